Context: an optimization exercise on an open-source flow, tuned for small area, a short achievable clock period and few clock cycles per item. The choices shown serve that exercise and are no tape-out recipe.
RTL that was checked went through simulation tests only; none was proved equivalent to the original.
Order is by start time. A run may have started before the one above it ended, and the first run may already hold edits.
Not every run is shown, and edits may drop behaviour that the tests do not exercise.
No functional check of the RTL was part of runs 1 to 3.
No activity file was given, so power comes from the tool's default toggle rates.

==> design/flow/design.v <==
package pid_mc_pkg;
  localparam logic [2:0] ADDR_SP  = 3'd0;
  localparam logic [2:0] ADDR_P   = 3'd1;
  localparam logic [2:0] ADDR_I   = 3'd2;
  localparam logic [2:0] ADDR_D   = 3'd3;
  localparam logic [2:0] ADDR_MIN = 3'd4;
  localparam logic [2:0] ADDR_MAX = 3'd5;
  localparam logic [2:0] ADDR_POL = 3'd6;
endpackage
module pid_mac #(
  parameter int WE  = 19,
  parameter int WK  = 18,
  parameter int W_S = 33
) (
  input  logic signed [WK-1:0]  k1,
  input  logic signed [WK-1:0]  k2,
  input  logic signed [WK-1:0]  k3,
  input  logic signed [WE-1:0]  e,
  input  logic signed [WE-1:0]  e1,
  input  logic signed [WE-1:0]  e2,
  output logic signed [W_S-1:0] delta
);
  logic signed [WE+WK-1:0] p1, p2, p3;
  always_comb begin
    p1    = k1 * e;
    p2    = k2 * e1;
    p3    = k3 * e2;
    delta = W_S'(p1) + W_S'(p2) + W_S'(p3);
  end
endmodule
module pid_core_mc #(
  parameter int N_CH      = 8,
  parameter int W_CH      = 3,
  parameter int W_IN      = 18,
  parameter int W_OUT     = 32,
  parameter int W_EP      = 16,
  parameter int LIM_SHIFT = 16
) (
  input  logic                    clk_in,
  input  logic                    reset_n_in,
  input  logic signed [W_IN-1:0]  data_in,
  input  logic [W_CH-1:0]         data_chan_in,
  input  logic                    data_valid_in,
  output logic                    data_ready_out,
  input  logic                    param_wr_in,
  input  logic [W_CH-1:0]         param_chan_in,
  input  logic [2:0]              param_addr_in,
  input  logic signed [W_EP-1:0]  param_data_in,
  input  logic                    update_en_in,
  input  logic                    update_in,
  input  logic                    clear_in,
  input  logic [W_CH-1:0]         clear_chan_in,
  output logic signed [W_OUT-1:0] data_out,
  output logic [W_CH-1:0]         data_chan_out,
  output logic                    data_valid_out
);
  localparam int WE = W_IN + 1;    
  localparam int WK = W_EP + 2;    
  localparam int WS = W_OUT + 1;   
  localparam int NP = 6;           
  logic                   a_vld, a_clr, a_upd, a_wr;
  logic signed [W_IN-1:0] a_x;
  logic [W_CH-1:0]        a_ch, a_clr_ch, a_wr_ch;
  logic [2:0]             a_wr_addr;
  logic [W_EP-1:0]        a_wr_data;
  assign data_ready_out = reset_n_in;
  always_ff @(posedge clk_in) begin
    a_vld <= reset_n_in && data_valid_in;
    a_clr <= reset_n_in && clear_in;
    a_upd <= reset_n_in && update_in && update_en_in;
    a_wr  <= reset_n_in && param_wr_in;
    a_x       <= data_in;
    a_ch      <= data_chan_in;
    a_clr_ch  <= clear_chan_in;
    a_wr_ch   <= param_chan_in;
    a_wr_addr <= param_addr_in;
    a_wr_data <= param_data_in;
  end
  logic [N_CH-1:0][W_EP-1:0] sp_sh, p_sh, i_sh, d_sh, mn_sh, mx_sh;
  logic [N_CH-1:0][W_EP-1:0] sp_ac, p_ac, i_ac, d_ac, mn_ac, mx_ac;
  logic [N_CH-1:0][NP-1:0]   v_sh, v_ac;
  logic [N_CH-1:0]           pol_sh, pol_ac;
  always_ff @(posedge clk_in) begin
    if (a_upd) begin
      sp_ac <= sp_sh; p_ac <= p_sh; i_ac <= i_sh; d_ac <= d_sh;
      mn_ac <= mn_sh; mx_ac <= mx_sh;
    end
    if (a_wr) begin
      case (a_wr_addr)
        pid_mc_pkg::ADDR_SP:  sp_sh[a_wr_ch] <= a_wr_data;
        pid_mc_pkg::ADDR_P:   p_sh[a_wr_ch]  <= a_wr_data;
        pid_mc_pkg::ADDR_I:   i_sh[a_wr_ch]  <= a_wr_data;
        pid_mc_pkg::ADDR_D:   d_sh[a_wr_ch]  <= a_wr_data;
        pid_mc_pkg::ADDR_MIN: mn_sh[a_wr_ch] <= a_wr_data;
        pid_mc_pkg::ADDR_MAX: mx_sh[a_wr_ch] <= a_wr_data;
        default: ;
      endcase
    end
  end
  always_ff @(posedge clk_in) begin
    if (!reset_n_in) begin
      v_sh   <= '0;
      v_ac   <= '0;
      pol_sh <= '0;
      pol_ac <= '0;
    end else begin
      if (a_upd) begin
        v_ac   <= v_sh;
        pol_ac <= pol_sh;
      end
      if (a_wr) begin
        if (a_wr_addr == pid_mc_pkg::ADDR_POL) pol_sh[a_wr_ch] <= a_wr_data[0];
        else if (a_wr_addr != 3'd7) v_sh[a_wr_ch][a_wr_addr] <= 1'b1;
      end
    end
  end
  logic [N_CH-1:0][WE-1:0] e1_h, e2_h;
  logic [N_CH-1:0]         hz;       
  logic [NP-1:0]          bv;
  logic signed [W_EP-1:0] b_sp, b_p, b_i, b_d;
  logic signed [WE-1:0]   b_e, b_e1, b_e2;
  logic                   b_hz;
  always_comb begin
    bv   = v_ac[a_ch];
    b_hz = hz[a_ch];
    b_sp = bv[0] ? sp_ac[a_ch] : '0;
    b_p  = bv[1] ? p_ac[a_ch]  : '0;
    b_i  = bv[2] ? i_ac[a_ch]  : '0;
    b_d  = bv[3] ? d_ac[a_ch]  : '0;
    b_e1 = b_hz ? '0 : e1_h[a_ch];
    b_e2 = b_hz ? '0 : e2_h[a_ch];
    b_e  = pol_ac[a_ch] ? WE'(a_x) - WE'(b_sp) : WE'(b_sp) - WE'(a_x);
  end
  always_ff @(posedge clk_in) begin
    if (a_vld) begin
      e1_h[a_ch] <= b_e;
      e2_h[a_ch] <= b_e1;
    end
  end
  always_ff @(posedge clk_in) begin
    if (!reset_n_in) hz <= '1;
    else begin
      if (a_vld) hz[a_ch] <= 1'b0;
      if (a_clr) hz[a_clr_ch] <= 1'b1;
    end
  end
  logic                   c_vld, c_hz, c_inv, c_mxdef;
  logic [W_CH-1:0]        c_ch;
  logic signed [WK-1:0]   c_k1, c_k2, c_k3;
  logic signed [WE-1:0]   c_e, c_e1, c_e2;
  logic signed [W_EP-1:0] c_mn, c_mx;
  always_ff @(posedge clk_in) begin
    if (!reset_n_in) c_vld <= 1'b0;
    else             c_vld <= a_vld;
    c_ch    <= a_ch;
    c_hz    <= b_hz;
    c_e     <= b_e;
    c_e1    <= b_e1;
    c_e2    <= b_e2;
    c_k1    <= WK'(b_p) + WK'(b_i) + WK'(b_d);
    c_k2    <= -(WK'(b_p)) - (WK'(b_d) <<< 1);
    c_k3    <= WK'(b_d);
    c_mn    <= bv[4] ? mn_ac[a_ch] : {1'b1, {(W_EP-1){1'b0}}};
    c_mx    <= mx_ac[a_ch];
    c_mxdef <= !bv[5];
    c_inv   <= bv[5] && (bv[4] ? $signed(mn_ac[a_ch]) : $signed({1'b1, {(W_EP-1){1'b0}}}))
                        > $signed(mx_ac[a_ch]);
  end
  logic signed [WS-1:0] c_delta;
  pid_mac #(.WE(WE), .WK(WK), .W_S(WS)) u_mac_i (
    .k1(c_k1), .k2(c_k2), .k3(c_k3),
    .e(c_e), .e1(c_e1), .e2(c_e2),
    .delta(c_delta)
  );
  logic                   d_vld, d_hz, d_inv, d_mxdef;
  logic [W_CH-1:0]        d_ch;
  logic signed [WS-1:0]   d_delta;
  logic signed [W_EP-1:0] d_mn, d_mx;
  always_ff @(posedge clk_in) begin
    if (!reset_n_in) d_vld <= 1'b0;
    else             d_vld <= c_vld;
    d_ch    <= c_ch;
    d_hz    <= c_hz;
    d_inv   <= c_inv;
    d_mxdef <= c_mxdef;
    d_mn    <= c_mn;
    d_mx    <= c_mx;
    d_delta <= c_delta;
  end
  logic [N_CH-1:0][W_OUT-1:0] u_h;
  logic signed [W_OUT-1:0]    d_up, d_u;
  logic signed [WS-1:0]       d_s, d_lo, d_hi;
  always_comb begin
    d_up = d_hz ? '0 : u_h[d_ch];
    d_s  = WS'(d_up) + d_delta;
    d_lo = WS'(d_mn) <<< LIM_SHIFT;
    d_hi = d_mxdef ? WS'({1'b0, {(W_OUT-1){1'b1}}}) : WS'(d_mx) <<< LIM_SHIFT;
    if (d_inv)            d_u = W_OUT'(d_hi);
    else if (d_s > d_hi)  d_u = W_OUT'(d_hi);
    else if (d_s < d_lo)  d_u = W_OUT'(d_lo);
    else                  d_u = W_OUT'(d_s);
  end
  always_ff @(posedge clk_in) begin
    if (d_vld) u_h[d_ch] <= d_u;
  end
  always_ff @(posedge clk_in) begin
    if (!reset_n_in) data_valid_out <= 1'b0;
    else             data_valid_out <= d_vld;
    data_out      <= d_u;
    data_chan_out <= d_ch;
  end
endmodule
==> design/flow/run.sh <==
#!/bin/bash
# synth_recipe.tcl (not shown) runs the flow's synth.tcl, then flattens the netlist and writes it again
# the make line also repeats each setting of config.mk as NAME=value (left out here)
make -C /OpenROAD-flow-scripts/flow DESIGN_CONFIG=/design/flow/config.mk WORK_HOME=/design/flow/orfs CLKGATE_MAP_FILE= SYNTH_SCRIPT=/design/flow/synth_recipe.tcl finish
==> design/flow/config.mk <==
export PLATFORM = sky130hd
export DESIGN_NAME = pid_core_mc
export DESIGN_NICKNAME = pid_core_mc
export VERILOG_FILES = /design/flow/design.v
export SDC_FILE = /design/flow/constraint.sdc
export NUM_CORES = 4
export LEC_CHECK = 0
export CAP_MARGIN = 20
export CORE_MARGIN = 2
export CORE_UTILIZATION = 40
export SLEW_MARGIN = 20
==> design/flow/constraint.sdc <==
create_clock -name core_clock -period 15.0 [get_ports {clk_in}]
set_input_delay 3.0000 -clock core_clock [delete_from_list [all_inputs] [get_ports {clk_in}]]
set_output_delay 3.0000 -clock core_clock [all_outputs]
set_load 0.01 [all_outputs]
==> run notes, run 1 <==
clock skew=59.8 ps; io pins=90; dpl ws=6270 ps; PwrDens=103 mW/mm^2; top post-synthesis cells by area=edfxtp_1 45%, fa_1 15%, dfxtp_1 6.1%; Mapped Area=0.140 sq mm; WP data arrival=9530 ps; Resize count post-CTS=0; top layer in use=met5; GRT Util Overall=22.3%; FF+latch count, synth=2,522; number of global-route vias before repair=90,500; CTS H-Tree Depth=5; Post-synth EDFFs=2,096; DRC=0; Critical Path Most Common Cell=fa_1; most frequent cells after synthesis=2,096 x edfxtp_1, 2,078 x nand2_1, 1,301 x inv_1; share of layout cells above drive strength 1=8.88%; Worst-Skew Late Latency=930 ps; critical path's largest stage delay=710 ps; Total Wirelength=397 mm; internal power=0.0121 W; crit path launch=c_e2[18]; wl on met1=162 mm; CTS tree=done; Worst-path clk slew=60 ps; area grow syn2layout=11.0%; Seq pwr share=49.5%; port bufs=89; fillcell total=31,300; max cap viols=0; CP required=15,710 ps; largest net degree at the start of global routing=194; Setup Buffers After CTS=0; WL/cell=24.7 um; yosys warns=2; PnR worst setup slack=6180 ps; max_slew headroom=21.7%; Clock Power Share=43.2%; Final Max Slew Viols=0; total grt overflow=0; GP Congestion=0.934; die width=595 um; final HPWL from detailed placement=276 mm; Clock Tree Root=clkbuf_16; unrepaired setup endpoints after global routing=no; critical path class=reg2reg; Switching Share=24.1%; outcome=finished clean; via/cell ratio=5.44; post-synth top area share=45.1%; Row Count=216; hold crit path type=reg2reg; initial antenna violation count=36; Synth area leader=edfxtp_1; die height=595 um; global-route wire length before repair=592 mm; Main synth FF type=edfxtp_1; Peak VDD IR=104 uV; Startpoint Class=flop; Pleak=64.4 nW; Buf/Inv on CP=5; 1st-pass router iterations=6; sequential share of the synthesized area=51.2%; CP Max Fanout=15; share of flip-flops with an asynchronous set or reset=0%; final setup fails=0; Final Util=44.7%; worst slew pin tran=1180 ps; minimum clock period=8820 ps; DR vias=87,300; clock buffer depth=4; area of the multi-input gates=0.0615 sq mm; Worst setup EP type=flop; reg-to-reg critical path startpoint=c_e2[18]; clock sinks=2,522; Cell variety after synth=97; Antenna Nets Post-Route=0; met3 wire length=26.3 mm; core area=0.347 sq mm; cts hold-fix bufs=0; die area=0.354 sq mm; CP delay by family, top=adder cells; Setup TNS=0 ps; CP max-delay cell=dfxtp_1; Iter 0 DRT Violations=8,564; Final #Nets=12,700; logic gate share of total power=7.3%; fin crit share=58.8%; Final Hold Vio Count=0; net switching power figure=0.00385 W; storage element area=0.0715 sq mm; Synth Instances=11,200; Starting Density=40.3%; most frequent cell after synthesis=edfxtp_1; met2 wire length=193 mm; worst hold start=c_mn[5]; maximum clock rate=113 MHz; Mapped Nets=12,700; Post-Syn Area per Cell=12.4 sq um; CTS Buf Count=279
[routing by layer]
| layer | vias to the layer above | global-route usage, % |
|---|---|---|
| li1 | 38000 | - |
| met1 | 45400 | 29.5 |
| met2 | 3220 | 37.1 |
| met3 | 620 | 3.13 |
| met4 | 6 | 8.50 |
| met5 | - | 0.162 |
[area by class of cell]
cell class / instances / area share [%]
inverters: 1308 / 3.17
clock inverters: 126 / 0.884
flip-flops and latches: 2522 / 46.2
clock buffers: 379 / 5.04
diodes: 42 / 0.0678
multi-input cells: 6866 / 39.7
well taps: 4578 / 3.70
repair buffers: 221 / 1.29
[final timing paths]
path / endpoint / slack (ps) / cells after the start
max reg2reg: d_delta[32] / 6180 / 25
max: d_delta[32] / 6180 / 25
min reg2reg: d_mn[5] / 310 / 0
min: d_mn[5] / 310 / 0
[registers in the layout, indices dropped and copies added, names as in the netlist, 128 cells and up]
signal / count
u_h: 256
e1_h: 152
e2_h: 152
d_ac: 128
d_sh: 128
i_ac: 128
i_sh: 128
mn_ac: 128
mn_sh: 128
mx_ac: 128
mx_sh: 128
p_ac: 128
p_sh: 128
sp_ac: 128
sp_sh: 128
[logic make-up after synthesis]
family,after synthesis,share of synthesized area [%]
fa+ha+maj,1457,18.7
xor+xnor,155,1.02
simple gates,3179,10.0
mux,442,6.32
flops,2522,51.2
buf+inv,1824,4.95
compound gates,1633,7.76
[per-stage QoR]
stage	std cells	area, sq um	hold slack, ps	power [W]
after floorplan	11200	140000	310	0.00874
after global placement	15500	146000	312	0.00919
after detailed placement	15500	146000	312	0.00922
after CTS	16000	155000	298	0.0161
after global routing	16000	155000	305	0.0165
final	16000	155000	306	0.0160
[cell usage in the layout, fill, tap and decap left out, types with 10 or more instances in the layout]
master / n
nand4_1: 21
and3_1: 26
mux2i_1: 70
and2_1: 498
fa_1: 1056
o21a_1: 65
clkbuf_16: 287
inv_1: 1300
xnor2_1: 112
nand2_1: 2065
nor2b_1: 95
inv_6: 10
bufinv_16: 18
nor3_1: 39
mux4_2: 348
a211oi_1: 16
nand3_1: 58
o21ai_1: 67
o221ai_1: 25
a21o_1: 602
o21bai_1: 11
clkbuf_8: 27
or3_1: 10
ha_1: 401
o21ai_0: 446
dfxtp_1: 418
buf_4: 120
nor2_1: 243
a21oi_1: 198
clkdlybuf4s50_1: 88
a22o_1: 88
mux2_2: 16
clkinv_2: 37
diode_2: 42
clkbuf_1: 63
xor2_1: 35
clkinv_1: 32
edfxtp_1: 2096
nand2b_1: 55
o31ai_1: 12
[power groups by stage]
stage / combinational (W) / clock [W] / sequential, W
CTS: 0.00116 / 0.00703 / 0.00792
finish: 0.00116 / 0.00692 / 0.00792
global placement: 0.00113 / 0 / 0.00806
floorplan: 0.000684 / 0 / 0.00805
global route: 0.00125 / 0.00729 / 0.00794
detailed placement: 0.00116 / 0 / 0.00807
## Run 2: large edit since run 1, in outline
design/flow/design.v: 212 -> 3195 lines; modules unchanged: 0
  pid_mac: edited, 21 -> 2939 lines, shown in part
  pid_core_mc: edited, 182 -> 247 lines
==> module pid_mac, changes in run 2, first 97 of 2959 lines <==
@@ -1,21 +1,2939 @@
-module pid_mac #(
-  parameter int WE  = 19,
-  parameter int WK  = 18,
-  parameter int W_S = 33
-) (
-  input  logic signed [WK-1:0]  k1,
-  input  logic signed [WK-1:0]  k2,
-  input  logic signed [WK-1:0]  k3,
-  input  logic signed [WE-1:0]  e,
-  input  logic signed [WE-1:0]  e1,
-  input  logic signed [WE-1:0]  e2,
-  output logic signed [W_S-1:0] delta
+module pid_mac (
+  input  logic [23:0]        one,    
+  input  logic [23:0]        two,    
+  input  logic [23:0]        neg,    
+  input  logic signed [19:0] d1,
+  input  logic signed [18:0] e0,
+  input  logic signed [20:0] d2,
+  output logic [32:0] sum_a,
+  output logic [32:0] sum_b
 );
-  logic signed [WE+WK-1:0] p1, p2, p3;
-  always_comb begin
-    p1    = k1 * e;
-    p2    = k2 * e1;
-    p3    = k3 * e2;
-    delta = W_S'(p1) + W_S'(p2) + W_S'(p3);
-  end
+  logic r1;
+  logic r2;
+  logic r3;
+  logic r4;
+  logic r5;
+  logic r6;
+  logic r7;
+  logic r8;
+  logic r9;
+  logic r10;
+  logic r11;
+  logic r12;
+  logic r13;
+  logic r14;
+  logic r15;
+  logic r16;
+  logic r17;
+  logic r18;
+  logic r19;
+  logic r20;
+  logic r21;
+  logic r22;
+  logic r23;
+  logic r24;
+  logic r25;
+  logic r26;
+  logic r27;
+  logic r28;
+  logic r29;
+  logic r30;
+  logic r31;
+  logic r32;
+  logic r33;
+  logic r34;
+  logic r35;
+  logic r36;
+  logic r37;
+  logic r38;
+  logic r39;
+  logic r40;
+  logic r41;
+  logic r42;
+  logic r43;
+  logic r44;
+  logic r45;
+  logic r46;
+  logic r47;
+  logic r48;
+  logic r49;
+  logic r50;
+  logic r51;
+  logic r52;
+  logic r53;
+  logic r54;
+  logic r55;
+  logic r56;
+  logic r57;
+  logic r58;
+  logic r59;
+  logic r60;
+  logic r61;
+  logic r62;
+  logic r63;
+  logic r64;
+  logic r65;
+  logic r66;
+  logic r67;
==> module pid_core_mc as of run 2 <==
module pid_core_mc #(
  parameter int N_CH      = 8,
  parameter int W_CH      = 3,
  parameter int W_IN      = 18,
  parameter int W_OUT     = 32,
  parameter int W_EP      = 16,
  parameter int LIM_SHIFT = 16
) (
  input  logic                    clk_in,
  input  logic                    reset_n_in,
  input  logic signed [W_IN-1:0]  data_in,
  input  logic [W_CH-1:0]         data_chan_in,
  input  logic                    data_valid_in,
  output logic                    data_ready_out,
  input  logic                    param_wr_in,
  input  logic [W_CH-1:0]         param_chan_in,
  input  logic [2:0]              param_addr_in,
  input  logic signed [W_EP-1:0]  param_data_in,
  input  logic                    update_en_in,
  input  logic                    update_in,
  input  logic                    clear_in,
  input  logic [W_CH-1:0]         clear_chan_in,
  output logic signed [W_OUT-1:0] data_out,
  output logic [W_CH-1:0]         data_chan_out,
  output logic                    data_valid_out
);
  localparam int WE = W_IN + 1;    
  localparam int WS = W_OUT + 1;   
  localparam int NP = 6;           
  localparam logic [W_EP-1:0] MN_DEF = {1'b1, {(W_EP-1){1'b0}}};
  logic                   a_vld, a_clr, a_upd, a_wr, a_rst;
  logic signed [W_IN-1:0] a_x;
  logic [W_CH-1:0]        a_ch, a_clr_ch, a_wr_ch;
  logic [N_CH-1:0]        a_oh;
  logic [2:0]             a_wr_addr;
  logic [W_EP-1:0]        a_wr_data;
  assign data_ready_out = reset_n_in;
  always_ff @(posedge clk_in) begin
    a_vld <= reset_n_in && data_valid_in;
    a_clr <= reset_n_in && clear_in;
    a_upd <= reset_n_in && update_in && update_en_in;
    a_wr  <= reset_n_in && param_wr_in;
    a_rst <= !reset_n_in;
    a_x       <= data_in;
    a_ch      <= data_chan_in;
    for (int c = 0; c < N_CH; c++) a_oh[c] <= data_chan_in == W_CH'(c);
    a_clr_ch  <= clear_chan_in;
    a_wr_ch   <= param_chan_in;
    a_wr_addr <= param_addr_in;
    a_wr_data <= param_data_in;
  end
  logic [N_CH-1:0][W_EP-1:0] sp_sh, p_sh, i_sh, d_sh, mn_sh, mx_sh;
  logic [N_CH-1:0][W_EP-1:0] sp_ac, p_ac, i_ac, d_ac, mn_ac, mx_ac;
  logic [N_CH-1:0][NP-1:0]   v_sh, v_ac;
  logic [N_CH-1:0]           pol_sh, pol_ac;
  always_ff @(posedge clk_in) begin
    if (a_upd) begin
      sp_ac <= sp_sh; p_ac <= p_sh; i_ac <= i_sh; d_ac <= d_sh;
      mn_ac <= mn_sh; mx_ac <= mx_sh;
    end
    if (a_wr) begin
      case (a_wr_addr)
        pid_mc_pkg::ADDR_SP:  sp_sh[a_wr_ch] <= a_wr_data;
        pid_mc_pkg::ADDR_P:   p_sh[a_wr_ch]  <= a_wr_data;
        pid_mc_pkg::ADDR_I:   i_sh[a_wr_ch]  <= a_wr_data;
        pid_mc_pkg::ADDR_D:   d_sh[a_wr_ch]  <= a_wr_data;
        pid_mc_pkg::ADDR_MIN: mn_sh[a_wr_ch] <= a_wr_data;
        pid_mc_pkg::ADDR_MAX: mx_sh[a_wr_ch] <= a_wr_data;
        default: ;
      endcase
    end
  end
  always_ff @(posedge clk_in) begin
    if (a_rst) begin
      v_sh   <= '0;
      v_ac   <= '0;
      pol_sh <= '0;
      pol_ac <= '0;
    end else begin
      if (a_upd) begin
        v_ac   <= v_sh;
        pol_ac <= pol_sh;
      end
      if (a_wr) begin
        if (a_wr_addr == pid_mc_pkg::ADDR_POL) pol_sh[a_wr_ch] <= a_wr_data[0];
        else if (a_wr_addr != 3'd7) v_sh[a_wr_ch][a_wr_addr] <= 1'b1;
      end
    end
  end
  logic [N_CH-1:0][WE-1:0] e1_h, e2_h;
  logic [N_CH-1:0]         hz;       
  logic [NP-1:0]          bv;
  logic                   b_pol;
  logic signed [W_EP-1:0] b_sp, b_p, b_i, b_d, b_mn, b_mx;
  logic signed [WE-1:0]   b_e, b_e1, b_e2, b_pos, b_neg;
  logic signed [WE:0]     b_d1;
  logic signed [WE+1:0]   b_d2;
  logic [3*W_EP/2-1:0]    b_bone, b_btwo, b_bneg;
  logic [3*W_EP-1:0]      b_g;
  always_comb begin
    bv    = '0;
    b_pol = 1'b0;
    b_sp  = '0;
    b_p   = '0;
    b_i   = '0;
    b_d   = '0;
    b_mn  = '0;
    b_mx  = '0;
    b_e1  = '0;
    b_e2  = '0;
    for (int c = 0; c < N_CH; c++) begin
      bv    = bv    | ({NP{a_oh[c]}} & v_ac[c]);
      b_pol = b_pol | (a_oh[c] & pol_ac[c]);
      b_sp  = b_sp  | ({W_EP{a_oh[c] & v_ac[c][0]}} & sp_ac[c]);
      b_p   = b_p   | ({W_EP{a_oh[c] & v_ac[c][1]}} & p_ac[c]);
      b_i   = b_i   | ({W_EP{a_oh[c] & v_ac[c][2]}} & i_ac[c]);
      b_d   = b_d   | ({W_EP{a_oh[c] & v_ac[c][3]}} & d_ac[c]);
      b_mn  = b_mn  | ({W_EP{a_oh[c]}} & mn_ac[c]);
      b_mx  = b_mx  | ({W_EP{a_oh[c]}} & mx_ac[c]);
      b_e1  = b_e1  | ({WE{a_oh[c] & !hz[c]}} & e1_h[c]);
      b_e2  = b_e2  | ({WE{a_oh[c] & !hz[c]}} & e2_h[c]);
    end
    if (!bv[4]) b_mn = MN_DEF;
    b_pos = b_pol ? WE'(a_x) : WE'(b_sp);
    b_neg = b_pol ? WE'(b_sp) : WE'(a_x);
    b_e   = b_pos - b_neg;
    b_d1  = (WE+1)'(b_pos) - (WE+1)'(b_neg) - (WE+1)'(b_e1);
    b_d2  = (WE+2)'(b_pos) - (WE+2)'(b_neg) - ((WE+2)'(b_e1) <<< 1) + (WE+2)'(b_e2);
    b_g = {b_d, b_i, b_p};
    for (int r = 0; r < 3*W_EP/2; r++) begin
      logic g2, g1, g0;
      g2 = b_g[(r/(W_EP/2))*W_EP + 2*(r%(W_EP/2)) + 1];
      g1 = b_g[(r/(W_EP/2))*W_EP + 2*(r%(W_EP/2))];
      g0 = (r%(W_EP/2)) == 0 ? 1'b0 : b_g[(r/(W_EP/2))*W_EP + 2*(r%(W_EP/2)) - 1];
      b_bone[r] = g1 ^ g0;
      b_btwo[r] = (g2 & !g1 & !g0) | (!g2 & g1 & g0);
      b_bneg[r] = g2;
    end
  end
  always_ff @(posedge clk_in) begin
    for (int c = 0; c < N_CH; c++) begin
      if (a_vld && a_oh[c]) begin
        e1_h[c] <= b_e;
        e2_h[c] <= b_e1;
      end
    end
  end
  always_ff @(posedge clk_in) begin
    if (a_rst) hz <= '1;
    else begin
      for (int c = 0; c < N_CH; c++) begin
        if (a_vld && a_oh[c]) hz[c] <= 1'b0;
        if (a_clr && a_clr_ch == W_CH'(c)) hz[c] <= 1'b1;
      end
    end
  end
  logic                   c_vld, c_inv, c_mxdef;
  logic [W_CH-1:0]        c_ch;
  logic [3*W_EP/2-1:0]    c_one, c_two, c_neg;
  logic signed [WE:0]     c_d1;
  logic signed [WE-1:0]   c_e;
  logic signed [WE+1:0]   c_d2;
  logic signed [W_EP-1:0] c_mn, c_mx;
  logic                   c_hz;
  always_ff @(posedge clk_in) begin
    if (!reset_n_in) c_vld <= 1'b0;
    else             c_vld <= a_vld;
    c_ch    <= a_ch;
    c_hz    <= |(a_oh & hz);
    c_one   <= b_bone;
    c_two   <= b_btwo;
    c_neg   <= b_bneg;
    c_e     <= b_e;
    c_d1    <= b_d1;
    c_d2    <= b_d2;
    c_mn    <= b_mn;
    c_mx    <= b_mx;
    c_mxdef <= !bv[5];
    c_inv   <= bv[5] && (b_mn > b_mx);
  end
  logic [WS-1:0] c_sa, c_sb;
  pid_mac u_mac_i (
    .one(c_one), .two(c_two), .neg(c_neg),
    .d1(c_d1), .e0(c_e), .d2(c_d2),
    .sum_a(c_sa), .sum_b(c_sb)
  );
  logic [N_CH-1:0][W_OUT-1:0] u_h;
  logic [N_CH-1:0]        c_oh;
  logic [W_OUT-1:0]       c_up;
  logic                   c_hit;
  always_comb begin
    for (int c = 0; c < N_CH; c++) c_oh[c] = c_ch == W_CH'(c);
    c_hit = data_valid_out && data_chan_out == c_ch;
    c_up  = '0;
    for (int c = 0; c < N_CH; c++) c_up = c_up | ({W_OUT{c_oh[c]}} & u_h[c]);
    if (c_hit) c_up = data_out;
    if (c_hz)  c_up = '0;
  end
  logic                   d_vld, d_fwd, d_inv, d_mxdef;
  logic [W_CH-1:0]        d_ch;
  logic [WS-1:0]          d_sa, d_sb;
  logic signed [W_EP-1:0] d_mn, d_mx;
  logic [W_OUT-1:0]       d_up;
  always_ff @(posedge clk_in) begin
    if (!reset_n_in) d_vld <= 1'b0;
    else             d_vld <= c_vld;
    d_ch    <= c_ch;
    d_fwd   <= d_vld && d_ch == c_ch && !c_hz;
    d_up    <= c_up;
    d_inv   <= c_inv;
    d_mxdef <= c_mxdef;
    d_mn    <= c_mn;
    d_mx    <= c_mx;
    d_sa    <= c_sa;
    d_sb    <= c_sb;
  end
  logic signed [W_OUT-1:0]    d_u, d_lo, d_hi;
  logic [WS-1:0]              d_s, d_upx, d_cs, d_cc;
  logic signed [WS-LIM_SHIFT-1:0] d_shi, d_m;
  logic                       d_gt, d_lt;
  always_comb begin
    d_upx = WS'($signed(d_fwd ? data_out : d_up));
    d_cs  = d_upx ^ d_sa ^ d_sb;
    d_cc  = {((d_upx[WS-2:0] & d_sa[WS-2:0]) | (d_upx[WS-2:0] & d_sb[WS-2:0]) |
              (d_sa[WS-2:0] & d_sb[WS-2:0])), 1'b0};
    d_s   = d_cs + d_cc;
    d_shi = d_s[WS-1:LIM_SHIFT];
    d_m  = d_mxdef ? (WS-LIM_SHIFT)'({1'b0, {(W_EP-1){1'b1}}}) : (WS-LIM_SHIFT)'(d_mx);
    d_lt = d_shi < (WS-LIM_SHIFT)'(d_mn);
    d_gt = d_shi > d_m || (!d_mxdef && d_shi == d_m && |d_s[LIM_SHIFT-1:0]);
    d_lo = {d_mn, {LIM_SHIFT{1'b0}}};
    d_hi = d_mxdef ? {1'b0, {(W_OUT-1){1'b1}}} : {d_mx, {LIM_SHIFT{1'b0}}};
    if (d_inv || d_gt) d_u = d_hi;
    else if (d_lt)     d_u = d_lo;
    else               d_u = d_s[W_OUT-1:0];
  end
  always_ff @(posedge clk_in) begin
    for (int c = 0; c < N_CH; c++)
      if (data_valid_out && data_chan_out == W_CH'(c)) u_h[c] <= data_out;
  end
  always_ff @(posedge clk_in) begin
    if (!reset_n_in) data_valid_out <= 1'b0;
    else             data_valid_out <= d_vld;
    data_out      <= d_u;
    data_chan_out <= d_ch;
  end
endmodule
removed: design/flow/run.sh
==> design/flow/flow/run.sh (new file) <==
#!/bin/bash
set -euo pipefail
bash standard.sh SETUP_SLACK_MARGIN=8.5 finish > standard_flow.log 2>&1
==> design/flow/standard.sh (new file) <==
#!/bin/bash
# synth_recipe.tcl (not shown) runs the flow's synth.tcl, then flattens the netlist and writes it again
# the make line also repeats each setting of config.mk as NAME=value (left out here)
make -C /OpenROAD-flow-scripts/flow DESIGN_CONFIG=/design/flow/config.mk WORK_HOME=/design/flow/orfs CLKGATE_MAP_FILE= SYNTH_SCRIPT=/design/flow/synth_recipe.tcl "${@:-finish}"
--- a/design/flow/config.mk
+++ b/design/flow/config.mk
@@ -6,4 +6,5 @@
 export NUM_CORES = 4
 export LEC_CHECK = 0
+export ABC_CLOCK_PERIOD_IN_PS = 6000
 export CAP_MARGIN = 20
 export CORE_MARGIN = 2
==> run 2 against run 1 <==
Net effect:
- still clean on timing, DRC and antenna
- flip-flop and latch count up 97
- sequential power up 7.2%
- worst hold slack better by 21 ps
- combinational power up 34%
- utilization up 0.62 points
==> run notes, run 2 <==
most used routing layer=met2 (unchanged); Startpoint Class=input pin (was flop); Main synth FF type=edfxtp_1 (unchanged); largest net degree at the start of global routing=169 (was 194); Peak VDD IR=93.9 uV (was 104 uV); most common cell after layout, fill and taps aside=edfxtp_1 (unchanged); net switching power figure=0.00422 W (was 0.00385 W); Final Max Slew Viols=0 (unchanged); Worst-path clk slew=60 ps (about the same); CP cell instances=buf_2 > clkdlybuf4s15_2; Top reg by flops=u_h (unchanged); Switching Share=24.9% (was 24.1%); Synth area leader=edfxtp_1 (unchanged); Total Wirelength=381 mm (was 397 mm); core area=0.297 sq mm (was 0.347 sq mm); M1 GR Usage=32.2% (was 29.5%); via/cell ratio=5.89 (was 5.44); die height=551 um (was 595 um); hold crit path type=reg2reg (unchanged); Clock Tree Root=clkbuf_16 (unchanged); Setup TNS=0 ps (unchanged); max_slew headroom=17.6% (was 21.7%); Cell variety after synth=72 (was 97); met3 usage=5.70% (was 3.13%); share of layout cells above drive strength 1=8.72% (was 8.88%); Post-Syn Area per Cell=14.0 sq um (was 12.4 sq um); initial antenna violation count=27 (was 36); die area=0.303 sq mm (was 0.354 sq mm); clock skew=86.3 ps (was 59.8 ps); cts hold-fix bufs=0 (unchanged); Mapped Area=0.120 sq mm (was 0.140 sq mm); share of flip-flops with an asynchronous set or reset=0% (unchanged); minimum clock period=6410 ps (was 8820 ps); Clock Power Share=40.6% (was 43.2%); port bufs=89 (unchanged); sequential share of the synthesized area=61.4% (was 51.2%); WP data arrival=3410 ps (was 9530 ps); Mapped Nets=9,307 (was 12,700); final HPWL from detailed placement=241 mm (was 276 mm); critical path's largest stage delay=250 ps (was 710 ps); Starting Density=40.3% (about the same); unrepaired setup endpoints after global routing=no (unchanged); fin crit share=42.7% (was 58.8%); die width=551 um (was 595 um); Pleak=49.1 nW (was 64.4 nW); most frequent cell after synthesis=edfxtp_1 (unchanged); DRC=0 (unchanged); clock buffer depth=4 (unchanged); Buf/Inv on CP=2 (was 5); PwrDens=126 mW/mm^2 (was 103 mW/mm^2); final setup fails=0 (unchanged); maximum clock rate=156 MHz (was 113 MHz); max reg flops=256 (unchanged); top post-synthesis cells by area=edfxtp_1 53%, fa_1 8.9%, dfxtp_1 8.8% (was edfxtp_1 45%, fa_1 15%, dfxtp_1 6.1%); Synth Instances=8,533 (was 11,200); GP Congestion=0.930 (was 0.934); clock sinks=2,619 (was 2,522); most frequent cells in the layout=2,096 x edfxtp_1, 863 x a22oi_1, 806 x a21o_1 (was 2,096 x edfxtp_1, 2,065 x nand2_1, 1,300 x inv_1); CP delay by family, top=buffers and inverters (was adder cells); worst slew pin tran=1230 ps (was 1180 ps); Iter 0 DRT Violations=8,582 (was 8,564); DR vias=74,800 (was 87,300); total grt overflow=0 (unchanged); max cap viols=0 (unchanged); Antenna Nets Post-Route=0 (unchanged); number of global-route vias before repair=75,400 (was 90,500); Post-synth EDFFs=2,096 (unchanged); internal power=0.0127 W (was 0.0121 W); global-route wire length before repair=542 mm (was 592 mm); post-synth top area share=52.6% (was 45.1%); CP Max Fanout=9 (was 15); 1st-pass router iterations=6 (unchanged); CP required=12,000 ps (was 15,710 ps); most frequent cells after synthesis=2,096 x edfxtp_1, 863 x a22oi_1, 806 x a21o_1 (was 2,096 x edfxtp_1, 2,078 x nand2_1, 1,301 x inv_1); Final Hold Vio Count=0 (unchanged); io pins=90 (unchanged); logic gate share of total power=9.2% (was 7.3%); area grow syn2layout=12.5% (was 11.0%); Fin Hold WS=326 ps (was 306 ps); Worst-Skew Late Latency=900 ps (was 930 ps); GRT Util Overall=24.7% (was 22.3%); critical path class=in2out (was reg2reg); CP max-delay cell=clkdlybuf4s15_2 (was dfxtp_1); Worst setup EP type=output pin (was flop); Largest regs=u_h x256, e1_h x152, e2_h x152 (unchanged); CTS Buf Count=278 (was 279); GR Util met2=38.9% (was 37.1%); WL/cell=30.0 um (was 24.7 um); Row Count=200 (was 216); Seq pwr share=50.2% (was 49.5%); outcome=finished clean (unchanged); CTS H-Tree Depth=5 (unchanged); CTS tree=done (unchanged); Final #Nets=9,301 (was 12,700); FF+latch count, synth=2,619 (was 2,522); yosys warns=1 (was 2)
-- run 2: area by class of cell --
type,count,area [sq um]
fillers,26100,163000
flip-flops and latches,2619,73400
multi-input cells,4774,42300
clock buffers,369,7650
well taps,3939,4930
repair buffers,304,2730
inverters,550,2060
clock inverters,129,1350
diodes,14,35.0
-- run 2: repair_timing --
item | CTS | global route
setup buffers | 5 | 4
pin swaps | 6 | 8
gates resized for setup | 31 | 21
hold endpoints to repair | 0 | 0
setup endpoints to repair | 36 | 38
cloned | 3 | 1
-- run 2: cell families (layout without fill, tap and decap cells) --
| group | after synthesis | count (layout) | synth area share (%) |
|---|---|---|---|
| AO/OA/AOI/OAI | 2345 | 2345 | 14.6 |
| buffers and inverters | 1140 | 1352 | 3.60 |
| AND/OR/NAND/NOR | 985 | 985 | 4.07 |
| other | 0 | 14 | 0 |
| multiplexers | 110 | 110 | 0.960 |
| flip-flops | 2619 | 2619 | 61.4 |
| adder cells (fa/ha/maj) | 721 | 721 | 10.9 |
| XOR/XNOR | 613 | 613 | 4.50 |
-- run 2: power groups by stage --
stage	sequential, W	clock (W)	combinational [W]
2_1_floorplan	0.00846	0	0.000848
3_3_place_gp	0.00861	0	0.00139
3_5_place_dp	0.00863	0	0.00140
4_1_cts	0.00847	0.00694	0.00153
5_1_grt	0.00851	0.00721	0.00166
6_report	0.00849	0.00686	0.00156
-- run 2: path summary, 6_finish.rpt --
check / cells after the start / endpoint / from / slack, ps
max reg2reg: 17 / c_d1[18] / a_oh[7] / 8760
max: 2 / data_ready_out / reset_n_in / 8590
min: 0 / d_mx[11] / c_mx[11] / 330
min reg2reg: 0 / d_mx[11] / c_mx[11] / 330
-- run 2: stage by stage --
step                cells  area [sq um]  util [%]  setup slack (ps)  total power, W
finish              12700        135000      45.3              8590          0.0169
detailed placement  12200        125000      42.1              7370          0.0100
global placement    12200        125000      42.1              7410          0.0100
global route        12700        135000      45.3              8490          0.0174
floorplan            8533        120000         -              8390         0.00931
CTS                 12700        134000      45.2              8510          0.0169
-- run 2: layer usage --
metal	up-vias	routed length, um	share of wire, %
met2	3821	172000	45
met5	-	94	0.025
met3	905	36300	9.5
met4	14	20700	5.4
met1	38500	151000	40
li1	31600	-	-
==> run 3, diff against run 2 <==
--- a/design/flow/config.mk
+++ b/design/flow/config.mk
@@ -9,4 +9,5 @@
 export CAP_MARGIN = 20
 export CORE_MARGIN = 2
-export CORE_UTILIZATION = 40
+export CORE_UTILIZATION = 55
+export CTS_BUF_LIST = sky130_fd_sc_hd__clkbuf_8
 export SLEW_MARGIN = 20
==> run 3 against run 2 <==
Net effect:
- via count grew 2.2%
- sequential power about the same
- clock-buffer cell count is 98 higher
- first-iteration DRC count is 7.3% higher
- critical endpoint unchanged
- largest cell class unchanged
==> run notes, run 3 <==
outcome=finished clean (unchanged); Pleak=49.6 nW (was 49.1 nW); top post-synthesis cells by area=edfxtp_1 53%, fa_1 8.9%, dfxtp_1 8.8% (unchanged); most frequent cells in the layout=2,096 x edfxtp_1, 863 x a22oi_1, 806 x a21o_1 (unchanged); CP required=12,000 ps (about the same); WL/cell=34.0 um (was 30.0 um); most common cell after layout, fill and taps aside=edfxtp_1 (unchanged); via/cell ratio=6.41 (was 5.89); most frequent cells after synthesis=2,096 x edfxtp_1, 863 x a22oi_1, 806 x a21o_1 (unchanged); fin cells=11,900 (was 12,700); fin crit share=42.7% (about the same); unrepaired setup endpoints after global routing=no (unchanged); CP delay by family, top=buffers and inverters (unchanged); max reg flops=256 (unchanged); DR vias=76,400 (was 74,800); Buf/Inv on CP=2 (unchanged); cts hold-fix bufs=0 (unchanged); Starting Density=55.2% (was 40.3%); CP Depth=2 (unchanged); hold crit path type=reg2reg (unchanged); largest net degree at the start of global routing=171 (was 169); maximum clock rate=156 MHz (about the same); Final Max Slew Viols=0 (unchanged); Setup TNS=0 ps (unchanged); 1st-pass router iterations=6 (unchanged); Placed Cells incl. Taps=11,100 (was 12,200); FF+latch count, synth=2,619 (unchanged); initial antenna violation count=16 (was 27); Synth Instances=8,533 (unchanged); most frequent cell after synthesis=edfxtp_1 (unchanged); die height=470 um (was 551 um); Final Hold Vio Count=0 (unchanged); Clock Tree Root=clkbuf_8 (was clkbuf_16); Critical Path Sink=data_ready_out (unchanged); final HPWL from detailed placement=260 mm (was 241 mm); CTS Buf Count=425 (was 278); Iter 0 DRT Violations=9,206 (was 8,582); die width=470 um (was 551 um); Worst-Skew Late Latency=1150 ps (was 900 ps); GP Congestion=0.961 (was 0.930); WP data arrival=3410 ps (about the same); Top reg by flops=u_h (unchanged); Worst-path clk slew=50 ps (was 60 ps); Reg-to-Reg End=c_d2[20] (was c_d1[18]); Worst setup EP type=output pin (unchanged); CTS tree=done (unchanged); Fin Hold WS=323 ps (was 326 ps); clock buffer depth=4 (unchanged); Final #Nets=9,484 (was 9,301); minimum clock period=6410 ps (about the same); critical path class=in2out (unchanged); sequential share of the synthesized area=61.4% (unchanged); Peak VDD IR=119 uV (was 93.9 uV); Antenna Nets Post-Route=0 (unchanged); clock skew=134 ps (was 86.3 ps); Post-Syn Area per Cell=14.0 sq um (unchanged); Mapped Area=0.120 sq mm (unchanged); Row Count=171 (was 200); Startpoint Class=input pin (unchanged); worst-case reg-to-reg path depth=24 (was 17); share of flip-flops with an asynchronous set or reset=0% (unchanged); global-route wire length before repair=568 mm (was 542 mm); worst slew pin tran=1280 ps (was 1230 ps); max_slew headroom=14.3% (was 17.6%); total power=0.0160 W (was 0.0169 W); Synth area leader=edfxtp_1 (unchanged); CP max-delay cell=clkdlybuf4s15_2 (unchanged); R2R setup slack=8730 ps (was 8760 ps); Hold Path Cell Cnt=0 (unchanged); Largest regs=u_h x256, e1_h x152, e2_h x152 (unchanged); GRT Util Overall=36.4% (was 24.7%); die area=0.221 sq mm (was 0.303 sq mm); critical path's largest stage delay=240 ps (was 250 ps); area grow syn2layout=10.8% (was 12.5%); post-synth top area share=52.6% (unchanged); max cap viols=0 (unchanged); Cell variety after synth=72 (unchanged); PnR worst setup slack=8590 ps (about the same); Main synth FF type=edfxtp_1 (unchanged); final setup fails=0 (unchanged); PwrDens=121 mW/mm^2 (was 126 mW/mm^2); port bufs=89 (unchanged); dpl ws=7760 ps (was 7370 ps); core area=0.217 sq mm (was 0.297 sq mm); clock sinks=2,619 (unchanged); share of layout cells above drive strength 1=10.5% (was 8.72%); io pins=90 (unchanged); fillcell total=16,800 (was 26,100); DRC=0 (unchanged); reg-to-reg critical path startpoint=a_oh[2] (was a_oh[7]); number of global-route vias before repair=76,200 (was 75,400); CP cell instances=buf_2 > clkdlybuf4s15_2 (unchanged); Total Wirelength=405 mm (was 381 mm); Post-synth EDFFs=2,096 (unchanged); CTS H-Tree Depth=5 (unchanged); CP Max Fanout=9 (unchanged); Mapped Nets=9,307 (unchanged); crit path launch=reset_n_in (unchanged); yosys warns=1 (unchanged); total grt overflow=0 (unchanged)
run 3: cell counts after synthesis:
Identical to the previous run, type by type.
run 3: layout make-up:
cell class                      count  area, sq um  share of cell area, %
Sequential cell                  2619        73500                   55.5
Multi-Input combinational cell   4774        42400                   32.0
Clock buffer                      467         6430                   4.85
Tap cell                         2854         3570                   2.70
Timing Repair Buffer              340         2920                   2.21
Inverter                          550         2060                   1.56
Clock inverter                    303         1560                   1.17
Antenna cell                       16         40.0                 0.0302
run 3: worst min path at each step:
stage,from,endpoint,slack (ps)
floorplan,a_ch[0],c_ch[0],310
global route,c_mn[8],d_mn[8],320
detailed placement,c_mx[0],d_mx[0],310
finish,c_mn[8],d_mn[8],320
global placement,c_mx[10],d_mx[10],310
CTS,c_mn[14],d_mn[14],320
run 3: metal layers:
metal / global-route usage, % / up-vias / wire, um
li1: - / 31900 / -
met1: 46.7 / 39200 / 153000
met2: 58.2 / 4395 / 190000
met3: 8.67 / 962 / 39600
met4: 17.6 / 12 / 22300
met5: 0.173 / - / 121
run 3: report_power, final:
group          switching, W  leakage, nW  internal [W]
clock network       0.00284         4.70       0.00303
logic               0.00112         21.5      0.000577
registers          0.000327         23.5       0.00813
total               0.00428         49.6        0.0117
run 3: per-stage QoR:
step,util [%],instance area [sq um]
final,61.2,132000
after global routing,61.1,132000
after CTS,61.1,132000
after detailed placement,57.3,124000
after global placement,57.2,124000
after floorplan,-,120000
run 3: kinds of logic (layout without fill, tap and decap cells):
logic type	after synthesis	in the layout	synth area share [%]
xor gates and xnor gates	613	613	4.50
DFF	2619	2619	61.4
other	0	16	0
buffers and inverters	1140	1660	3.60
and+or+nand+nor	985	985	4.07
muxes	110	110	0.960
AOI/OAI and AO/OA	2345	2345	14.6
adders and majority gates	721	721	10.9
run 3: repair_timing:
action | CTS | global route
resized for setup | 31 | 15
setup buffers | 5 | 10
cloned | 3 | 0
pin swaps | 4 | 7
endpoints found under the setup margin | 34 | 37
==> run 4, diff against run 3 <==
--- a/design/flow/design.v
+++ b/design/flow/design.v
@@ -2984,9 +2984,11 @@
   logic [W_EP-1:0]        a_wr_data;
   assign data_ready_out = reset_n_in;
+  logic a_ok;
+  assign a_ok = !a_rst;
   always_ff @(posedge clk_in) begin
-    a_vld <= reset_n_in && data_valid_in;
-    a_clr <= reset_n_in && clear_in;
-    a_upd <= reset_n_in && update_in && update_en_in;
-    a_wr  <= reset_n_in && param_wr_in;
+    a_vld <= data_valid_in;
+    a_clr <= clear_in;
+    a_upd <= update_in && update_en_in;
+    a_wr  <= param_wr_in;
     a_rst <= !reset_n_in;
     a_x       <= data_in;
@@ -3026,9 +3028,9 @@
       pol_ac <= '0;
     end else begin
-      if (a_upd) begin
+      if (a_upd && a_ok) begin
         v_ac   <= v_sh;
         pol_ac <= pol_sh;
       end
-      if (a_wr) begin
+      if (a_wr && a_ok) begin
         if (a_wr_addr == pid_mc_pkg::ADDR_POL) pol_sh[a_wr_ch] <= a_wr_data[0];
         else if (a_wr_addr != 3'd7) v_sh[a_wr_ch][a_wr_addr] <= 1'b1;
@@ -3112,6 +3114,5 @@
   logic                   c_hz;
   always_ff @(posedge clk_in) begin
-    if (!reset_n_in) c_vld <= 1'b0;
-    else             c_vld <= a_vld;
+    c_vld   <= a_vld && a_ok;
     c_ch    <= a_ch;
     c_hz    <= |(a_oh & hz);
@@ -3137,7 +3138,8 @@
   logic [W_OUT-1:0]       c_up;
   logic                   c_hit;
+  logic                   e_vld;     
   always_comb begin
     for (int c = 0; c < N_CH; c++) c_oh[c] = c_ch == W_CH'(c);
-    c_hit = data_valid_out && data_chan_out == c_ch;
+    c_hit = e_vld && a_ok && data_chan_out == c_ch;
     c_up  = '0;
     for (int c = 0; c < N_CH; c++) c_up = c_up | ({W_OUT{c_oh[c]}} & u_h[c]);
@@ -3151,8 +3153,7 @@
   logic [W_OUT-1:0]       d_up;
   always_ff @(posedge clk_in) begin
-    if (!reset_n_in) d_vld <= 1'b0;
-    else             d_vld <= c_vld;
+    d_vld   <= c_vld && a_ok;
     d_ch    <= c_ch;
-    d_fwd   <= d_vld && d_ch == c_ch && !c_hz;
+    d_fwd   <= d_vld && a_ok && d_ch == c_ch && !c_hz;
     d_up    <= c_up;
     d_inv   <= c_inv;
@@ -3165,8 +3166,10 @@
   logic signed [W_OUT-1:0]    d_u, d_lo, d_hi;
   logic [WS-1:0]              d_s, d_upx, d_cs, d_cc;
+  logic signed [W_OUT-1:0]    d_upv;
   logic signed [WS-LIM_SHIFT-1:0] d_shi, d_m;
   logic                       d_gt, d_lt;
   always_comb begin
-    d_upx = WS'($signed(d_fwd ? data_out : d_up));
+    d_upv = d_fwd ? data_out : d_up;
+    d_upx = WS'(d_upv);
     d_cs  = d_upx ^ d_sa ^ d_sb;
     d_cc  = {((d_upx[WS-2:0] & d_sa[WS-2:0]) | (d_upx[WS-2:0] & d_sb[WS-2:0]) |
@@ -3185,9 +3188,9 @@
   always_ff @(posedge clk_in) begin
     for (int c = 0; c < N_CH; c++)
-      if (data_valid_out && data_chan_out == W_CH'(c)) u_h[c] <= data_out;
+      if (e_vld && data_chan_out == W_CH'(c)) u_h[c] <= data_out;
   end
+  assign data_valid_out = e_vld && a_ok;
   always_ff @(posedge clk_in) begin
-    if (!reset_n_in) data_valid_out <= 1'b0;
-    else             data_valid_out <= d_vld;
+    e_vld         <= d_vld && a_ok;
     data_out      <= d_u;
     data_chan_out <= d_ch;
--- a/design/flow/config.mk
+++ b/design/flow/config.mk
@@ -9,5 +9,4 @@
 export CAP_MARGIN = 20
 export CORE_MARGIN = 2
-export CORE_UTILIZATION = 55
-export CTS_BUF_LIST = sky130_fd_sc_hd__clkbuf_8
+export CORE_UTILIZATION = 40
 export SLEW_MARGIN = 20
==> run 4 against run 3 <==
Net effect:
- sequential power grew 2%
- global-route usage shrank 11 points
- routed wire length shrank 3.1%
- first-iteration DRC count grew 8.4%
- setup slack lost 3.8 ps
- final cell count grew 6.8%
- non-clock buffer count shrank 10
- clock-buffer cell count shrank 110
- critical path depth grew 21
- clock skew shrank 42 ps
- combinational power grew 2%
- clock power grew 16%
- largest cell class unchanged
==> run notes, run 4 <==
io pins=90 (unchanged); GP Congestion=0.966 (was 0.961); Worst-Skew Late Latency=900 ps (was 1150 ps); top post-synthesis cells by area=edfxtp_1 53%, fa_1 8.9%, dfxtp_1 8.7% (was edfxtp_1 53%, fa_1 8.9%, dfxtp_1 8.8%); maximum clock rate=156 MHz (about the same); CP max-delay cell=or4b_4 (was clkdlybuf4s15_2); reg-to-reg critical path startpoint=d_fwd (was a_oh[2]); Mapped Area=0.120 sq mm (about the same); core area=0.297 sq mm (was 0.217 sq mm); unrepaired setup endpoints after global routing=yes (was no); Post-Syn Area per Cell=14.0 sq um (about the same); sequential share of the synthesized area=61.3% (was 61.4%); dpl ws=6910 ps (was 7760 ps); total grt overflow=0 (unchanged); Final Cell Area=0.135 sq mm (was 0.132 sq mm); fin crit share=42.7% (about the same); number of global-route vias before repair=75,800 (was 76,200); Worst-path clk slew=60 ps (was 50 ps); hold endpoint=d_mx[10] (was d_mn[8]); CP delay by family, top=simple AND/OR/NAND/NOR gates (was buffers and inverters); yosys warns=1 (unchanged); Placement Cell Area=0.125 sq mm (was 0.124 sq mm); die width=551 um (was 470 um); largest net degree at the start of global routing=128 (was 171); minimum clock period=6410 ps (about the same); max reg flops=256 (unchanged); critical path class=reg2reg (was in2out); Row Count=200 (was 171); cts hold-fix bufs=0 (unchanged); hold crit path type=reg2reg (unchanged); clock sinks=2,619 (unchanged); Top reg by flops=u_h (unchanged); clock skew=91.2 ps (was 134 ps); crit path launch=d_fwd (was reset_n_in); Mapped Nets=9,329 (was 9,307); Setup TNS=0 ps (unchanged); Worst setup EP type=flop (was output pin); PwrDens=127 mW/mm^2 (was 121 mW/mm^2); final setup fails=0 (unchanged); clock buffer depth=4 (unchanged); PnR worst setup slack=8590 ps (about the same); Final Hold Vio Count=0 (unchanged); die height=551 um (was 470 um); DR vias=76,500 (was 76,400); CP cell instances=buf_12 > buf_4 > mux2_2 > fa_1 > ha_4 > nand3_1 > o22ai_4 > o31ai_4 > o31a_1 > o21a_1 > or3_4 > nand3_4 > nand3_2 > and2_4 > ha_4 > nand3_2 > or3_1 > or4_4 > o211a_1 > or4b_4 > o21ai_4 > buf_12 > mux2_2 (was buf_2 > clkdlybuf4s15_2); Post-synth EDFFs=2,096 (unchanged); area grow syn2layout=12.7% (was 10.8%); Starting Density=40.3% (was 55.2%); final HPWL from detailed placement=247 mm (was 260 mm); Clock Tree Root=clkbuf_16 (was clkbuf_8); share of layout cells above drive strength 1=9.40% (was 10.5%); via/cell ratio=6.01 (was 6.41); Synth area leader=edfxtp_1 (unchanged); most frequent cell after synthesis=edfxtp_1 (unchanged); worst slew pin tran=1260 ps (was 1280 ps); CTS H-Tree Depth=5 (unchanged); total power=0.0172 W (was 0.0160 W); Peak VDD IR=122 uV (was 119 uV); share of flip-flops with an asynchronous set or reset=0% (unchanged); Largest regs=u_h x256, e1_h x152, e2_h x152 (unchanged); worst-case reg-to-reg path depth=23 (was 24); 1st-pass router iterations=6 (unchanged); Total Wirelength=393 mm (was 405 mm); Main synth FF type=edfxtp_1 (unchanged); R2R setup slack=8590 ps (was 8730 ps); global-route wire length before repair=555 mm (was 568 mm); Hold Path Cell Cnt=0 (unchanged); Final Max Slew Viols=0 (unchanged); max cap viols=0 (unchanged); Final #Nets=9,341 (was 9,484); worst hold start=c_mx[10] (was c_mn[8]); Final Util=45.4% (was 61.2%); Buf/Inv on CP=3 (was 2); die area=0.304 sq mm (was 0.221 sq mm); most common cell after layout, fill and taps aside=edfxtp_1 (unchanged); Iter 0 DRT Violations=9,982 (was 9,206); CTS Buf Count=275 (was 425); WL/cell=30.8 um (was 34.0 um); GRT Util Overall=25.4% (was 36.4%); critical path's largest stage delay=530 ps (was 240 ps); Cell variety after synth=73 (was 72); most frequent cells after synthesis=2,096 x edfxtp_1, 860 x a22oi_1, 814 x a21o_1 (was 2,096 x edfxtp_1, 863 x a22oi_1, 806 x a21o_1); initial antenna violation count=19 (was 16); CP Max Fanout=8 (was 9); Startpoint Class=flop (was input pin); outcome=finished clean (unchanged); FF+latch count, synth=2,619 (unchanged); CTS tree=done (unchanged); Reg-to-Reg End=data_out[31] (was c_d2[20]); most frequent cells in the layout=2,096 x edfxtp_1, 860 x a22oi_1, 814 x a21o_1 (was 2,096 x edfxtp_1, 863 x a22oi_1, 806 x a21o_1); post-synth top area share=52.6% (about the same); port bufs=89 (unchanged); Synth Instances=8,555 (was 8,533); Pleak=49.3 nW (was 49.6 nW); max_slew headroom=15.6% (was 14.3%); Antenna Nets Post-Route=0 (unchanged); WP data arrival=7110 ps (was 3410 ps); CP required=15,700 ps (was 12,000 ps); DRC=0 (unchanged)
[run 4: cell types whose count changed after synthesis, sizes merged, moves of 6 or more]
cell    delta
nand2     -11
o21ai      +6
mux2i     -14
nor2      +17
buf       +11
a21o       +8
o21bai    +11
[run 4: where the power goes]
part           internal, W  total [W]  switching [W]  leakage [nW]
registers          0.00819    0.00865       0.000457          23.6
logic             0.000644    0.00174        0.00110          21.3
clock network      0.00390    0.00678        0.00288          4.33
total               0.0127     0.0172        0.00444          49.3
[run 4: worst max path at each step]
| stage | end | slack, ps | cells past startpoint |
|---|---|---|---|
| global route | data_out[31] | 8440 | 23 |
| CTS | data_out[27] | 8510 | 24 |
| finish | data_out[31] | 8590 | 23 |
| floorplan | sp_sh[0] | 5150 | 3 |
| detailed placement | data_out[1] | 6910 | 23 |
| global placement | data_out[0] | 6810 | 23 |
[run 4: what timing repair did]
action                     in CTS  in global routing
setup buffers                  17                  5
setup endpoints to repair      34                 51
gates resized for setup        54                 46
gates cloned                    4                  1
pin swaps                      23                 14
[run 4: cells by family after synthesis]
family / synth area share (%)
AO/OA/AOI/OAI: 14.8
XOR/XNOR: 4.51
adder cells (fa/ha/maj): 10.9
buffers and inverters: 3.63
flip-flops: 61.3
multiplexers: 0.879
AND/OR/NAND/NOR: 3.98
[run 4: final cells by class]
cell class	instances	area (sq um)
Fill cell	26300	162000
Sequential cell	2619	73400
Multi-Input combinational cell	4788	42700
Clock buffer	357	7490
Tap cell	3939	4930
Timing Repair Buffer	330	2900
Inverter	553	2080
Clock inverter	137	1380
Antenna cell	11	27.5
[run 4: metrics by stage]
stage	cells	hold WS (ps)
floorplan	8555	310
global route	12700	312
detailed placement	12200	312
finish	12700	316
global placement	12200	313
CTS	12700	309
[run 4: routing by layer]
layer,global-route usage (%),vias up,share of wire (%)
met5,0,-,0.019
met4,11.0,10,4.9
met3,6.06,989,11
met2,39.6,4472,45
met1,33.9,39400,39
li1,-,31600,-
Testbench counts for the RTL of run 4, summed over its fixed seeds: cycles 6,432, items 6,400.
==> run 5, diff against run 4 <==
==> design/flow/flow/run.sh (replaced) <==
#!/bin/bash
set -euo pipefail
bash standard.sh SETUP_SLACK_MARGIN=8.8 finish > standard_flow.log 2>&1
--- a/design/flow/config.mk
+++ b/design/flow/config.mk
@@ -9,4 +9,5 @@
 export CAP_MARGIN = 20
 export CORE_MARGIN = 2
-export CORE_UTILIZATION = 40
+export CORE_UTILIZATION = 55
+export CTS_BUF_LIST = sky130_fd_sc_hd__clkbuf_8
 export SLEW_MARGIN = 20
==> run 5 against run 4 <==
Net effect:
- flip-flop and latch count stayed put
- die area is 27% lower
- fmax is 2.1% higher
- setup slack better by 130 ps
- clock power is 15% lower
- synthesized cell count stayed put
- routed wire length is 1.5% higher
- non-clock buffer count is 45 higher
- utilization is 16 points higher
- combinational power is 22% higher
- largest cell class unchanged
- highest routed layer unchanged
==> run notes, run 5 <==
reg-to-reg critical path startpoint=d_fwd (unchanged); unrepaired setup endpoints after global routing=yes (unchanged); Top reg by flops=u_h (unchanged); Starting Density=55.2% (was 40.3%); Post-synth EDFFs=2,096 (unchanged); die width=470 um (was 551 um); Worst-path clk slew=70 ps (was 60 ps); critical path's largest stage delay=500 ps (was 530 ps); GRT Util Overall=35.7% (was 25.4%); WL/cell=33.3 um (was 30.8 um); share of flip-flops with an asynchronous set or reset=0% (unchanged); worst hold start=c_mx[7] (was c_mx[10]); Buf/Inv on CP=3 (unchanged); Main synth FF type=edfxtp_1 (unchanged); Total Wirelength=399 mm (was 393 mm); io pins=90 (unchanged); fin crit share=41.9% (was 42.7%); clock sinks=2,619 (unchanged); worst slew pin tran=1210 ps (was 1260 ps); Pleak=49.9 nW (was 49.3 nW); port bufs=89 (unchanged); number of global-route vias before repair=76,200 (was 75,800); max reg flops=256 (unchanged); global-route wire length before repair=561 mm (was 555 mm); largest net degree at the start of global routing=182 (was 128); 1st-pass router iterations=6 (unchanged); total grt overflow=0 (unchanged); CTS H-Tree Depth=5 (unchanged); Synth area leader=edfxtp_1 (unchanged); die height=470 um (was 551 um); GP Congestion=0.942 (was 0.966); CTS Buf Count=427 (was 275); FF+latch count, synth=2,619 (unchanged); worst-case reg-to-reg path depth=23 (unchanged); CTS tree=done (unchanged); yosys warns=1 (unchanged); max cap viols=0 (unchanged); most frequent cell after synthesis=edfxtp_1 (unchanged); Placement Cell Area=0.124 sq mm (was 0.125 sq mm); Startpoint Class=flop (unchanged); die area=0.221 sq mm (was 0.304 sq mm); Peak VDD IR=114 uV (was 122 uV); CP delay by family, top=compound AO/OA/AOI/OAI gates (was simple AND/OR/NAND/NOR gates); Antenna Nets Post-Route=0 (unchanged); max_slew headroom=19.3% (was 15.6%); Worst setup EP type=flop (unchanged); most frequent cells after synthesis=2,096 x edfxtp_1, 860 x a22oi_1, 814 x a21o_1 (unchanged); Largest regs=u_h x256, e1_h x152, e2_h x152 (unchanged); Hold Path Cell Cnt=0 (unchanged); WP data arrival=7260 ps (was 7110 ps); Final Max Slew Viols=0 (unchanged); Final Hold Vio Count=0 (unchanged); DR vias=76,400 (was 76,500); hold crit path type=reg2reg (unchanged); share of layout cells above drive strength 1=11.4% (was 9.40%); Worst-Skew Late Latency=1150 ps (was 900 ps); Row Count=171 (was 200); total power=0.0164 W (was 0.0172 W); DRC=0 (unchanged); Post-Syn Area per Cell=14.0 sq um (unchanged); PwrDens=123 mW/mm^2 (was 127 mW/mm^2); Iter 0 DRT Violations=9,245 (was 9,982); Reg-to-Reg End=data_out[31] (unchanged); CP required=15,980 ps (was 15,700 ps); Mapped Nets=9,329 (unchanged); Setup TNS=0 ps (unchanged); critical path class=reg2reg (unchanged); minimum clock period=6280 ps (was 6410 ps); CP Max Fanout=8 (unchanged); initial antenna violation count=15 (was 19); CP max-delay cell=or4b_4 (unchanged); post-synth top area share=52.6% (unchanged); final HPWL from detailed placement=254 mm (was 247 mm); Final Cell Area=0.133 sq mm (was 0.135 sq mm); R2R setup slack=8720 ps (was 8590 ps); clock buffer depth=4 (unchanged); Mapped Area=0.120 sq mm (unchanged); core area=0.217 sq mm (was 0.297 sq mm); Clock Tree Root=clkbuf_8 (was clkbuf_16); most frequent cells in the layout=2,096 x edfxtp_1, 860 x a22oi_1, 814 x a21o_1 (unchanged); CP cell instances=buf_12 > mux2_4 > fa_1 > ha_4 > fa_2 > a21oi_4 > o22ai_4 > o31ai_4 > o31a_1 > o21ai_2 > a2111oi_4 > o41ai_2 > xor2_1 > buf_4 > ha_4 > nand2_4 > or3_4 > or4_4 > o211a_4 > or4b_4 > o21ai_4 > buf_12 > mux2_2 (was buf_12 > buf_4 > mux2_2 > fa_1 > ha_4 > nand3_1 > o22ai_4 > o31ai_4 > o31a_1 > o21a_1 > or3_4 > nand3_4 > nand3_2 > and2_4 > ha_4 > nand3_2 > or3_1 > or4_4 > o211a_1 > or4b_4 > o21ai_4 > buf_12 > mux2_2); Cell variety after synth=73 (unchanged); cts hold-fix bufs=0 (unchanged); sequential share of the synthesized area=61.3% (unchanged); maximum clock rate=159 MHz (was 156 MHz); final setup fails=0 (unchanged); hold endpoint=d_mx[7] (was d_mx[10]); clock skew=106 ps (was 91.2 ps); outcome=finished clean (unchanged); area grow syn2layout=11.3% (was 12.7%); top post-synthesis cells by area=edfxtp_1 53%, fa_1 8.9%, dfxtp_1 8.7% (unchanged); most common cell after layout, fill and taps aside=edfxtp_1 (unchanged); Synth Instances=8,555 (unchanged); Final #Nets=9,538 (was 9,341); fillcell total=16,800 (was 26,300); via/cell ratio=6.38 (was 6.01)
[run 5: worst max path at each step]
stage	start	end	slack, ps	depth (start not counted)
after floorplan	a_wr_addr[2]	sp_sh[0]	5150	3
after global placement	d_fwd	data_out[0]	6900	23
after detailed placement	d_fwd	data_out[4]	7010	23
after CTS	d_fwd	data_out[14]	8610	24
after global routing	d_fwd	data_out[9]	8480	24
final	d_fwd	data_out[31]	8720	23
[run 5: what timing repair did]
item / in CTS / in global routing
setup endpoints to repair: 67 / 51
gates resized for setup: 88 / 69
pin swaps: 39 / 42
gates cloned: 4 / 1
setup buffers: 20 / 16
[run 5: area by class of cell]
class,instances,area [sq um],area share (%)
sequential,2619,73400,55.1
timing repair buffer,375,3290,2.47
clock buffer,462,6360,4.77
inverter,553,2080,1.56
tap,2854,3570,2.68
multi-input combinational,4788,42900,32.2
antenna,22,55.1,0.0413
clock inverter,293,1480,1.11
[run 5: per-layer routing]
metal	part of all wire, %	GRT usage (%)
met4	5.2	17.0
met1	38	46.3
met5	0.016	0
met3	9.2	8.23
met2	47	57.3
[run 5: worst reg2reg max path, cell delays in order (launching register included)]
cell and delay [ps]:
dfxtp_4 370, buf_12 130, mux2_4 310, fa_1 480, ha_4 190, fa_2 360
a21oi_4 190, o22ai_4 120, o31ai_4 270, o31a_1 250, o21ai_2 120, a2111oi_4 360
o41ai_2 140, xor2_1 180, buf_4 160, ha_4 270, nand2_4 50, or3_4 320
or4_4 430, o211a_4 280, or4b_4 500, o21ai_4 180, buf_12 170, mux2_2 340
[run 5: kinds of logic after synthesis]
logic type | after synthesis | synth area share [%]
compound gates | 2382 | 14.8
fa+ha+maj | 721 | 10.9
buf+inv | 1149 | 3.63
mux | 100 | 0.879
xor+xnor | 615 | 4.51
simple gates | 969 | 3.98
flops | 2619 | 61.3
[run 5: power breakdown]
group | switching, W | total, W | internal (W)
Combinational | 0.00138 | 0.00213 | 0.000752
Sequential | 0.000302 | 0.00850 | 0.00820
Clock | 0.00279 | 0.00577 | 0.00298
[run 5: per-stage QoR]
step	util, %	setup WS [ps]	cells	hold slack (ps)
after global placement	57.3	6900	11100	311
after global routing	61.4	8480	11900	302
final	61.5	8720	12000	292
after detailed placement	57.3	7010	11100	312
after floorplan	-	5150	8555	310
after CTS	61.2	8610	11900	293
==> run 6, diff against run 5 <==
--- a/design/flow/design.v
+++ b/design/flow/design.v
@@ -2980,5 +2980,6 @@
   logic signed [W_IN-1:0] a_x;
   logic [W_CH-1:0]        a_ch, a_clr_ch, a_wr_ch;
-  logic [N_CH-1:0]        a_oh;
+  logic [N_CH-1:0]        a_oh;      
+  logic [N_CH-1:0]        a_ohv;     
   logic [2:0]             a_wr_addr;
   logic [W_EP-1:0]        a_wr_data;
@@ -2995,4 +2996,5 @@
     a_ch      <= data_chan_in;
     for (int c = 0; c < N_CH; c++) a_oh[c] <= data_chan_in == W_CH'(c);
+    for (int c = 0; c < N_CH; c++) a_ohv[c] <= data_valid_in && data_chan_in == W_CH'(c);
     a_clr_ch  <= clear_chan_in;
     a_wr_ch   <= param_chan_in;
@@ -3048,6 +3050,8 @@
   logic [3*W_EP/2-1:0]    b_bone, b_btwo, b_bneg;
   logic [3*W_EP-1:0]      b_g;
+  logic                   b_hz;
   always_comb begin
     bv    = '0;
+    b_hz  = 1'b0;
     b_pol = 1'b0;
     b_sp  = '0;
@@ -3061,14 +3065,21 @@
     for (int c = 0; c < N_CH; c++) begin
       bv    = bv    | ({NP{a_oh[c]}} & v_ac[c]);
+      b_hz  = b_hz  | (a_ohv[c] & hz[c]);
       b_pol = b_pol | (a_oh[c] & pol_ac[c]);
-      b_sp  = b_sp  | ({W_EP{a_oh[c] & v_ac[c][0]}} & sp_ac[c]);
-      b_p   = b_p   | ({W_EP{a_oh[c] & v_ac[c][1]}} & p_ac[c]);
-      b_i   = b_i   | ({W_EP{a_oh[c] & v_ac[c][2]}} & i_ac[c]);
-      b_d   = b_d   | ({W_EP{a_oh[c] & v_ac[c][3]}} & d_ac[c]);
+      b_sp  = b_sp  | ({W_EP{a_oh[c]}} & sp_ac[c]);
+      b_p   = b_p   | ({W_EP{a_oh[c]}} & p_ac[c]);
+      b_i   = b_i   | ({W_EP{a_oh[c]}} & i_ac[c]);
+      b_d   = b_d   | ({W_EP{a_oh[c]}} & d_ac[c]);
       b_mn  = b_mn  | ({W_EP{a_oh[c]}} & mn_ac[c]);
       b_mx  = b_mx  | ({W_EP{a_oh[c]}} & mx_ac[c]);
-      b_e1  = b_e1  | ({WE{a_oh[c] & !hz[c]}} & e1_h[c]);
-      b_e2  = b_e2  | ({WE{a_oh[c] & !hz[c]}} & e2_h[c]);
+      b_e1  = b_e1  | ({WE{a_ohv[c]}} & e1_h[c]);
+      b_e2  = b_e2  | ({WE{a_ohv[c]}} & e2_h[c]);
     end
+    b_sp = b_sp & {W_EP{bv[0]}};
+    b_p  = b_p  & {W_EP{bv[1]}};
+    b_i  = b_i  & {W_EP{bv[2]}};
+    b_d  = b_d  & {W_EP{bv[3]}};
+    b_e1 = b_e1 & {WE{!b_hz}};
+    b_e2 = b_e2 & {WE{!b_hz}};
     if (!bv[4]) b_mn = MN_DEF;
     b_pos = b_pol ? WE'(a_x) : WE'(b_sp);
@@ -3090,5 +3101,5 @@
   always_ff @(posedge clk_in) begin
     for (int c = 0; c < N_CH; c++) begin
-      if (a_vld && a_oh[c]) begin
+      if (a_ohv[c]) begin
         e1_h[c] <= b_e;
         e2_h[c] <= b_e1;
@@ -3100,5 +3111,5 @@
     else begin
       for (int c = 0; c < N_CH; c++) begin
-        if (a_vld && a_oh[c]) hz[c] <= 1'b0;
+        if (a_ohv[c]) hz[c] <= 1'b0;
         if (a_clr && a_clr_ch == W_CH'(c)) hz[c] <= 1'b1;
       end
@@ -3116,5 +3127,5 @@
     c_vld   <= a_vld && a_ok;
     c_ch    <= a_ch;
-    c_hz    <= |(a_oh & hz);
+    c_hz    <= b_hz;
     c_one   <= b_bone;
     c_two   <= b_btwo;
@@ -3165,8 +3176,14 @@
   end
   logic signed [W_OUT-1:0]    d_u, d_lo, d_hi;
-  logic [WS-1:0]              d_s, d_upx, d_cs, d_cc;
+  logic [WS-1:0]              d_upx, d_cs, d_cc, d_nvl, d_nvg;
   logic signed [W_OUT-1:0]    d_upv;
-  logic signed [WS-LIM_SHIFT-1:0] d_shi, d_m;
+  logic [WS:0]                d_y, d_zl, d_zg;
   logic                       d_gt, d_lt;
+  function automatic logic [WS:0] csa_sum(input logic [WS-1:0] x, y, z);
+    csa_sum = {1'b0, x ^ y ^ z};
+  endfunction
+  function automatic logic [WS:0] csa_carry(input logic [WS-1:0] x, y, z, input logic cin);
+    csa_carry = {(x & y) | (x & z) | (y & z), cin};
+  endfunction
   always_comb begin
     d_upv = d_fwd ? data_out : d_up;
@@ -3175,14 +3192,17 @@
     d_cc  = {((d_upx[WS-2:0] & d_sa[WS-2:0]) | (d_upx[WS-2:0] & d_sb[WS-2:0]) |
               (d_sa[WS-2:0] & d_sb[WS-2:0])), 1'b0};
-    d_s   = d_cs + d_cc;
-    d_shi = d_s[WS-1:LIM_SHIFT];
-    d_m  = d_mxdef ? (WS-LIM_SHIFT)'({1'b0, {(W_EP-1){1'b1}}}) : (WS-LIM_SHIFT)'(d_mx);
-    d_lt = d_shi < (WS-LIM_SHIFT)'(d_mn);
-    d_gt = d_shi > d_m || (!d_mxdef && d_shi == d_m && |d_s[LIM_SHIFT-1:0]);
-    d_lo = {d_mn, {LIM_SHIFT{1'b0}}};
-    d_hi = d_mxdef ? {1'b0, {(W_OUT-1){1'b1}}} : {d_mx, {LIM_SHIFT{1'b0}}};
+    d_nvl = {d_mn[W_EP-1], ~d_mn, {LIM_SHIFT{1'b1}}};
+    d_nvg = d_mxdef ? {2'b00, {(WS-2){1'b1}}}
+                    : {d_mx[W_EP-1], ~d_mx, {(LIM_SHIFT-1){1'b1}}, 1'b0};
+    d_y   = {1'b0, d_cs} + {1'b0, d_cc};
+    d_zl  = csa_sum(d_cs, d_cc, d_nvl) + csa_carry(d_cs, d_cc, d_nvl, 1'b1);
+    d_zg  = csa_sum(d_cs, d_cc, d_nvg) + csa_carry(d_cs, d_cc, d_nvg, 1'b1);
+    d_lt  = (d_zl[WS] ^ d_zl[WS-1]) == (d_y[WS] ^ d_y[WS-1]);
+    d_gt  = (d_zg[WS] ^ d_zg[WS-1]) != (d_y[WS] ^ d_y[WS-1]);
+    d_lo  = {d_mn, {LIM_SHIFT{1'b0}}};
+    d_hi  = d_mxdef ? {1'b0, {(W_OUT-1){1'b1}}} : {d_mx, {LIM_SHIFT{1'b0}}};
     if (d_inv || d_gt) d_u = d_hi;
     else if (d_lt)     d_u = d_lo;
-    else               d_u = d_s[W_OUT-1:0];
+    else               d_u = d_y[W_OUT-1:0];
   end
   always_ff @(posedge clk_in) begin
==> design/flow/flow/run.sh (replaced) <==
#!/bin/bash
set -euo pipefail
bash standard.sh SETUP_SLACK_MARGIN=8.85 "BUFFER_PORTS_ARGS=-buffer_cell sky130_fd_sc_hd__buf_4" finish > standard_flow.log 2>&1
==> run 6 against run 5 <==
Net effect:
- fmax grew 1.3%
- worst hold slack got worse by 35 ps
- die area increased by 1.8%
- setup slack improved by 78 ps
- utilization fell by 0.43 points
- sequential power grew 4.8%
- synthesized cell count grew 8.8%
- combinational power increased by 3%
- global-route usage down 2.0 points
- cell area rose by 0.77%
- power rose by 4.4%
- clock skew rose by 41 ps
- critical path type is now in2out
==> run notes, run 6 <==
yosys warns=1 (unchanged); max reg flops=256 (unchanged); largest net degree at the start of global routing=162 (was 182); Final Max Slew Viols=0 (unchanged); most common cell after layout, fill and taps aside=edfxtp_1 (unchanged); via/cell ratio=6.16 (was 6.38); fin crit share=41.4% (was 41.9%); total grt overflow=0 (unchanged); FF+latch count, synth=2,627 (was 2,619); Final Cell Area=0.134 sq mm (was 0.133 sq mm); critical path class=in2out (was reg2reg); clock sinks=2,627 (was 2,619); clock buffer depth=4 (unchanged); Worst-path clk slew=60 ps (was 70 ps); R2R setup slack=8860 ps (was 8720 ps); CP Depth=2 (was 23); Seq pwr share=52.0% (was 51.8%); Critical Path Sink=data_ready_out (was data_out[31]); maximum clock rate=161 MHz (was 159 MHz); Pleak=50.6 nW (was 49.9 nW); max cap viols=0 (unchanged); top post-synthesis cells by area=edfxtp_1 52%, fa_1 9.3%, dfxtp_1 8.7% (was edfxtp_1 53%, fa_1 8.9%, dfxtp_1 8.7%); critical path's largest stage delay=110 ps (was 500 ps); clock skew=147 ps (was 106 ps); Startpoint Class=input pin (was flop); logic gate share of total power=12.8% (was 13.0%); PwrDens=127 mW/mm^2 (was 123 mW/mm^2); Cell variety after synth=82 (was 73); worst-case reg-to-reg path depth=19 (was 23); crit path launch=reset_n_in (was d_fwd); unrepaired setup endpoints after global routing=yes (unchanged); Post-synth EDFFs=2,096 (unchanged); Largest regs=u_h x256, e1_h x152, e2_h x152 (unchanged); final setup fails=0 (unchanged); net switching power figure=0.00497 W (was 0.00447 W); hold crit path type=reg2reg (unchanged); max_slew headroom=21.3% (was 19.3%); Total Wirelength=380 mm (was 399 mm); worst slew pin tran=1170 ps (was 1210 ps); Antenna Nets Post-Route=0 (unchanged); Top reg by flops=u_h (unchanged); port bufs=89 (unchanged); most frequent cells after synthesis=2,096 x edfxtp_1, 1,206 x nand2_1, 953 x a22oi_1 (was 2,096 x edfxtp_1, 860 x a22oi_1, 814 x a21o_1); die width=475 um (was 470 um); Clock Tree Root=clkbuf_8 (unchanged); Peak VDD IR=103 uV (was 114 uV); core area=0.220 sq mm (was 0.217 sq mm); Post-Syn Area per Cell=13.1 sq um (was 14.0 sq um); Iter 0 DRT Violations=8,826 (was 9,245); WP data arrival=3200 ps (was 7260 ps); Placement Cell Area=0.126 sq mm (was 0.124 sq mm); Mapped Area=0.122 sq mm (was 0.120 sq mm); CTS H-Tree Depth=5 (unchanged); post-synth top area share=51.7% (was 52.6%); reg-to-reg critical path startpoint=a_oh[1] (was d_fwd); CP max-delay cell=buf_6 (was or4b_4); final HPWL from detailed placement=251 mm (was 254 mm); minimum clock period=6200 ps (was 6280 ps); Switching Share=29.0% (was 27.3%); CP cell instances=buf_8 > buf_6 (was buf_12 > mux2_4 > fa_1 > ha_4 > fa_2 > a21oi_4 > o22ai_4 > o31ai_4 > o31a_1 > o21ai_2 > a2111oi_4 > o41ai_2 > xor2_1 > buf_4 > ha_4 > nand2_4 > or3_4 > or4_4 > o211a_4 > or4b_4 > o21ai_4 > buf_12 > mux2_2); most frequent cell after synthesis=edfxtp_1 (unchanged); share of layout cells above drive strength 1=10.2% (was 11.4%); outcome=finished clean (unchanged); area grow syn2layout=10.2% (was 11.3%); GP Congestion=0.970 (was 0.942); number of global-route vias before repair=78,600 (was 76,200); Main synth FF type=edfxtp_1 (unchanged); io pins=90 (unchanged); Final #Nets=10,200 (was 9,538); Clock Power Share=35.2% (about the same); CP delay by family, top=buffers and inverters (was compound AO/OA/AOI/OAI gates); 1st-pass router iterations=7 (was 6); CTS tree=done (unchanged); WL/cell=29.9 um (was 33.3 um); global-route wire length before repair=550 mm (was 561 mm); Reg-to-Reg End=c_d2[20] (was data_out[31]); most frequent cells in the layout=2,096 x edfxtp_1, 1,201 x nand2_1, 953 x a22oi_1 (was 2,096 x edfxtp_1, 860 x a22oi_1, 814 x a21o_1); Setup TNS=0 ps (unchanged); Synth area leader=edfxtp_1 (unchanged); Mapped Nets=10,200 (was 9,329); share of flip-flops with an asynchronous set or reset=0% (unchanged); die height=475 um (was 470 um); internal power=0.0121 W (was 0.0119 W); GRT Util Overall=33.8% (was 35.7%); Starting Density=55.4% (was 55.2%); die area=0.225 sq mm (was 0.221 sq mm); Final Hold Vio Count=0 (unchanged); Buf/Inv on CP=2 (was 3); CP required=12,000 ps (was 15,980 ps); CTS Buf Count=430 (was 427); initial antenna violation count=17 (was 15); Synth Instances=9,310 (was 8,555); Worst-Skew Late Latency=1160 ps (was 1150 ps); DRC=0 (unchanged); DR vias=78,300 (was 76,400); sequential share of the synthesized area=60.4% (was 61.3%); CP Max Fanout=2 (was 8); Worst setup EP type=output pin (was flop); Row Count=172 (was 171)
## run 6: changes by cell type after synthesis, moves of 51 or more
cell	previous run	this run
nand2_1	167	1206
a21o_1	814	278
inv_1	553	663
a22o_1	195	99
a22oi_1	860	953
nor2_1	387	329
nand3_1	48	99
## run 6: layout make-up
cell class	instances	area, sq um
inverter	664	2490
fill	17400	85700
clock buffer	490	6740
antenna	9	22.5
clock inverter	290	1550
sequential	2627	73600
tap	2958	3700
multi-input combinational	5402	43800
timing repair buffer	275	2240
## run 6: worst min path at each step
stage | from | to | slack [ps] | cells past startpoint
after floorplan | a_ch[0] | c_ch[0] | 310 | 0
after global placement | c_mx[4] | d_mx[4] | 310 | 0
after detailed placement | c_mn[3] | d_mn[3] | 310 | 0
after CTS | c_mx[1] | d_mx[1] | 250 | 0
after global routing | c_mx[1] | d_mx[1] | 280 | 0
final | c_mx[1] | d_mx[1] | 260 | 0
## run 6: power groups by stage
stage	combinational, W	clock [W]	sequential (W)
4_1_cts	0.00211	0.00612	0.00889
5_1_grt	0.00233	0.00642	0.00891
2_1_floorplan	0.00139	0	0.00863
6_report	0.00219	0.00602	0.00891
3_3_place_gp	0.00208	0	0.00903
3_5_place_dp	0.00210	0	0.00904
## run 6: cell families after synthesis
| family | after synthesis | share of synthesized area, % |
|---|---|---|
| xor gates and xnor gates | 618 | 4.46 |
| and+or+nand+nor | 1943 | 6.79 |
| buffers and inverters | 1281 | 3.96 |
| AOI/OAI and AO/OA | 1922 | 11.7 |
| muxes | 132 | 1.15 |
| adders and majority gates | 787 | 11.6 |
| DFF | 2627 | 60.4 |
## run 6: stage by stage
| stage | std cells | util (%) | hold slack (ps) | worst slack (ps) | total power [W] |
|---|---|---|---|---|---|
| 2_1_floorplan | 9310 | - | 310 | 5150 | 0.0100 |
| 3_3_place_gp | 11900 | 57.1 | 311 | 8520 | 0.0111 |
| 3_5_place_dp | 11900 | 57.1 | 312 | 8600 | 0.0111 |
| 4_1_cts | 12700 | 60.9 | 246 | 8800 | 0.0171 |
| 5_1_grt | 12700 | 61.0 | 284 | 8790 | 0.0177 |
| 6_report | 12700 | 61.0 | 257 | 8800 | 0.0171 |
## run 6: what timing repair did
item | CTS | global route
gates resized for setup | 9 | 24
hold buffers | 0 | 0
setup endpoints to repair | 41 | 87
pin swaps | 1 | 1
setup buffers | 2 | 6
## run 6: layer usage
layer	track usage [%]	wire length, um
met5	0	55
met4	18.8	24600
met3	6.17	31400
met2	52.7	174000
met1	44.9	150000
Testbench counts for the RTL of run 6, summed over its fixed seeds: cycles 6,432, items 6,400.
==> run 7, diff against run 6 <==
--- a/design/flow/config.mk
+++ b/design/flow/config.mk
@@ -10,4 +10,5 @@
 export CORE_MARGIN = 2
 export CORE_UTILIZATION = 55
-export CTS_BUF_LIST = sky130_fd_sc_hd__clkbuf_8
+export CTS_CLUSTER_DIAMETER = 60
+export CTS_CLUSTER_SIZE = 20
 export SLEW_MARGIN = 20
==> run 7 against run 6 <==
Net effect:
- clock-buffer cell count shrank 252
- fmax stayed put
- utilization is 1.0 points lower
- critical path type unchanged
- synthesized area is the same
- sequential power about the same
- via count fell by 1.8%
- register-to-register slack improved by 170 ps
- worst hold slack improved by 69 ps
- sequential share of layout area increased by 0.96 points
- still clean
- first-iteration DRC count fell by 1.5%
- combinational power barely moved
- power decreased by 5.0%
==> run notes, run 7 <==
outcome=finished clean (unchanged); Synth area leader=edfxtp_1 (unchanged); Post-synth EDFFs=2,096 (unchanged); post-synth top area share=51.7% (unchanged); 1st-pass router iterations=8 (was 7); minimum clock period=6200 ps (about the same); port bufs=89 (unchanged); CTS H-Tree Depth=4 (was 5); top post-synthesis cells by area=edfxtp_1 52%, fa_1 9.3%, dfxtp_1 8.7% (unchanged); clock skew=55.9 ps (was 147 ps); largest net degree at the start of global routing=162 (unchanged); CP required=12,000 ps (about the same); die width=475 um (unchanged); share of flip-flops with an asynchronous set or reset=0% (unchanged); GP Congestion=0.970 (unchanged); Antenna Nets Post-Route=0 (unchanged); fin crit share=41.4% (about the same); Setup TNS=0 ps (unchanged); yosys warns=1 (unchanged); Worst setup EP type=output pin (unchanged); Starting Density=55.4% (unchanged); most common cell after layout, fill and taps aside=edfxtp_1 (unchanged); CP max-delay cell=buf_6 (unchanged); PwrDens=123 mW/mm^2 (was 127 mW/mm^2); PnR worst setup slack=8800 ps (about the same); Buf/Inv on CP=2 (unchanged); final setup fails=0 (unchanged); number of global-route vias before repair=76,100 (was 78,600); critical path's largest stage delay=110 ps (about the same); sequential share of the synthesized area=60.4% (unchanged); most frequent cells in the layout=2,096 x edfxtp_1, 1,202 x nand2_1, 953 x a22oi_1 (was 2,096 x edfxtp_1, 1,201 x nand2_1, 953 x a22oi_1); io pins=90 (unchanged); Fin Hold WS=326 ps (was 257 ps); CP cell instances=buf_8 > buf_6 (unchanged); Peak VDD IR=123 uV (was 103 uV); Total Wirelength=376 mm (was 380 mm); Main synth FF type=edfxtp_1 (unchanged); hold crit path type=reg2reg (unchanged); Worst-Skew Late Latency=870 ps (was 1160 ps); dpl ws=8600 ps (unchanged); Iter 0 DRT Violations=8,691 (was 8,826); critical path class=in2out (unchanged); maximum clock rate=161 MHz (unchanged); worst slew pin tran=1190 ps (was 1170 ps); DR vias=76,900 (was 78,300); Post-Syn Area per Cell=13.1 sq um (unchanged); Mapped Area=0.122 sq mm (unchanged); FF+latch count, synth=2,627 (unchanged); Row Count=172 (unchanged); initial antenna violation count=16 (was 17); total power=0.0163 W (was 0.0171 W); most frequent cell after synthesis=edfxtp_1 (unchanged); Cell variety after synth=82 (unchanged); GRT Util Overall=33.4% (was 33.8%); CTS Buf Count=178 (was 430); die height=475 um (unchanged); max cap viols=0 (unchanged); Largest regs=u_h x256, e1_h x152, e2_h x152 (unchanged); Pleak=48.6 nW (was 50.6 nW); Top reg by flops=u_h (unchanged); final HPWL from detailed placement=251 mm (unchanged); Mapped Nets=10,200 (unchanged); Clock Tree Root=clkbuf_16 (was clkbuf_8); CP delay by family, top=buffers and inverters (unchanged); clock buffer depth=3 (was 4); global-route wire length before repair=542 mm (was 550 mm); Final Max Slew Viols=0 (unchanged); WP data arrival=3200 ps (about the same); die area=0.225 sq mm (unchanged); area grow syn2layout=8.29% (was 10.2%); max reg flops=256 (unchanged); via/cell ratio=6.28 (was 6.16); Final #Nets=9,985 (was 10,200); CTS tree=done (unchanged); total grt overflow=0 (unchanged); most frequent cells after synthesis=2,096 x edfxtp_1, 1,206 x nand2_1, 953 x a22oi_1 (unchanged); clock sinks=2,627 (unchanged); Synth Instances=9,310 (unchanged); fin cells=12,300 (was 12,700); WL/cell=30.7 um (was 29.9 um); CP Max Fanout=2 (unchanged); core area=0.220 sq mm (unchanged); Placed Cells incl. Taps=11,900 (unchanged); max_slew headroom=20.2% (was 21.3%); share of layout cells above drive strength 1=7.79% (was 10.2%); Startpoint Class=input pin (unchanged); Final Hold Vio Count=0 (unchanged); unrepaired setup endpoints after global routing=yes (unchanged); Worst-path clk slew=80 ps (was 60 ps); DRC=0 (unchanged)
-- run 7: cell counts after synthesis --
No cell type changed its count.
-- run 7: repair_timing --
action | 4_1_cts | 5_1_grt
endpoints found under the setup margin | 32 | 78
setup buffers | 2 | 5
hold buffers | 0 | 0
gates resized for setup | 8 | 21
pin swaps | 1 | 0
-- run 7: report_power, final --
group          switching (W)  internal [W]  leakage, nW  total, W
clock network        0.00264       0.00255         2.93   0.00519
registers           0.000647       0.00825         23.6   0.00890
logic                0.00146      0.000706         22.1   0.00216
-- run 7: layout make-up --
type | count | area, sq um
antenna | 5 | 12.5
clock buffer | 238 | 4930
clock inverter | 86 | 1120
fill | 17500 | 88000
inverter | 664 | 2490
multi-input combinational | 5402 | 43800
sequential | 2627 | 73600
tap | 2958 | 3700
timing repair buffer | 272 | 2200
-- run 7: kinds of logic (layout without fill, tap and decap cells) --
family	count (synthesis)	count (layout)	synth area share, %
other	0	5	0
flip-flops	2627	2627	60.4
multiplexers	132	132	1.15
XOR/XNOR	618	618	4.46
adder cells (fa/ha/maj)	787	787	11.6
AND/OR/NAND/NOR	1943	1943	6.79
buffers and inverters	1281	1260	3.96
AO/OA/AOI/OAI	1922	1922	11.7
-- run 7: layer usage --
| layer | up-vias | share of wire [%] | global-route usage (%) |
|---|---|---|---|
| met5 | - | 0.014 | 0 |
| met4 | 8 | 6.2 | 17.1 |
| met3 | 826 | 8.0 | 5.42 |
| met2 | 3754 | 46 | 52.6 |
| met1 | 39300 | 40 | 45.0 |
| li1 | 33000 | - | - |
-- run 7: metrics by stage --
| stage | area (sq um) | util, % |
|---|---|---|
| 2_1_floorplan | 122000 | - |
| 3_3_place_gp | 126000 | 57.1 |
| 3_5_place_dp | 126000 | 57.1 |
| 4_1_cts | 132000 | 59.9 |
| 5_1_grt | 132000 | 60.0 |
| 6_report | 132000 | 60.0 |
-- run 7: worst paths after layout --
path / startpoint / to / slack, ps / cells after the start
max: reset_n_in / data_ready_out / 8800 / 2
max reg2reg: a_oh[5] / e1_h[74] / 9030 / 18
min reg2reg: c_mn[3] / d_mn[3] / 330 / 0
min: c_mn[3] / d_mn[3] / 330 / 0
==> run 8, diff against run 7 <==
--- a/design/flow/config.mk
+++ b/design/flow/config.mk
@@ -9,6 +9,6 @@
 export CAP_MARGIN = 20
 export CORE_MARGIN = 2
-export CORE_UTILIZATION = 55
-export CTS_CLUSTER_DIAMETER = 60
-export CTS_CLUSTER_SIZE = 20
+export CORE_UTILIZATION = 62
+export CTS_CLUSTER_DIAMETER = 75
+export CTS_CLUSTER_SIZE = 26
 export SLEW_MARGIN = 20
==> run 8 against run 7 <==
Net effect:
- still clean on timing, DRC and antenna
- clock power fell by 14%
- sequential power about the same
- register-to-register slack improved by 30 ps
- die area decreased by 11%
- via count increased by 0.50%
- critical path depth stayed put
- first-iteration DRC count rose by 10%
- global-route usage is 3.4 points higher
- final cell count shrank 3.4%
==> run notes, run 8 <==
critical path class=in2out (unchanged); Pleak=47.9 nW (was 48.6 nW); crit path launch=reset_n_in (unchanged); sequential share of the synthesized area=60.4% (unchanged); Largest regs=u_h x256, e1_h x152, e2_h x152 (unchanged); io pins=90 (unchanged); largest net degree at the start of global routing=162 (unchanged); Worst-Skew Late Latency=860 ps (was 870 ps); logic gate share of total power=13.7% (was 13.3%); via/cell ratio=6.53 (was 6.28); global-route wire length before repair=530 mm (was 542 mm); CP cell instances=buf_6 > buf_6 (was buf_8 > buf_6); Fin Hold WS=333 ps (was 326 ps); Worst setup EP type=output pin (unchanged); Starting Density=62.4% (was 55.4%); Switching Share=29.6% (was 29.2%); Peak VDD IR=117 uV (was 123 uV); max cap viols=0 (unchanged); cts hold-fix bufs=0 (unchanged); 1st-pass router iterations=8 (unchanged); most common cell after layout, fill and taps aside=edfxtp_1 (unchanged); CTS tree=done (unchanged); Main synth FF type=edfxtp_1 (unchanged); Final Hold Vio Count=0 (unchanged); Critical Path Most Common Cell=buf_6; Iter 0 DRT Violations=9,595 (was 8,691); CTS H-Tree Depth=4 (unchanged); Top reg by flops=u_h (unchanged); share of flip-flops with an asynchronous set or reset=0% (unchanged); dpl ws=8760 ps (was 8600 ps); GR Util met2=57.1% (was 52.6%); post-synth top area share=51.7% (unchanged); reg-to-reg critical path startpoint=a_oh[7] (was a_oh[5]); Mapped Nets=10,200 (unchanged); die height=447 um (was 475 um); Final #Nets=9,924 (was 9,985); fin cells=11,800 (was 12,300); final HPWL from detailed placement=244 mm (was 251 mm); Clock Tree Root=clkbuf_16 (unchanged); CTS Buf Count=137 (was 178); Worst-path clk slew=90 ps (was 80 ps); initial antenna violation count=16 (unchanged); critical path's largest stage delay=110 ps (about the same); fillcell total=14,400 (was 17,500); fin crit share=41.3% (was 41.4%); Post-Syn Area per Cell=13.1 sq um (unchanged); most frequent cells after synthesis=2,096 x edfxtp_1, 1,206 x nand2_1, 953 x a22oi_1 (unchanged); Seq pwr share=57.6% (was 54.8%); Cell variety after synth=82 (unchanged); port bufs=89 (unchanged); max reg flops=256 (unchanged); WL/cell=30.9 um (was 30.7 um); most used routing layer=met2 (unchanged); maximum clock rate=161 MHz (about the same); Synth Instances=9,310 (unchanged); worst hold start=c_mn[6] (was c_mn[3]); top post-synthesis cells by area=edfxtp_1 52%, fa_1 9.3%, dfxtp_1 8.7% (unchanged); DRC=0 (unchanged); Startpoint Class=input pin (unchanged); GP Congestion=0.958 (was 0.970); clock skew=59.2 ps (was 55.9 ps); net switching power figure=0.00458 W (was 0.00474 W); total power=0.0155 W (was 0.0163 W); clock sinks=2,627 (unchanged); Post-synth EDFFs=2,096 (unchanged); CP delay by family, top=buffers and inverters (unchanged); CP Max Fanout=2 (unchanged); most frequent cell after synthesis=edfxtp_1 (unchanged); max_slew headroom=15.4% (was 20.2%); unrepaired setup endpoints after global routing=yes (unchanged); minimum clock period=6200 ps (about the same); Antenna Nets Post-Route=0 (unchanged); worst slew pin tran=1260 ps (was 1190 ps); FF+latch count, synth=2,627 (unchanged); storage element area=0.0736 sq mm (about the same); worst-case reg-to-reg path depth=19 (was 18); GRT Util Overall=36.8% (was 33.4%); Reg-to-Reg End=c_d1[19] (was e1_h[74]); outcome=finished clean (unchanged); core area=0.195 sq mm (was 0.220 sq mm); M1 GR Usage=49.1% (was 45.0%); CP max-delay cell=buf_6 (unchanged); clock buffer depth=3 (unchanged); final setup fails=0 (unchanged); WP data arrival=3200 ps (about the same); PnR worst setup slack=8800 ps (about the same); area grow syn2layout=6.74% (was 8.29%); PwrDens=119 mW/mm^2 (was 123 mW/mm^2); share of layout cells above drive strength 1=6.82% (was 7.79%); Critical Path Sink=data_ready_out (unchanged); met3 usage=6.85% (was 5.42%); CP required=12,000 ps (about the same); area of the multi-input gates=0.0438 sq mm (about the same); Synth area leader=edfxtp_1 (unchanged); number of global-route vias before repair=76,000 (was 76,100); internal power=0.0109 W (was 0.0115 W); CP Depth=2 (unchanged); DR vias=77,300 (was 76,900); most frequent cells in the layout=2,096 x edfxtp_1, 1,202 x nand2_1, 953 x a22oi_1 (unchanged); total grt overflow=0 (unchanged); Mapped Area=0.122 sq mm (unchanged); Buf/Inv on CP=2 (unchanged); Clock Power Share=28.7% (was 31.9%); Final Max Slew Viols=0 (unchanged); yosys warns=1 (unchanged); die width=447 um (was 475 um); R2R setup slack=9060 ps (was 9030 ps); hold crit path type=reg2reg (unchanged); Setup TNS=0 ps (unchanged); Total Wirelength=366 mm (was 376 mm); Placed Cells incl. Taps=11,600 (was 11,900); Row Count=162 (was 172); die area=0.200 sq mm (was 0.225 sq mm)
run 8: final cells by class:
type                    count  area share, %
flip-flops and latches   2627           56.6
multi-input cells        5402           33.7
clock buffers             198           2.92
well taps                2624           2.52
inverters                 664           1.92
repair buffers            252           1.57
clock inverters            56          0.709
diodes                      8         0.0154
run 8: power by group through the flow:
stage / Sequential [W] / Clock [W] / Combinational [W]
2_1_floorplan: 0.00863 / 0 / 0.00139
3_3_place_gp: 0.00905 / 0 / 0.00202
3_5_place_dp: 0.00906 / 0 / 0.00205
4_1_cts: 0.00889 / 0.00450 / 0.00206
5_1_grt: 0.00894 / 0.00473 / 0.00228
6_report: 0.00893 / 0.00445 / 0.00213
run 8: kinds of logic after synthesis:
| group | share of synthesized area (%) |
|---|---|
| adders and majority gates | 11.6 |
| and+or+nand+nor | 6.79 |
| xor gates and xnor gates | 4.46 |
| AOI/OAI and AO/OA | 11.7 |
| DFF | 60.4 |
| muxes | 1.15 |
| buffers and inverters | 3.96 |
run 8: metal layers:
| metal | part of all wire (%) | up-vias |
|---|---|---|
| met5 | 0.064 | - |
| met4 | 7.0 | 10 |
| met3 | 9.5 | 962 |
| met2 | 46 | 4398 |
| met1 | 38 | 39100 |
| li1 | - | 32800 |
run 8: worst min path at each step:
| stage | to | slack, ps | cells after the start |
|---|---|---|---|
| after floorplan | c_ch[0] | 310 | 0 |
| after global placement | d_mxdef | 310 | 0 |
| after detailed placement | d_mn[4] | 310 | 0 |
| after CTS | d_mn[10] | 330 | 0 |
| after global routing | d_mn[11] | 340 | 0 |
| final | d_mn[6] | 330 | 0 |
run 8: what timing repair did:
action	4_1_cts	5_1_grt
endpoints found under the setup margin	19	93
setup buffers	0	2
resized for setup	8	27
run 8: metrics by stage:
step / cell area [sq um] / util, %
floorplan: 122000 / -
global placement: 125000 / 64.1
detailed placement: 125000 / 64.1
CTS: 130000 / 66.5
global route: 130000 / 66.6
finish: 130000 / 66.6

-- afterwards: timing with drivers on the ports --
Ports are ideal in the flow. The routed layouts listed here were re-timed in OpenROAD. Step 1 assumes that a clkbuf_16 drives the clock port and a buf_2 every other input. Step 2 also shifts input and output timing later by t, the mid clock arrival at the registers, as if the neighbouring blocks saw the same clock. Slacks: ideal ports / drivers / drivers and shift; pairs: ideal ports / drivers.
| run | shift t [ns] | slack for setup (ns) | worst hold slack (ns) | worst register clock-pin slew, ns |
|---|---|---|---|---|
| run 1 | 0.998 | 6.178 / 6.178 / 6.178 | 0.306 / 0.306 / 0.306 | 0.08 / 0.08 |
| run 2 | 0.956 | 8.591 / 8.569 / 8.569 | 0.326 / 0.326 / 0.326 | 0.07 / 0.07 |
| run 3 | 1.172 | 8.592 / 8.571 / 8.571 | 0.323 / 0.323 / 0.323 | 0.07 / 0.07 |
| run 4 | 0.954 | 8.588 / 8.588 / 8.588 | 0.316 / 0.316 / 0.316 | 0.07 / 0.07 |
| run 5 | 1.192 | 8.719 / 8.719 / 8.719 | 0.292 / 0.292 / 0.292 | 0.07 / 0.07 |
| run 6 | 1.190 | 8.797 / 8.750 / 8.750 | 0.257 / 0.257 / 0.257 | 0.09 / 0.09 |
| run 7 | 0.945 | 8.797 / 8.749 / 8.749 | 0.326 / 0.326 / 0.326 | 0.09 / 0.09 |
| run 8 | 0.916 | 8.799 / 8.763 / 8.763 | 0.333 / 0.333 / 0.333 | 0.10 / 0.10 |
After both steps every run listed still meets setup and hold. For run 7, which loses most, drivers alone change the setup slack by -0.048 ns; drivers and shift together by -0.048 ns.
